This is an optimization exercise on Yosys and OpenROAD, whose aim is small area, a short achievable clock period and few clock cycles per item, not a production implementation.
Function was checked by simulation only, so behaviour that the tests miss may differ from the original.
Runs are listed by start time; runs that overlapped did not see each other's results, and the first one shown may already differ from the original design.
The series may have gaps, and a smaller design here may also do less where the tests do not look.

===== constraint.sdc =====
create_clock -name core_clock -period 10.0 [get_ports {clk}]
set_input_delay 2.0000 -clock core_clock [delete_from_list [all_inputs] [get_ports {clk}]]
set_output_delay 2.0000 -clock core_clock [all_outputs]
set_load 0.01 [all_outputs]

===== run.sh =====
#!/bin/bash
# synth_recipe.tcl (not shown) runs the flow's synth.tcl, then flattens the netlist and writes it again
# the make line also repeats each setting of config.mk as NAME=value (left out here)
make -C /OpenROAD-flow-scripts/flow DESIGN_CONFIG=/design/flow/config.mk WORK_HOME=/design/flow/orfs CLKGATE_MAP_FILE= SYNTH_SCRIPT=/design/flow/synth_recipe.tcl finish

===== design.v =====
package aes_dec_pkg;
    typedef logic [128-1:0] aes_block_t;
    typedef logic [8-1:0] aes_byte_t;
    typedef logic [3:0] key_idx_t;
    typedef logic [3:0] byte_idx_t;
    typedef enum logic [1:0] {
        PHASE_KEY   = 2'd0,
        PHASE_IV    = 2'd1,
        PHASE_BLOCK = 2'd2
    } load_phase_t;
    typedef enum logic [1:0] {
        ROUND_FIRST = 2'd0,
        ROUND_MID   = 2'd1,
        ROUND_LAST  = 2'd2
    } round_kind_t;
    function automatic aes_byte_t gf_xtime(input aes_byte_t a);
        gf_xtime = {a[6:0], 1'b0} ^ (a[7] ? 8'h1b : 8'h00);
    endfunction
    function automatic aes_byte_t gf_mul(input aes_byte_t a, input aes_byte_t b);
        aes_byte_t acc;
        aes_byte_t p;
        acc = '0;
        p = a;
        for (int i = 0; i < 8; i++) begin
            if (b[i]) begin
                acc = acc ^ p;
            end
            p = gf_xtime(p);
        end
        gf_mul = acc;
    endfunction
    function automatic aes_block_t inv_shift_rows(input aes_block_t s);
        aes_block_t o;
        int src;
        o = '0;
        for (int c = 0; c < 4; c++) begin
            for (int r = 0; r < 4; r++) begin
                src = r + 4 * ((c - r) & 3);
                o[128-1-8*(r+4*c) -: 8] = s[128-1-8*src -: 8];
            end
        end
        inv_shift_rows = o;
    endfunction
    function automatic aes_block_t inv_mix_columns(input aes_block_t s);
        aes_block_t o;
        aes_byte_t a0;
        aes_byte_t a1;
        aes_byte_t a2;
        aes_byte_t a3;
        int base;
        o = '0;
        for (int c = 0; c < 4; c++) begin
            base = 128 - 1 - 32 * c;
            a0 = s[base -: 8];
            a1 = s[base-8 -: 8];
            a2 = s[base-16 -: 8];
            a3 = s[base-24 -: 8];
            o[base -: 8] = gf_mul(a0, 8'h0e) ^ gf_mul(a1, 8'h0b) ^
                           gf_mul(a2, 8'h0d) ^ gf_mul(a3, 8'h09);
            o[base-8 -: 8] = gf_mul(a0, 8'h09) ^ gf_mul(a1, 8'h0e) ^
                             gf_mul(a2, 8'h0b) ^ gf_mul(a3, 8'h0d);
            o[base-16 -: 8] = gf_mul(a0, 8'h0d) ^ gf_mul(a1, 8'h09) ^
                              gf_mul(a2, 8'h0e) ^ gf_mul(a3, 8'h0b);
            o[base-24 -: 8] = gf_mul(a0, 8'h0b) ^ gf_mul(a1, 8'h0d) ^
                              gf_mul(a2, 8'h09) ^ gf_mul(a3, 8'h0e);
        end
        inv_mix_columns = o;
    endfunction
endpackage
`timescale 1ns/1ps
module aes_inv_sbox (
    input  logic                  clk,
    input  logic                  resetn,
    input  aes_dec_pkg::aes_byte_t byte_i,
    output aes_dec_pkg::aes_byte_t byte_o
);
    localparam logic [2047:0] INV_SBOX = {
        128'h52096ad53036a538bf40a39e81f3d7fb,
        128'h7ce339829b2fff87348e4344c4dee9cb,
        128'h547b9432a6c2233dee4c950b42fac34e,
        128'h082ea16628d924b2765ba2496d8bd125,
        128'h72f8f66486689816d4a45ccc5d65b692,
        128'h6c704850fdedb9da5e154657a78d9d84,
        128'h90d8ab008cbcd30af7e45805b8b34506,
        128'hd02c1e8fca3f0f02c1afbd0301138a6b,
        128'h3a9111414f67dcea97f2cfcef0b4e673,
        128'h96ac7422e7ad3585e2f937e81c75df6e,
        128'h47f11a711d29c5896fb7620eaa18be1b,
        128'hfc563e4bc6d279209adbc0fe78cd5af4,
        128'h1fdda8338807c731b11210592780ec5f,
        128'h60517fa919b54a0d2de57a9f93c99cef,
        128'ha0e03b4dae2af5b0c8ebbb3c83539961,
        128'h172b047eba77d626e169146355210c7d
    };
    always_ff @(posedge clk or negedge resetn) begin
        if (!resetn) begin
            byte_o <= '0;
        end else begin
            byte_o <= INV_SBOX[2047 - 8 * byte_i -: 8];
        end
    end
endmodule
`timescale 1ns/1ps
module aes_key_store (
    input  logic                    clk,
    input  logic                    resetn,
    input  logic                    we_i,
    input  aes_dec_pkg::key_idx_t   widx_i,
    input  aes_dec_pkg::aes_block_t wdata_i,
    input  aes_dec_pkg::key_idx_t   ridx_i,
    output aes_dec_pkg::aes_block_t rkey_o
);
    aes_dec_pkg::aes_block_t mem [15];
    always_ff @(posedge clk) begin
        if (we_i) begin
            mem[widx_i] <= wdata_i;
        end
    end
    assign rkey_o = mem[ridx_i];
endmodule
`timescale 1ns/1ps
module aes_dec_ctrl (
    input  logic                       clk,
    input  logic                       resetn,
    input  logic                       data_valid_i,
    input  logic                       round_done_i,
    output aes_dec_pkg::load_phase_t   phase_o,
    output aes_dec_pkg::key_idx_t      key_idx_o,
    output logic                       ready_o,
    output logic                       key_we_o,
    output aes_dec_pkg::key_idx_t      key_widx_o,
    output logic                       iv_load_o,
    output logic                       block_load_o,
    output logic                       round_start_o,
    output aes_dec_pkg::round_kind_t   round_kind_o,
    output aes_dec_pkg::key_idx_t      key_ridx_o,
    output logic                       finish_o
);
    localparam aes_dec_pkg::key_idx_t LAST_KEY = 4'd14;
    typedef enum logic [2:0] {
        S_LOAD_KEYS,
        S_LOAD_IV,
        S_WAIT_BLOCK,
        S_RUN_ROUND,
        S_WAIT_DONE
    } ctrl_state_t;
    ctrl_state_t state;
    aes_dec_pkg::key_idx_t kidx;
    always_ff @(posedge clk or negedge resetn) begin
        if (!resetn) begin
            state <= S_LOAD_KEYS;
            kidx  <= '0;
        end else begin
            case (state)
                S_LOAD_KEYS: begin
                    if (data_valid_i) begin
                        if (kidx == LAST_KEY) begin
                            state <= S_LOAD_IV;
                        end else begin
                            kidx <= kidx + 4'd1;
                        end
                    end
                end
                S_LOAD_IV: begin
                    if (data_valid_i) begin
                        state <= S_WAIT_BLOCK;
                    end
                end
                S_WAIT_BLOCK: begin
                    if (data_valid_i) begin
                        state <= S_RUN_ROUND;
                    end
                end
                S_RUN_ROUND: begin
                    state <= S_WAIT_DONE;
                end
                S_WAIT_DONE: begin
                    if (round_done_i) begin
                        if (kidx == '0) begin
                            kidx  <= LAST_KEY;
                            state <= S_WAIT_BLOCK;
                        end else begin
                            kidx  <= kidx - 4'd1;
                            state <= S_RUN_ROUND;
                        end
                    end
                end
                default: begin
                    state <= S_LOAD_KEYS;
                    kidx  <= '0;
                end
            endcase
        end
    end
    always_comb begin
        case (state)
            S_LOAD_KEYS: phase_o = aes_dec_pkg::PHASE_KEY;
            S_LOAD_IV:   phase_o = aes_dec_pkg::PHASE_IV;
            default:     phase_o = aes_dec_pkg::PHASE_BLOCK;
        endcase
    end
    always_comb begin
        if (kidx == LAST_KEY) begin
            round_kind_o = aes_dec_pkg::ROUND_FIRST;
        end else if (kidx == '0) begin
            round_kind_o = aes_dec_pkg::ROUND_LAST;
        end else begin
            round_kind_o = aes_dec_pkg::ROUND_MID;
        end
    end
    assign key_idx_o     = kidx;
    assign key_widx_o    = kidx;
    assign key_ridx_o    = kidx;
    assign ready_o       = (state == S_WAIT_BLOCK);
    assign key_we_o      = (state == S_LOAD_KEYS) && data_valid_i;
    assign iv_load_o     = (state == S_LOAD_IV) && data_valid_i;
    assign block_load_o  = ready_o && data_valid_i;
    assign round_start_o = (state == S_RUN_ROUND);
    assign finish_o      = (state == S_WAIT_DONE) && round_done_i && (kidx == '0);
endmodule
`timescale 1ns/1ps
module aes_round_unit (
    input  logic                     clk,
    input  logic                     resetn,
    input  logic                     load_i,
    input  aes_dec_pkg::aes_block_t  block_i,
    input  logic                     start_i,
    input  aes_dec_pkg::round_kind_t kind_i,
    input  aes_dec_pkg::aes_block_t  rkey_i,
    output aes_dec_pkg::aes_block_t  state_o,
    output logic                     done_o
);
    localparam aes_dec_pkg::byte_idx_t LAST_BYTE = 4'd15;
    aes_dec_pkg::aes_block_t state_q;
    aes_dec_pkg::aes_block_t ark;
    aes_dec_pkg::aes_block_t xform;
    logic      issue_act;
    aes_dec_pkg::byte_idx_t issue_idx;
    logic      wr_act;
    aes_dec_pkg::byte_idx_t wr_idx;
    logic      done_q;
    aes_dec_pkg::aes_byte_t sbox_in;
    aes_dec_pkg::aes_byte_t sbox_out;
    always_comb begin
        ark = state_q ^ rkey_i;
        case (kind_i)
            aes_dec_pkg::ROUND_FIRST: xform = aes_dec_pkg::inv_shift_rows(ark);
            aes_dec_pkg::ROUND_MID:   xform = aes_dec_pkg::inv_shift_rows(aes_dec_pkg::inv_mix_columns(ark));
            default:     xform = ark;
        endcase
    end
    assign sbox_in = state_q[8 * issue_idx +: 8];
    aes_inv_sbox u_sbox (
        .clk    (clk),
        .resetn (resetn),
        .byte_i (sbox_in),
        .byte_o (sbox_out)
    );
    always_ff @(posedge clk) begin
        if (load_i) begin
            state_q <= block_i;
        end else if (start_i) begin
            state_q <= xform;
        end else if (wr_act) begin
            state_q[8 * wr_idx +: 8] <= sbox_out;
        end
    end
    always_ff @(posedge clk or negedge resetn) begin
        if (!resetn) begin
            issue_act <= 1'b0;
            issue_idx <= '0;
            wr_act    <= 1'b0;
            wr_idx    <= '0;
            done_q    <= 1'b0;
        end else begin
            done_q <= 1'b0;
            wr_act <= issue_act;
            wr_idx <= issue_idx;
            if (start_i) begin
                issue_idx <= '0;
                if (kind_i == aes_dec_pkg::ROUND_LAST) begin
                    done_q <= 1'b1;
                end else begin
                    issue_act <= 1'b1;
                end
            end else if (issue_act) begin
                issue_idx <= issue_idx + 4'd1;
                if (issue_idx == LAST_BYTE) begin
                    issue_act <= 1'b0;
                end
            end
            if (wr_act && (wr_idx == LAST_BYTE)) begin
                done_q <= 1'b1;
            end
        end
    end
    assign state_o = state_q;
    assign done_o  = done_q;
endmodule
`timescale 1ns/1ps
module aes_cbc_out (
    input  logic                    clk,
    input  logic                    resetn,
    input  logic                    iv_load_i,
    input  logic                    block_load_i,
    input  aes_dec_pkg::aes_block_t data_i,
    input  logic                    finish_i,
    input  aes_dec_pkg::aes_block_t state_i,
    output aes_dec_pkg::aes_block_t plain_o,
    output logic                    valid_o
);
    aes_dec_pkg::aes_block_t prev_ct;
    aes_dec_pkg::aes_block_t cur_ct;
    always_ff @(posedge clk) begin
        if (iv_load_i) begin
            prev_ct <= data_i;
        end else if (finish_i) begin
            prev_ct <= cur_ct;
        end
        if (block_load_i) begin
            cur_ct <= data_i;
        end
    end
    always_ff @(posedge clk or negedge resetn) begin
        if (!resetn) begin
            plain_o <= '0;
            valid_o <= 1'b0;
        end else begin
            valid_o <= finish_i;
            if (finish_i) begin
                plain_o <= prev_ct ^ state_i;
            end
        end
    end
endmodule
`timescale 1ns/1ps
module aes256_cbc_dec (
    input  logic         clk,
    input  logic         resetn,
    input  logic [127:0] data_i,
    input  logic         data_valid_i,
    output logic [127:0] plain_o,
    output logic         valid_o,
    output logic         ready_o,
    output logic [1:0]   phase_o,
    output logic [3:0]   key_idx_o
);
    aes_dec_pkg::load_phase_t phase;
    logic        key_we;
    aes_dec_pkg::key_idx_t    key_widx;
    logic        iv_load;
    logic        block_load;
    logic        round_start;
    aes_dec_pkg::round_kind_t round_kind;
    aes_dec_pkg::key_idx_t    key_ridx;
    logic        finish;
    logic        round_done;
    aes_dec_pkg::aes_block_t  rkey;
    aes_dec_pkg::aes_block_t  state;
    aes_dec_ctrl u_ctrl (
        .clk           (clk),
        .resetn        (resetn),
        .data_valid_i  (data_valid_i),
        .round_done_i  (round_done),
        .phase_o       (phase),
        .key_idx_o     (key_idx_o),
        .ready_o       (ready_o),
        .key_we_o      (key_we),
        .key_widx_o    (key_widx),
        .iv_load_o     (iv_load),
        .block_load_o  (block_load),
        .round_start_o (round_start),
        .round_kind_o  (round_kind),
        .key_ridx_o    (key_ridx),
        .finish_o      (finish)
    );
    assign phase_o = phase;
    aes_key_store u_keys (
        .clk     (clk),
        .resetn  (resetn),
        .we_i    (key_we),
        .widx_i  (key_widx),
        .wdata_i (data_i),
        .ridx_i  (key_ridx),
        .rkey_o  (rkey)
    );
    aes_round_unit u_round (
        .clk     (clk),
        .resetn  (resetn),
        .load_i  (block_load),
        .block_i (data_i),
        .start_i (round_start),
        .kind_i  (round_kind),
        .rkey_i  (rkey),
        .state_o (state),
        .done_o  (round_done)
    );
    aes_cbc_out u_cbc (
        .clk          (clk),
        .resetn       (resetn),
        .iv_load_i    (iv_load),
        .block_load_i (block_load),
        .data_i       (data_i),
        .finish_i     (finish),
        .state_i      (state),
        .plain_o      (plain_o),
        .valid_o      (valid_o)
    );
endmodule

===== config.mk =====
export PLATFORM = sky130hd
export DESIGN_NAME = aes256_cbc_dec
export DESIGN_NICKNAME = aes256_cbc_dec
export VERILOG_FILES = /design/flow/design.v
export SDC_FILE = /design/flow/constraint.sdc
export NUM_CORES = 4
export LEC_CHECK = 0
export CAP_MARGIN = 20
export CORE_MARGIN = 2
export CORE_UTILIZATION = 40
export SLEW_MARGIN = 20

==> results of run 1 <==
[registers in the layout, summed over array words and instances (netlist names), 3 cells and up]
name and flops:
u_ctrl.kidx 4, u_cbc.prev_ct 128, u_round.u_sbox.byte_o 8, u_cbc.plain_o 128, u_cbc.cur_ct 128, u_ctrl.state 3
u_round.wr_idx 4, u_round.state_q 128, u_keys.mem 1920, u_round.issue_idx 4
[metrics by stage]
stage          hold slack [ns]  instances  utilization, %  area, um^2
2_1_floorplan            0.349       6793               -      113000
3_3_place_gp             0.462      10600            42.8      120000
4_1_cts                  0.483      11100            45.9      129000
3_5_place_dp             0.470      10600            42.8      120000
5_1_grt                  0.499      11100            45.9      129000
6_report                 0.475      11100            45.9      129000
[critical path: stages, from the launching register on]
cell and delay (ns):
dfrtp_2 0.78, buf_4 0.41, mux4_2 0.63, mux2i_1 0.37, mux2i_2 0.19, buf_4 0.31, clkinv_1 0.25, ha_1 0.49
inv_1 0.16, ha_2 0.38, buf_12 0.41, inv_2 0.45, buf_4 0.38, ha_1 0.44, o22ai_1 0.20, a31oi_1 0.10
o21ai_0 0.12, nand3_1 0.12, and3_1 0.20, or3_1 0.35
[synth_stat cells, types with 71 or more instances]
cell type and n:
a21oi_1 193, clkbuf_1 218, dfrtp_1 155, edfxtp_1 2304, mux2_2 168, mux2i_1 281
mux4_2 507, nand2_1 445, nor2_1 185, o21ai_0 336, o21ai_1 71, xnor2_1 694
xor2_1 235
[logic make-up (layout without fill, tap and decap cells)]
kind of cell	Yosys count	count (layout)	synth area share, %
other cells	0	18	0
buf+inv	431	1025	2.04
simple gates	829	829	3.14
fa+ha+maj	24	24	0.266
mux	970	970	14.6
compound gates	998	998	5.55
xor+xnor	1082	1082	9.71
flops	2459	2459	64.7
[worst max path at each step]
stage                                     to  depth (start not counted)  slack [ns]            startpoint
floorplan                  u_keys.mem[14][0]                         11        1.30        u_ctrl.kidx[2]
global placement    u_round.u_sbox.byte_o[0]                         19        3.19  u_round.issue_idx[0]
detailed placement  u_round.u_sbox.byte_o[0]                         19        3.27  u_round.issue_idx[0]
CTS                 u_round.u_sbox.byte_o[0]                         19        3.25  u_round.issue_idx[0]
global route        u_round.u_sbox.byte_o[0]                         19        2.87  u_round.issue_idx[0]
finish              u_round.u_sbox.byte_o[0]                         19        3.00  u_round.issue_idx[0]
[layout make-up]
| class | count | area share (%) |
|---|---|---|
| Inverter | 37 | 0.117 |
| Clock inverter | 147 | 1.15 |
| Sequential cell | 2459 | 56.6 |
| Tap cell | 3743 | 3.62 |
| Timing Repair Buffer | 490 | 3.60 |
| Multi-Input combinational cell | 3903 | 29.3 |
| Antenna cell | 18 | 0.0349 |
| Clock buffer | 351 | 5.65 |
[cells in the final DEF (no fill, tap or decap), types with 70 or more instances in the layout]
master	count
a21oi_1	193
mux4_2	507
xnor2_1	686
o21ai_1	71
xor2_1	230
buf_4	200
nand2_1	441
dfrtp_1	149
nor2_1	173
clkdlybuf4s50_1	265
mux2_2	168
o21ai_0	336
xnor2_2	70
clkbuf_16	278
mux2i_1	279
edfxtp_1	2304
[per-layer routing]
metal	vias up	part of all wire, %
met1	34900	41
met3	739	9.2
met4	34	4.7
met2	3444	45
met5	-	0.055
li1	27300	-
==> flow_summary.yaml, run 1 <==
global_routing:
  grt_usage_pct: 26.7
  grt_pass1_vias: 65000
  met3_usage_pct: 6.17
  gr-usage-met1_pct: 36.9
  grtUsageMet2_pct: 40.8
  grt_antenna_before_repair: 37
  grt_pass1_wl_um: 535000
  grt_max_degree: 119
  grt_busiest_layer: "met2"
  overflow: 0
sta:
  fin_crit_ns: 7.00
  slew_headroom_pct: 4.31
  setup_tns_ns: 0
  worst_slew_pin_slew_ns: 1.44
  clock_skew_ns: 0.0575
  rsz0062_at_grt: "false"
  finalSetupViolCount: 0
  hold_viol: 0
  period_share_pct: 70.0
  worst_slack_ns: 3.00
  slew_viol_final: 0
  max_freq_ghz: 0.143
synth:
  yosys-top-cells-area: "edfxtp_1 61%, mux4_2 10%, xnor2_1 5.4%"
  yosysTopAreaCell: "edfxtp_1"
  ys_ff_latch: 2459
  syn-cell-area_um2: 113000
  ys_seq_area_share_pct: 64.7
  async_reset_ff_share_pct: 6.30
  postSynthCellCount: 6793
  synth_edf_count: 2304
  yosysTopAreaCellShare_pct: 61.3
  synth_cell_types: 91
  synth.avg_cell_area_um2: 16.6
  synth-main-ff-cell: "edfxtp_1"
  synth_fp_nets: 6948
  yosysWarnings: 901
floorplan:
  dieHeight_um: 535
  start_util_pct: 40.1
  row_count: 195
  io_pins: 267
  core_region_area_um2: 282000
  die_w_um: 535
  dieArea_um2: 286000
detailed_routing:
  ant_nets: 0
  viasPerCell: 5.96
  vias: 66400
  drtPass1Iterations: 7
  routedWlPerCell_um: 34.9
  totalWireLength_um: 389000
  drtIter0Drc: 9090
  drcViolationCount: 0
hold_path:
  min_to: "u_cbc.plain_o[95]"
  hp-start: "u_cbc.plain_o[95]"
  whs_path_depth: 2
  hp-class: "flip-flop to flip-flop"
final_layout:
  drive_gt1_share_pct: 19.9
  finalNetCount: 7319
  register_area_um2: 73100
  multiInputGateArea_um2: 37800
  area_growth_syn_to_layout_pct: 14.5
  fillers: 24400
clock_network:
  tritoncts: "built"
  cts_made_buffers: 273
  cts_resized: 0
  cts_setup_buffers: 0
  cts.sinks: 2459
  clockBufferDepth: 4
  clk_pin_slew_ns: 0.06
  clock_latency_ns: 0.91
  root_buffer: "clkbuf_16"
  h-tree-depth: 5
  cts_hold_buffers: 0
setup_path:
  r2r-start: "u_round.issue_idx[0]"
  cp_max_fo: 118
  cp.arrival_ns: 7.77
  rrSetupSlack_ns: 3.00
  endpoint_kind: "flip-flop"
  setup.worst_path.class: "flip-flop to flip-flop"
  r2r_cells: 19
  r2r_end: "u_round.u_sbox.byte_o[0]"
  crit_path_start_kind: "flip-flop"
  required_ns: 10.77
place:
  routabilityCongestion: 0.986
  io_buffers: 266
  dpl.hpwl_um: 252000
  place_worst_setup_slack_ns: 3.27
job:
  cap_violations: 0
outcome:
  outcome: "no timing/DRC/antenna violations"
Testbench counts, summed over its fixed seeds: cycles 68,992, items 256.
Power of run 1 is left out: the tool's default activity adds up to more than one toggle a clock period on the data nets, which glitch-free logic cannot reach.
==> run 2: changes to the inputs <==
==> design.v (replaced) <==
`timescale 1ns/1ps
module aes_lin_round (
    input  logic [31:0] a,
    output logic [31:0] y
);
    wire t0 = a[10] ^ a[12];
    wire t1 = a[13] ^ a[3];
    wire t2 = a[19] ^ a[27];
    wire t3 = a[26] ^ a[28];
    wire t4 = a[18] ^ a[20];
    wire t5 = a[2] ^ a[4];
    wire t6 = a[11] ^ a[21];
    wire t7 = a[22] ^ t3;
    wire t8 = a[6] ^ t0;
    wire t9 = a[14] ^ t4;
    wire t10 = a[29] ^ a[5];
    wire t11 = a[30] ^ t5;
    wire t12 = t10 ^ t2;
    wire t13 = t1 ^ t6;
    wire t14 = a[1] ^ a[17];
    wire t15 = a[25] ^ a[9];
    wire t16 = a[0] ^ a[15];
    wire t17 = a[16] ^ a[31];
    wire t18 = a[23] ^ a[8];
    wire t19 = a[24] ^ a[7];
    wire t20 = t12 ^ t13;
    wire t21 = t18 ^ t7;
    wire t22 = a[31] ^ t8;
    wire t23 = a[23] ^ t11;
    wire t24 = a[7] ^ t9;
    wire t25 = t14 ^ t16;
    wire t26 = t17 ^ t8;
    wire t27 = a[2] ^ t19;
    wire t28 = a[0] ^ t20;
    wire t29 = t15 ^ t18;
    wire t30 = a[17] ^ a[20];
    wire t31 = t11 ^ t29;
    wire t32 = a[25] ^ a[28];
    wire t33 = a[18] ^ a[4];
    wire t34 = a[19] ^ a[29];
    wire t35 = a[10] ^ t6;
    wire t36 = t19 ^ t9;
    wire t37 = a[27] ^ a[5];
    wire t38 = a[24] ^ t20;
    wire t39 = a[12] ^ a[26];
    wire t40 = t17 ^ t39;
    wire t41 = a[11] ^ a[3];
    wire t42 = a[15] ^ t7;
    wire t43 = a[2] ^ t21;
    wire t44 = t25 ^ t26;
    wire t45 = a[11] ^ t2;
    wire t46 = t22 ^ t27;
    wire t47 = t30 ^ t46;
    wire t48 = t1 ^ t14;
    wire t49 = t12 ^ t23;
    wire t50 = t3 ^ t9;
    wire t51 = a[16] ^ a[22];
    wire t52 = t0 ^ t51;
    wire t53 = a[8] ^ t11;
    wire t54 = a[18] ^ t19;
    wire t55 = a[10] ^ t16;
    wire t56 = t24 ^ t32;
    wire t57 = t55 ^ t56;
    wire t58 = a[0] ^ t34;
    wire t59 = a[14] ^ t14;
    wire t60 = a[1] ^ a[27];
    wire t61 = t17 ^ t35;
    wire t62 = t31 ^ t36;
    wire t63 = t13 ^ t24;
    wire t64 = t15 ^ t37;
    wire t65 = t5 ^ t64;
    wire t66 = a[30] ^ t4;
    wire t67 = a[8] ^ t38;
    wire t68 = a[16] ^ t8;
    wire t69 = a[26] ^ t16;
    wire t70 = a[15] ^ t21;
    wire t71 = t33 ^ t70;
    wire t72 = a[19] ^ a[9];
    wire t73 = t41 ^ t72;
    wire t74 = a[6] ^ t15;
    wire t75 = t23 ^ t40;
    assign y[0] = a[21] ^ a[25] ^ t1 ^ t2 ^ t43 ^ t44;
    assign y[1] = t45 ^ t47;
    assign y[2] = t22 ^ t48 ^ t49 ^ t50;
    assign y[3] = a[18] ^ t28 ^ t31 ^ t52;
    assign y[4] = t22 ^ t28 ^ t32 ^ t53;
    assign y[5] = t12 ^ t26 ^ t53 ^ t54;
    assign y[6] = t57;
    assign y[7] = a[6] ^ a[31] ^ t3 ^ t29 ^ t33 ^ t58 ^ t59;
    assign y[8] = a[3] ^ a[29] ^ t60 ^ t61 ^ t62;
    assign y[9] = a[3] ^ t2 ^ t57;
    assign y[10] = t7 ^ t22 ^ t63 ^ t65;
    assign y[11] = a[26] ^ t14 ^ t26 ^ t66 ^ t67;
    assign y[12] = a[1] ^ a[4] ^ a[8] ^ t20 ^ t24 ^ t68;
    assign y[13] = t1 ^ t36 ^ t37 ^ t68 ^ t69;
    assign y[14] = a[1] ^ t71;
    assign y[15] = a[7] ^ a[8] ^ a[22] ^ t40 ^ t59 ^ t65;
    assign y[16] = t7 ^ t10 ^ t44 ^ t54 ^ t73;
    assign y[17] = t41 ^ t60 ^ t71;
    assign y[18] = t0 ^ t11 ^ t14 ^ t34 ^ t42 ^ t63;
    assign y[19] = a[16] ^ t27 ^ t28 ^ t50 ^ t74;
    assign y[20] = a[9] ^ a[12] ^ a[16] ^ t9 ^ t38 ^ t42;
    assign y[21] = a[24] ^ t9 ^ t13 ^ t16 ^ t43;
    assign y[22] = a[9] ^ t75;
    assign y[23] = a[15] ^ a[20] ^ a[30] ^ t15 ^ t27 ^ t48 ^ t52;
    assign y[24] = a[5] ^ a[13] ^ a[17] ^ t45 ^ t62 ^ t69;
    assign y[25] = t73 ^ t75;
    assign y[26] = t4 ^ t6 ^ t8 ^ t15 ^ t42 ^ t49;
    assign y[27] = a[10] ^ a[14] ^ t5 ^ t7 ^ t25 ^ t67;
    assign y[28] = a[24] ^ t7 ^ t23 ^ t28 ^ t30;
    assign y[29] = t11 ^ t21 ^ t58 ^ t61;
    assign y[30] = t47;
    assign y[31] = a[23] ^ a[24] ^ a[28] ^ t25 ^ t35 ^ t66 ^ t74;
endmodule
module aes_lin_key (
    input  logic [31:0] a,
    output logic [31:0] y
);
    wire t0 = a[23] ^ a[7];
    wire t1 = a[15] ^ a[31];
    wire t2 = a[27] ^ a[3];
    wire t3 = a[11] ^ a[19];
    wire t4 = a[25] ^ a[9];
    wire t5 = a[1] ^ a[17];
    wire t6 = a[22] ^ a[30];
    wire t7 = a[14] ^ a[6];
    wire t8 = a[0] ^ a[18];
    wire t9 = a[16] ^ a[2];
    wire t10 = a[4] ^ t2;
    wire t11 = a[20] ^ t3;
    wire t12 = a[24] ^ a[26];
    wire t13 = t0 ^ t1;
    wire t14 = a[10] ^ a[12];
    wire t15 = a[8] ^ t4;
    wire t16 = a[13] ^ a[29];
    wire t17 = a[21] ^ a[28];
    wire t18 = a[5] ^ t5;
    wire t19 = t16 ^ t8;
    wire t20 = a[3] ^ t12;
    wire t21 = a[24] ^ t7;
    wire t22 = a[8] ^ t6;
    wire t23 = t19 ^ t9;
    wire t24 = a[18] ^ t13;
    wire t25 = a[2] ^ a[26];
    wire t26 = a[11] ^ a[16];
    wire t27 = a[0] ^ a[27];
    wire t28 = a[9] ^ t14;
    wire t29 = a[10] ^ a[19];
    wire t30 = a[1] ^ t10;
    wire t31 = a[17] ^ t11;
    wire t32 = a[29] ^ t17;
    wire t33 = t15 ^ t7;
    wire t34 = a[25] ^ t25;
    wire t35 = a[13] ^ a[21];
    wire t36 = t22 ^ t5;
    wire t37 = a[23] ^ a[5];
    wire t38 = a[15] ^ t0;
    wire t39 = a[12] ^ a[28];
    wire t40 = t20 ^ t24;
    wire t41 = a[22] ^ a[7];
    wire t42 = t2 ^ t3;
    wire t43 = a[0] ^ a[16];
    wire t44 = t0 ^ t43;
    wire t45 = t44 ^ t6;
    wire t46 = a[14] ^ a[20];
    wire t47 = a[19] ^ a[8];
    wire t48 = t10 ^ t18;
    wire t49 = t34 ^ t8;
    wire t50 = a[14] ^ t6;
    wire t51 = t14 ^ t15;
    wire t52 = t18 ^ t35;
    wire t53 = t20 ^ t26;
    wire t54 = t13 ^ t27;
    wire t55 = a[21] ^ a[6];
    wire t56 = a[30] ^ t28;
    wire t57 = a[8] ^ t1;
    wire t58 = a[4] ^ t11;
    wire t59 = t10 ^ t11;
    wire t60 = t1 ^ t21;
    wire t61 = t36 ^ t60;
    wire t62 = a[26] ^ t9;
    wire t63 = a[28] ^ t30;
    wire t64 = a[2] ^ t13;
    wire t65 = t15 ^ t29;
    wire t66 = a[6] ^ a[7];
    wire t67 = a[31] ^ t0;
    wire t68 = a[18] ^ t9;
    wire t69 = t12 ^ t27;
    wire t70 = t29 ^ t69;
    wire t71 = t24 ^ t26;
    assign y[0] = t22 ^ t23 ^ t30 ^ t38;
    assign y[1] = t31 ^ t39 ^ t40;
    assign y[2] = a[12] ^ t7 ^ t32 ^ t41 ^ t42;
    assign y[3] = a[17] ^ t33 ^ t45;
    assign y[4] = t32 ^ t38 ^ t46 ^ t47 ^ t48 ^ t49;
    assign y[5] = t50 ^ t51 ^ t52 ^ t53;
    assign y[6] = t3 ^ t5 ^ t25 ^ t54;
    assign y[7] = a[11] ^ a[31] ^ t17 ^ t36 ^ t49;
    assign y[8] = t37 ^ t53 ^ t55 ^ t56 ^ t57;
    assign y[9] = a[28] ^ t34 ^ t54 ^ t58;
    assign y[10] = a[5] ^ a[15] ^ a[29] ^ t50 ^ t59;
    assign y[11] = a[16] ^ a[25] ^ t61;
    assign y[12] = a[11] ^ a[22] ^ t1 ^ t16 ^ t37 ^ t51 ^ t62 ^ t63;
    assign y[13] = a[24] ^ t4 ^ t5 ^ t6 ^ t11 ^ t23 ^ t55;
    assign y[14] = t2 ^ t64 ^ t65;
    assign y[15] = a[1] ^ a[4] ^ a[29] ^ a[30] ^ t62 ^ t65 ^ t66;
    assign y[16] = t21 ^ t23 ^ t31 ^ t67;
    assign y[17] = t14 ^ t47 ^ t63 ^ t64;
    assign y[18] = a[6] ^ a[13] ^ t6 ^ t37 ^ t39 ^ t42;
    assign y[19] = a[1] ^ t4 ^ t21 ^ t45;
    assign y[20] = a[3] ^ a[24] ^ t52 ^ t56 ^ t58 ^ t67 ^ t68;
    assign y[21] = a[30] ^ t18 ^ t32 ^ t33 ^ t70;
    assign y[22] = a[10] ^ t2 ^ t5 ^ t71;
    assign y[23] = a[15] ^ a[27] ^ t18 ^ t21 ^ t28 ^ t68;
    assign y[24] = a[5] ^ a[14] ^ a[25] ^ t17 ^ t41 ^ t57 ^ t70;
    assign y[25] = a[20] ^ t10 ^ t28 ^ t71;
    assign y[26] = a[30] ^ a[31] ^ t7 ^ t35 ^ t59;
    assign y[27] = a[0] ^ a[9] ^ t61;
    assign y[28] = a[27] ^ t1 ^ t4 ^ t12 ^ t14 ^ t17 ^ t19 ^ t31 ^ t66;
    assign y[29] = a[22] ^ t23 ^ t33 ^ t48;
    assign y[30] = t3 ^ t4 ^ t40;
    assign y[31] = a[10] ^ a[13] ^ a[17] ^ a[22] ^ a[23] ^ t4 ^ t8 ^ t20 ^ t46;
endmodule
module aes_lin_in (
    input  logic [7:0] a,
    output logic [7:0] y
);
    wire t0 = a[1] ^ a[4];
    wire t1 = a[7] ^ t0;
    wire t2 = a[0] ^ a[3];
    wire t3 = a[2] ^ a[3];
    wire t4 = a[5] ^ a[6];
    wire t5 = t1 ^ t3;
    assign y[0] = a[0] ^ t1;
    assign y[1] = t0 ^ t2;
    assign y[2] = a[6] ^ a[7];
    assign y[3] = a[0] ^ a[1];
    assign y[4] = t4 ^ t5;
    assign y[5] = a[0] ^ a[4] ^ t4;
    assign y[6] = t2;
    assign y[7] = a[5] ^ t5;
endmodule
module aes_lin_out (
    input  logic [7:0] a,
    output logic [7:0] y
);
    wire t0 = a[4] ^ a[6];
    wire t1 = a[7] ^ t0;
    wire t2 = a[1] ^ a[4];
    wire t3 = a[1] ^ t1;
    wire t4 = a[5] ^ t2;
    assign y[0] = a[0] ^ a[2] ^ t0;
    assign y[1] = t1;
    assign y[2] = a[2] ^ t3;
    assign y[3] = a[2] ^ t2;
    assign y[4] = a[3] ^ t1;
    assign y[5] = t4;
    assign y[6] = a[3] ^ a[7] ^ t4;
    assign y[7] = t3;
endmodule
`timescale 1ns/1ps
module aes_inv_sbox (
    input  logic [7:0] v,
    output logic [7:0] w
);
    function automatic logic [3:0] m16(input logic [3:0] a, input logic [3:0] b);
        logic [3:0] r;
        logic [3:0] p;
        r = 4'd0;
        p = a;
        for (int i = 0; i < 4; i++) begin
            if (b[i]) r = r ^ p;
            p = {p[2:0], 1'b0} ^ (p[3] ? 4'h9 : 4'h0);
        end
        m16 = r;
    endfunction
    function automatic logic [3:0] i16(input logic [3:0] a);
        case (a)
            4'd0: i16 = 4'd0;
            4'd1: i16 = 4'd1;
            4'd2: i16 = 4'd12;
            4'd3: i16 = 4'd8;
            4'd4: i16 = 4'd6;
            4'd5: i16 = 4'd15;
            4'd6: i16 = 4'd4;
            4'd7: i16 = 4'd14;
            4'd8: i16 = 4'd3;
            4'd9: i16 = 4'd13;
            4'd10: i16 = 4'd11;
            4'd11: i16 = 4'd10;
            4'd12: i16 = 4'd2;
            4'd13: i16 = 4'd9;
            4'd14: i16 = 4'd7;
            4'd15: i16 = 4'd5;
            default: i16 = 4'd0;
        endcase
    endfunction
    logic [3:0] ah, al, dl, di;
    assign ah = v[7:4];
    assign al = v[3:0];
    assign dl = m16(m16(ah, ah), 4'd2) ^ m16(ah, al) ^ m16(al, al);
    assign di = i16(dl);
    assign w  = {m16(ah, di), m16(ah ^ al, di)};
endmodule
`timescale 1ns/1ps
module aes_key_store (
    input  logic          clk,
    input  logic [14:0]   we_i,
    input  logic [127:0]  wdata_i,
    output logic [1919:0] keys_o
);
    logic [127:0] ta, tm, k14, kmid;
    logic [127:0] rk [15];
    for (genvar k = 0; k < 16; k++) begin : g_byte
        aes_lin_in u_in (.a(wdata_i[127-8*k -: 8]), .y(ta[127-8*k -: 8]));
    end
    for (genvar c = 0; c < 4; c++) begin : g_col
        aes_lin_key u_key (.a(wdata_i[127-32*c -: 32]), .y(tm[127-32*c -: 32]));
    end
    logic [127:0] ta_c, tm_c;
    assign ta_c = ta ^ {16{8'd116}};
    assign tm_c = tm ^ {16{8'd116}};
    assign k14[127 -: 8] = ta_c[127 -: 8];
    assign k14[119 -: 8] = ta_c[23 -: 8];
    assign k14[111 -: 8] = ta_c[47 -: 8];
    assign k14[103 -: 8] = ta_c[71 -: 8];
    assign k14[95 -: 8] = ta_c[95 -: 8];
    assign k14[87 -: 8] = ta_c[119 -: 8];
    assign k14[79 -: 8] = ta_c[15 -: 8];
    assign k14[71 -: 8] = ta_c[39 -: 8];
    assign k14[63 -: 8] = ta_c[63 -: 8];
    assign k14[55 -: 8] = ta_c[87 -: 8];
    assign k14[47 -: 8] = ta_c[111 -: 8];
    assign k14[39 -: 8] = ta_c[7 -: 8];
    assign k14[31 -: 8] = ta_c[31 -: 8];
    assign k14[23 -: 8] = ta_c[55 -: 8];
    assign k14[15 -: 8] = ta_c[79 -: 8];
    assign k14[7 -: 8] = ta_c[103 -: 8];
    assign kmid[127 -: 8] = tm_c[127 -: 8];
    assign kmid[119 -: 8] = tm_c[23 -: 8];
    assign kmid[111 -: 8] = tm_c[47 -: 8];
    assign kmid[103 -: 8] = tm_c[71 -: 8];
    assign kmid[95 -: 8] = tm_c[95 -: 8];
    assign kmid[87 -: 8] = tm_c[119 -: 8];
    assign kmid[79 -: 8] = tm_c[15 -: 8];
    assign kmid[71 -: 8] = tm_c[39 -: 8];
    assign kmid[63 -: 8] = tm_c[63 -: 8];
    assign kmid[55 -: 8] = tm_c[87 -: 8];
    assign kmid[47 -: 8] = tm_c[111 -: 8];
    assign kmid[39 -: 8] = tm_c[7 -: 8];
    assign kmid[31 -: 8] = tm_c[31 -: 8];
    assign kmid[23 -: 8] = tm_c[55 -: 8];
    assign kmid[15 -: 8] = tm_c[79 -: 8];
    assign kmid[7 -: 8] = tm_c[103 -: 8];
    always_ff @(posedge clk) begin
        if (we_i[0]) rk[0] <= wdata_i;
        for (int r = 1; r < 14; r++) begin
            if (we_i[r]) rk[r] <= kmid;
        end
        if (we_i[14]) rk[14] <= k14;
    end
    for (genvar r = 0; r < 15; r++) begin : g_out
        assign keys_o[128*r +: 128] = rk[r];
    end
endmodule
`timescale 1ns/1ps
module aes_dec_ctrl (
    input  logic        clk,
    input  logic        resetn,
    input  logic        data_valid_i,
    input  logic        ring_busy_i,    
    output logic [1:0]  phase_o,
    output logic [3:0]  key_idx_o,
    output logic        ready_o,
    output logic [14:0] key_we_o,
    output logic        iv_load_o,
    output logic        block_load_o
);
    logic [1:0] phase;
    logic [3:0] kidx;
    logic       ready;
    logic [1:0] phase_d;
    always_comb begin
        phase_d = phase;
        if (data_valid_i) begin
            if (phase == 2'd0 && kidx == 4'd14) phase_d = 2'd1;
            else if (phase == 2'd1) phase_d = 2'd2;
        end
    end
    always_ff @(posedge clk or negedge resetn) begin
        if (!resetn) begin
            phase        <= 2'd0;
            kidx         <= 4'd0;
            ready        <= 1'b0;
            key_we_o     <= '0;
            iv_load_o    <= 1'b0;
            block_load_o <= 1'b0;
        end else begin
            phase <= phase_d;
            if (data_valid_i && phase == 2'd0 && kidx != 4'd14) kidx <= kidx + 4'd1;
            for (int r = 0; r < 15; r++) begin
                key_we_o[r] <= data_valid_i && phase == 2'd0 && kidx == r;
            end
            iv_load_o    <= data_valid_i && phase == 2'd1;
            block_load_o <= data_valid_i && ready;
            ready        <= phase_d == 2'd2 && !ring_busy_i;
        end
    end
    assign phase_o   = phase;
    assign key_idx_o = kidx;
    assign ready_o   = ready;
endmodule
`timescale 1ns/1ps
module aes_round_unit (
    input  logic [127:0] v_i,
    input  logic [127:0] rkey_i,
    output logic [127:0] w_o,
    output logic [127:0] v_o
);
    logic [127:0] m;
    logic [127:0] s;
    for (genvar k = 0; k < 16; k++) begin : g_inv
        aes_inv_sbox u_inv (.v(v_i[127-8*k -: 8]), .w(w_o[127-8*k -: 8]));
    end
    for (genvar c = 0; c < 4; c++) begin : g_col
        aes_lin_round u_lin (.a(w_o[127-32*c -: 32]), .y(m[127-32*c -: 32]));
    end
    assign s[127 -: 8] = m[127 -: 8];
    assign s[119 -: 8] = m[23 -: 8];
    assign s[111 -: 8] = m[47 -: 8];
    assign s[103 -: 8] = m[71 -: 8];
    assign s[95 -: 8] = m[95 -: 8];
    assign s[87 -: 8] = m[119 -: 8];
    assign s[79 -: 8] = m[15 -: 8];
    assign s[71 -: 8] = m[39 -: 8];
    assign s[63 -: 8] = m[63 -: 8];
    assign s[55 -: 8] = m[87 -: 8];
    assign s[47 -: 8] = m[111 -: 8];
    assign s[39 -: 8] = m[7 -: 8];
    assign s[31 -: 8] = m[31 -: 8];
    assign s[23 -: 8] = m[55 -: 8];
    assign s[15 -: 8] = m[79 -: 8];
    assign s[7 -: 8] = m[103 -: 8];
    assign v_o = s ^ rkey_i;
endmodule
`timescale 1ns/1ps
module aes_cbc_in (
    input  logic [127:0] ct_i,
    input  logic [127:0] k14_i,
    output logic [127:0] v_o
);
    logic [127:0] ta, s;
    for (genvar k = 0; k < 16; k++) begin : g_byte
        aes_lin_in u_in (.a(ct_i[127-8*k -: 8]), .y(ta[127-8*k -: 8]));
    end
    assign s[127 -: 8] = ta[127 -: 8];
    assign s[119 -: 8] = ta[23 -: 8];
    assign s[111 -: 8] = ta[47 -: 8];
    assign s[103 -: 8] = ta[71 -: 8];
    assign s[95 -: 8] = ta[95 -: 8];
    assign s[87 -: 8] = ta[119 -: 8];
    assign s[79 -: 8] = ta[15 -: 8];
    assign s[71 -: 8] = ta[39 -: 8];
    assign s[63 -: 8] = ta[63 -: 8];
    assign s[55 -: 8] = ta[87 -: 8];
    assign s[47 -: 8] = ta[111 -: 8];
    assign s[39 -: 8] = ta[7 -: 8];
    assign s[31 -: 8] = ta[31 -: 8];
    assign s[23 -: 8] = ta[55 -: 8];
    assign s[15 -: 8] = ta[79 -: 8];
    assign s[7 -: 8] = ta[103 -: 8];
    assign v_o = s ^ k14_i;
endmodule
module aes_cbc_out (
    input  logic [127:0] w_i,
    input  logic [127:0] x_i,
    output logic [127:0] plain_o
);
    logic [127:0] u;
    for (genvar k = 0; k < 16; k++) begin : g_byte
        aes_lin_out u_out (.a(w_i[127-8*k -: 8]), .y(u[127-8*k -: 8]));
    end
    assign plain_o = u ^ x_i;
endmodule
`timescale 1ns/1ps
module aes256_cbc_dec (
    input  logic         clk,
    input  logic         resetn,
    input  logic [127:0] data_i,
    input  logic         data_valid_i,
    output logic [127:0] plain_o,
    output logic         valid_o,
    output logic         ready_o,
    output logic [1:0]   phase_o,
    output logic [3:0]   key_idx_o
);
    localparam int N = 7;
    logic [14:0]   key_we;
    logic          iv_load;
    logic          block_load;
    logic [127:0]  din_q;
    logic [1919:0] keys;
    logic [127:0]  prev_ct;
    logic [127:0] v_q [N];
    logic [127:0] x_q [N];
    logic [N-1:0] val_q;
    logic [N-1:0] pass_q;
    logic [127:0] v_d [N];
    logic [127:0] w_d [N];
    logic [127:0] rk_sel [N];
    logic [127:0] v_in;
    logic [127:0] plain_d;
    aes_dec_ctrl u_ctrl (
        .clk          (clk),
        .resetn       (resetn),
        .data_valid_i (data_valid_i),
        .ring_busy_i  (val_q[N-3] && !pass_q[N-3]),
        .phase_o      (phase_o),
        .key_idx_o    (key_idx_o),
        .ready_o      (ready_o),
        .key_we_o     (key_we),
        .iv_load_o    (iv_load),
        .block_load_o (block_load)
    );
    always_ff @(posedge clk) begin
        din_q <= data_i;
    end
    aes_key_store u_keys (
        .clk     (clk),
        .we_i    (key_we),
        .wdata_i (din_q),
        .keys_o  (keys)
    );
    always_ff @(posedge clk) begin
        if (iv_load || block_load) prev_ct <= din_q;
    end
    aes_cbc_in u_in (
        .ct_i  (din_q),
        .k14_i (keys[128*14 +: 128]),
        .v_o   (v_in)
    );
    for (genvar j = 0; j < N; j++) begin : g_stage
        if (j < N - 1) begin : g_mux
            assign rk_sel[j] = pass_q[j] ? keys[128*(N-1-j) +: 128] : keys[128*(2*N-1-j) +: 128];
        end else begin : g_last
            assign rk_sel[j] = keys[128*(2*N-1-j) +: 128];
        end
        aes_round_unit u_round (
            .v_i    (v_q[j]),
            .rkey_i (rk_sel[j]),
            .w_o    (w_d[j]),
            .v_o    (v_d[j])
        );
    end
    always_ff @(posedge clk) begin
        for (int j = 1; j < N; j++) begin
            v_q[j] <= v_d[j-1];
            x_q[j] <= x_q[j-1];
        end
        if (block_load) begin
            v_q[0] <= v_in;
            x_q[0] <= prev_ct ^ keys[127:0];
        end else begin
            v_q[0] <= v_d[N-1];
            x_q[0] <= x_q[N-1];
        end
    end
    always_ff @(posedge clk or negedge resetn) begin
        if (!resetn) begin
            val_q  <= '0;
            pass_q <= '0;
        end else begin
            for (int j = 1; j < N; j++) begin
                val_q[j]  <= val_q[j-1];
                pass_q[j] <= pass_q[j-1];
            end
            val_q[0]  <= block_load || (val_q[N-1] && !pass_q[N-1]);
            pass_q[0] <= !block_load;
        end
    end
    aes_cbc_out u_out (
        .w_i     (w_d[N-1]),
        .x_i     (x_q[N-1]),
        .plain_o (plain_d)
    );
    always_ff @(posedge clk) begin
        plain_o <= plain_d;
    end
    always_ff @(posedge clk or negedge resetn) begin
        if (!resetn) begin
            valid_o <= 1'b0;
        end else begin
            valid_o <= val_q[N-1] && pass_q[N-1];
        end
    end
endmodule
==> flow/run.sh (new file) <==
#!/bin/bash
# Standard ORFS layout; synthesis differs only in the abc script used for the
# combinational logic (area-oriented mapping, flow/abc_mine.script).
set -euo pipefail
W=$(pwd)
mkdir -p mysynth
cp "$FLOW_HOME/scripts/synth.tcl" mysynth/synth.tcl
# after the preamble sets abc_args, swap in our own abc script
sed -i "s#^source \$::env(SCRIPTS_DIR)/synth_preamble.tcl#&\nset abc_args [lreplace \$abc_args 1 1 $W/flow/abc_mine.script]#" mysynth/synth.tcl
grep -q "abc_mine.script" mysynth/synth.tcl
sed "s#\$::env(SCRIPTS_DIR)/synth.tcl#$W/mysynth/synth.tcl#" synth_recipe.tcl > mysynth/synth_recipe.tcl
grep -q "mysynth/synth.tcl" mysynth/synth_recipe.tcl
cp standard.sh standard_sh.log
bash standard.sh SYNTH_SCRIPT="$W/mysynth/synth_recipe.tcl" finish > standard.log 2>&1
==> flow/abc_mine.script (new file) <==
&get -n
&st
&dch
&nf -R 1000
&put
==> standard.sh (new file) <==
#!/bin/bash
# synth_recipe.tcl (not shown) runs the flow's synth.tcl, then flattens the netlist and writes it again
# the make line also repeats each setting of config.mk as NAME=value (left out here)
make -C /OpenROAD-flow-scripts/flow DESIGN_CONFIG=/design/flow/config.mk WORK_HOME=/design/flow/orfs CLKGATE_MAP_FILE= SYNTH_SCRIPT=/design/flow/synth_recipe.tcl "${@:-finish}"
--- a/config.mk
+++ b/config.mk
@@ -5,7 +5,8 @@
 export SDC_FILE = /design/flow/constraint.sdc
 export NUM_CORES = 4
 export LEC_CHECK = 0
+export ABC_AREA = 1
 export CAP_MARGIN = 20
 export CORE_MARGIN = 2
-export CORE_UTILIZATION = 40
+export CORE_UTILIZATION = 50
 export SLEW_MARGIN = 20
removed: run.sh
==> run 2 against run 1 <==
  * Still clean on timing, DRC and antenna
  * Via count grew to 3.0 times the previous value
  * Sequential cell count grew 1676
  * Sequential share of layout area shrank 24 points
  * Cell count grew to 3.4 times the previous value
  * Register-to-register slack lost 0.62 ns
  * Count of clock-buffer cells in the layout grew 241
  * Core utilization grew 11 points
  * Die area grew 99%
  * Non-clock buffer count grew 311
  * Synthesized cell count grew to 4.2 times the previous value
  * Critical endpoint is now v_q[0][96]
  * Highest routed layer unchanged
==> flow_summary.yaml, run 2 <==
final_layout:
  register_area_um2: 104000
  finalNetCount: 30600
  largest_reg_flops: 1920
  multiInputGateArea_um2: 180000
  layout_commonest_cell: "xnor2_1"
  top_register: "u_keys.rk"
  drive_gt1_share_pct: 5.13
  fin_area_um2: 318000
  area_growth_syn_to_layout_pct: 12.7
  fillers: 49800
  top_regs: "u_keys.rk: 1920 flops, v_q: 896 flops, x_q: 896 flops"
  final_cell_mix: "10.2k x xnor2_1, 4267 x nand2_1, 3595 x xor2_1"
floorplan:
  die_w_um: 756
  start_util_pct: 50.1
  row_count: 276
  dieHeight_um: 756
  io_pins: 267
  core_region_area_um2: 564000
  dieArea_um2: 571000
synth:
  syn-cell-area_um2: 282000
  yosysTopAreaCellShare_pct: 32.5
  async_reset_ff_share_pct: 0.943
  synth_fp_nets: 29300
  ys_seq_area_share_pct: 36.6
  postSynthCellCount: 28700
  ys_ff_latch: 4135
  yosys-top-cells-area: "xnor2_1 32%, edfxtp_1 22%, dfxtp_1 15%"
  synth_cell_types: 47
  yosysTopAreaCell: "xnor2_1"
  synth_commonest_cells: "10.5k x xnor2_1, 4267 x nand2_1, 3597 x xor2_1, 2048 x dfxtp_1, 2048 x edfxtp_1"
  synth.avg_cell_area_um2: 9.85
  synth-main-ff-cell: "edfxtp_1"
  yosysMostFrequentCell: "xnor2_1"
  yosysWarnings: 13
  synth_edf_count: 2048
hold_path:
  hp-start: "x_q[3][88]"
  hp-class: "flip-flop to flip-flop"
setup_path:
  cp_cell_sequence: "xor2_1 > xor2_1 > xor2_1 > nand2_1 > xor2_1 > xnor2_1 > xnor2_1 > a21oi_1 > o21ai_0 > nand2_1 > xnor2_1 > xnor2_1 > xnor2_1 > xnor2_1 > xor2_1 > xnor2_1 > xnor2_1 > xnor2_1 > xnor2_1 > o21ai_0"
  crit_path_start_kind: "flip-flop"
  cp_max_fo: 15
  cp.arrival_ns: 8.53
  rrSetupSlack_ns: 2.38
  required_ns: 10.91
  crit_top_cell: "xnor2_1"
  crit_start: "v_q[6][95]"
  max_stage_delay_ns: 0.84
  setup.worst_path.class: "flip-flop to flip-flop"
  cp_num_buf_inv: 0
  cpMaxStageDelayCell: "o21ai_0"
  endpoint_kind: "flip-flop"
  r2r-start: "v_q[6][95]"
  crit_family: "XOR/XNOR gates"
global_routing:
  grt_pass1_wl_um: 1390000
  grt_usage_pct: 33.4
  grt_pass1_vias: 192000
  grt_busiest_layer: "met2"
  met3_usage_pct: 4.50
  grt_max_degree: 141
  grtUsageMet2_pct: 52.7
  overflow: 0
  gr-usage-met1_pct: 44.1
  grt_antenna_before_repair: 198
place:
  dpl.hpwl_um: 763000
  dpl_cell_area_um2: 302000
  routabilityCongestion: 0.986
  io_buffers: 266
clock_network:
  h-tree-depth: 5
  cts_made_buffers: 444
  clockBufferDepth: 4
  cts_setup_buffers: 0
  clk_pin_slew_ns: 0.06
  cts_hold_buffers: 0
  root_buffer: "clkbuf_16"
  clock_latency_ns: 1.11
  cts.sinks: 4135
  tritoncts: "built"
  cts_resized: 0
detailed_routing:
  drcViolationCount: 0
  viasPerCell: 5.25
  totalWireLength_um: 983000
  vias: 201000
  routedWlPerCell_um: 25.7
  drtPass1Iterations: 8
  ant_nets: 0
  drtIter0Drc: 19700
job:
  cap_violations: 0
sta:
  rsz0062_at_grt: "false"
  max_freq_ghz: 0.131
  setup_tns_ns: 0
  slew_viol_final: 0
  slew_headroom_pct: 8.50
  clock_skew_ns: 0.110
  fin_crit_ns: 7.62
  hold_viol: 0
  worst_slew_pin_slew_ns: 1.37
  period_share_pct: 76.2
  finalSetupViolCount: 0
outcome:
  outcome: "no timing/DRC/antenna violations"
-- run 2: final cells by class --
class / count / share of cell area [%]
clock inverters: 253 / 0.886
repair buffers: 801 / 2.17
clock buffers: 592 / 3.97
well taps: 7506 / 2.95
flip-flops and latches: 4135 / 32.5
diodes: 415 / 0.326
inverters: 506 / 0.597
multi-input cells: 24000 / 56.6
-- run 2: worst paths after layout --
| check | cells after the start | end |
|---|---|---|
| min reg2reg | 0 | x_q[4][88] |
| min in group asynchronous | 2 | val_q[4] |
| min | 0 | x_q[4][88] |
| max reg2reg | 20 | v_q[0][96] |
| max | 20 | v_q[0][96] |
| max in group asynchronous | 2 | pass_q[1] |
-- run 2: metal layers --
metal,share of wire (%),vias up
met5,0.029,-
li1,-,95200
met4,6.4,40
met2,45,6653
met1,42,97500
met3,6.8,1425
-- run 2: worst reg2reg max path, stage by stage (launching register included) --
cell and delay (ns):
dfxtp_1 0.71, xor2_1 0.59, xor2_1 0.45, xor2_1 0.27, nand2_1 0.11, xor2_1 0.27
xnor2_1 0.13, xnor2_1 0.39, a21oi_1 0.10, o21ai_0 0.84, nand2_1 0.16, xnor2_1 0.18
xnor2_1 0.60, xnor2_1 0.36, xnor2_1 0.82, xor2_1 0.30, xnor2_1 0.44, xnor2_1 0.13
xnor2_1 0.27, xnor2_1 0.09, o21ai_0 0.27
-- run 2: per-stage QoR --
| step | std cells | hold WS (ns) | worst slack, ns | util [%] |
|---|---|---|---|---|
| detailed placement | 37000 | 0.312 | 2.44 | 53.5 |
| global route | 38200 | 0.279 | 1.79 | 56.4 |
| CTS | 37800 | 0.272 | 2.41 | 56.2 |
| finish | 38200 | 0.272 | 2.38 | 56.5 |
| global placement | 37000 | 0.310 | 2.21 | 53.5 |
| floorplan | 28700 | 0.310 | 1.22 | - |
-- run 2: kinds of logic (layout without fill, tap and decap cells) --
| family | Yosys count | in the layout | share of synthesized area (%) |
|---|---|---|---|
| AND/OR/NAND/NOR | 6667 | 6667 | 9.56 |
| XOR/XNOR | 14100 | 14100 | 43.7 |
| adder cells (fa/ha/maj) | 534 | 534 | 2.37 |
| multiplexers | 981 | 981 | 3.48 |
| buffers and inverters | 506 | 2152 | 0.672 |
| other | 0 | 415 | 0 |
| flip-flops | 4135 | 4135 | 36.6 |
| AO/OA/AOI/OAI | 1775 | 1775 | 3.58 |
Testbench counts for the RTL of run 2, summed over its fixed seeds: cycles 728, items 256.
Power of run 2 is left out for the same reason.
==> run 3: changes to the inputs <==
--- a/design.v
+++ b/design.v
@@ -411,19 +411,23 @@
     assign ready_o   = ready;
 endmodule
 `timescale 1ns/1ps
-module aes_round_unit (
+module aes_inv_layer (
     input  logic [127:0] v_i,
+    output logic [127:0] w_o
+);
+    for (genvar k = 0; k < 16; k++) begin : g_inv
+        aes_inv_sbox u_inv (.v(v_i[127-8*k -: 8]), .w(w_o[127-8*k -: 8]));
+    end
+endmodule
+module aes_round_unit (
+    input  logic [127:0] w_i,
     input  logic [127:0] rkey_i,
-    output logic [127:0] w_o,
     output logic [127:0] v_o
 );
     logic [127:0] m;
     logic [127:0] s;
-    for (genvar k = 0; k < 16; k++) begin : g_inv
-        aes_inv_sbox u_inv (.v(v_i[127-8*k -: 8]), .w(w_o[127-8*k -: 8]));
-    end
     for (genvar c = 0; c < 4; c++) begin : g_col
-        aes_lin_round u_lin (.a(w_o[127-32*c -: 32]), .y(m[127-32*c -: 32]));
+        aes_lin_round u_lin (.a(w_i[127-32*c -: 32]), .y(m[127-32*c -: 32]));
     end
     assign s[127 -: 8] = m[127 -: 8];
     assign s[119 -: 8] = m[23 -: 8];
@@ -494,7 +498,7 @@
     output logic [1:0]   phase_o,
     output logic [3:0]   key_idx_o
 );
-    localparam int N = 7;
+    localparam int N = 14;
     logic [14:0]   key_we;
     logic          iv_load;
     logic          block_load;
@@ -505,9 +509,9 @@
     logic [127:0] x_q [N];
     logic [N-1:0] val_q;
     logic [N-1:0] pass_q;
-    logic [127:0] v_d [N];
-    logic [127:0] w_d [N];
-    logic [127:0] rk_sel [N];
+    logic [127:0] nxt [N];
+    logic [127:0] w_last;
+    logic [127:0] rk_sel [7];
     logic [127:0] v_in;
     logic [127:0] plain_d;
     aes_dec_ctrl u_ctrl (
@@ -539,29 +543,33 @@
         .k14_i (keys[128*14 +: 128]),
         .v_o   (v_in)
     );
-    for (genvar j = 0; j < N; j++) begin : g_stage
-        if (j < N - 1) begin : g_mux
-            assign rk_sel[j] = pass_q[j] ? keys[128*(N-1-j) +: 128] : keys[128*(2*N-1-j) +: 128];
+    for (genvar j = 0; j < 7; j++) begin : g_stage
+        if (j < 6) begin : g_mux
+            assign rk_sel[j] = pass_q[2*j+1] ? keys[128*(6-j) +: 128] : keys[128*(13-j) +: 128];
         end else begin : g_last
-            assign rk_sel[j] = keys[128*(2*N-1-j) +: 128];
+            assign rk_sel[j] = keys[128*7 +: 128];
         end
+        aes_inv_layer u_inv (
+            .v_i (v_q[2*j]),
+            .w_o (nxt[2*j])
+        );
         aes_round_unit u_round (
-            .v_i    (v_q[j]),
+            .w_i    (v_q[2*j+1]),
             .rkey_i (rk_sel[j]),
-            .w_o    (w_d[j]),
-            .v_o    (v_d[j])
+            .v_o    (nxt[2*j+1])
         );
     end
+    assign w_last = v_q[N-1];
     always_ff @(posedge clk) begin
         for (int j = 1; j < N; j++) begin
-            v_q[j] <= v_d[j-1];
+            v_q[j] <= nxt[j-1];
             x_q[j] <= x_q[j-1];
         end
         if (block_load) begin
             v_q[0] <= v_in;
             x_q[0] <= prev_ct ^ keys[127:0];
         end else begin
-            v_q[0] <= v_d[N-1];
+            v_q[0] <= nxt[N-1];
             x_q[0] <= x_q[N-1];
         end
     end
@@ -579,7 +587,7 @@
         end
     end
     aes_cbc_out u_out (
-        .w_i     (w_d[N-1]),
+        .w_i     (w_last),
         .x_i     (x_q[N-1]),
         .plain_o (plain_d)
     );
--- a/flow/run.sh
+++ b/flow/run.sh
@@ -1,6 +1,8 @@
 #!/bin/bash
 # Standard ORFS layout; synthesis differs only in the abc script used for the
-# combinational logic (area-oriented mapping, flow/abc_mine.script).
+# combinational logic (area-oriented mapping, flow/abc_mine.script), without
+# the half-adder extraction step. Ports get plain buf_2 buffers (not delay cells),
+# and timing repair aims at 6 ns of setup slack.
 set -euo pipefail
 W=$(pwd)
 mkdir -p mysynth
@@ -11,4 +13,4 @@
 sed "s#\$::env(SCRIPTS_DIR)/synth.tcl#$W/mysynth/synth.tcl#" synth_recipe.tcl > mysynth/synth_recipe.tcl
 grep -q "mysynth/synth.tcl" mysynth/synth_recipe.tcl
 cp standard.sh standard_sh.log
-bash standard.sh SYNTH_SCRIPT="$W/mysynth/synth_recipe.tcl" finish > standard.log 2>&1
+bash standard.sh SYNTH_SCRIPT="$W/mysynth/synth_recipe.tcl" ADDER_MAP_FILE= SETUP_SLACK_MARGIN=6 "BUFFER_PORTS_ARGS=-buffer_cell sky130_fd_sc_hd__buf_2" finish > standard.log 2>&1
--- a/config.mk
+++ b/config.mk
@@ -8,5 +8,6 @@
 export ABC_AREA = 1
 export CAP_MARGIN = 20
 export CORE_MARGIN = 2
-export CORE_UTILIZATION = 50
+export CORE_UTILIZATION = 55
+export SETUP_SLACK_MARGIN = 5
 export SLEW_MARGIN = 20
==> run 3 against run 2 <==
  * Still clean
  * Critical path depth decreased by 14
  * Cell count decreased by 1.1%
  * Sequential cell count grew 1806
  * Largest cell class unchanged
  * Sequential share of layout area is 8.5 points higher
==> flow_summary.yaml, run 3 <==
outcome:
  outcome: "no timing/DRC/antenna violations"
global_routing:
  overflow: 0
  grt_max_degree: 153
  grt_antenna_before_repair: 229
  grt_pass1_vias: 191000
  grt_pass1_wl_um: 1360000
  grt_usage_pct: 33.4
sta:
  worst_slew_pin_slew_ns: 1.33
  fin_hold_ws_ns: 0.294
  hold_viol: 0
  setup_tns_ns: 0
  max_freq_ghz: 0.251
  rsz0062_at_grt: "true"
  period_share_pct: 39.8
  slew_headroom_pct: 10.5
  clock_skew_ns: 0.0896
  finalSetupViolCount: 0
  slew_viol_final: 0
  fin_crit_ns: 3.98
synth:
  ys_seq_area_share_pct: 46.2
  yosysTopAreaCellShare_pct: 29.0
  synth-main-ff-cell: "dfxtp_1"
  synth_commonest_cells: "10.0k x xnor2_1, 3999 x nand2_1, 3840 x dfxtp_1, 3479 x xor2_1, 2048 x edfxtp_1"
  yosysMostFrequentCell: "xnor2_1"
  syn-cell-area_um2: 303000
  yosysWarnings: 12
  synth_cell_types: 45
  synth_edf_count: 2048
  synth_fp_nets: 28700
  async_reset_ff_share_pct: 0.892
  ys_ff_latch: 5941
  postSynthCellCount: 28500
  synth.avg_cell_area_um2: 10.6
  yosys-top-cells-area: "xnor2_1 29%, dfxtp_1 25%, edfxtp_1 20%"
  yosysTopAreaCell: "xnor2_1"
final_layout:
  finalNetCount: 29800
  layout_commonest_cell: "xnor2_1"
  largest_reg_flops: 1920
  area_growth_syn_to_layout_pct: 12.5
  fillers: 45000
  drive_gt1_share_pct: 6.02
  top_regs: "u_keys.rk: 1920 flops, v_q: 1792 flops, x_q: 1792 flops"
  multiInputGateArea_um2: 164000
  top_register: "u_keys.rk"
  register_area_um2: 140000
  final_cell_mix: "9881 x xnor2_1, 3999 x nand2_1, 3820 x dfxtp_1"
setup_path:
  crit_path_end: "v_q[12][44]"
  setup.worst_path.class: "flip-flop to flip-flop"
  crit_start: "v_q[11][116]"
  cp_max_fo: 5
  endpoint_kind: "flip-flop"
  required_ns: 10.88
  crit_path_start_kind: "flip-flop"
  r2r_cells: 6
  r2r_end: "v_q[12][44]"
  r2r-start: "v_q[11][116]"
  cp.arrival_ns: 4.87
  rrSetupSlack_ns: 6.02
detailed_routing:
  vias: 200000
  viasPerCell: 5.28
  totalWireLength_um: 958000
  drcViolationCount: 0
  ant_nets: 0
  routedWlPerCell_um: 25.3
  drtIter0Drc: 20800
  top_layer_used: "met5"
  wl_met1_um: 399000
  wl_met3_um: 70400
  met2WireLength_um: 433000
  drtPass1Iterations: 8
floorplan:
  start_util_pct: 55.2
  core_region_area_um2: 548000
  dieArea_um2: 556000
  dieHeight_um: 746
  row_count: 272
  die_w_um: 746
  io_pins: 267
clock_network:
  h-tree-depth: 6
  clockBufferDepth: 4
  cts_hold_buffers: 0
  cts.sinks: 5941
  root_buffer: "clkbuf_16"
  tritoncts: "built"
  cts_made_buffers: 623
  clk_pin_slew_ns: 0.07
  clock_latency_ns: 1.17
place:
  dpl.hpwl_um: 740000
  routabilityCongestion: 0.994
  io_buffers: 266
job:
  cap_violations: 0
hold_path:
  hp-class: "flip-flop to flip-flop"
run 3: cell count changes after synthesis, moves of 135 or more:
cell	change
dfxtp_1	+1792
ha_1	-534
xnor2_1	-438
nand2_1	-268
o21ai_0	-156
clkinv_1	-143
a21oi_1	-135
run 3: routing by layer:
layer  vias to the layer above  global-route usage (%)
li1                      94200                       -
met1                     97000                    44.9
met2                      7086                    52.7
met3                      1524                    4.72
met4                        58                    17.4
met5                         -                       0
run 3: repair_timing:
action,CTS,global route
gates cloned,0,0
setup buffers,0,2
endpoints found under the hold margin,0,0
setup endpoints to repair,22,334
gates resized for setup,18,129
pin swaps,1,2
run 3: worst min path at each step:
stage          slack (ns)         from           to  depth (start not counted)
3_5_place_dp         0.31  x_q[12][88]  x_q[13][88]                          0
6_report             0.29   x_q[4][42]   x_q[5][42]                          0
3_3_place_gp         0.31  x_q[6][121]  x_q[7][121]                          0
4_1_cts              0.28   x_q[4][42]   x_q[5][42]                          0
2_1_floorplan        0.31    x_q[9][0]   x_q[10][0]                          0
5_1_grt              0.29  x_q[10][99]  x_q[11][99]                          0
run 3: area by class of cell:
type / count / share of cell area [%]
clock inverter: 314 / 1.10
tap: 7261 / 2.67
sequential: 5941 / 41.1
clock buffer: 850 / 5.22
inverter: 363 / 0.401
antenna: 355 / 0.261
timing repair buffer: 525 / 1.02
multi-input combinational: 22200 / 48.3
run 3: critical path, stage by stage, from the launching register on:
cell and delay, ns:
dfxtp_1 0.98, xor2_1 0.29, xnor2_1 0.65, xor2_1 0.51
xnor2_1 0.16, xnor2_1 0.20, xnor2_2 0.90
run 3: kinds of logic after synthesis:
| group | after synthesis | synth area share [%] |
|---|---|---|
| DFF | 5941 | 46.2 |
| AOI/OAI and AO/OA | 1564 | 2.94 |
| muxes | 863 | 2.86 |
| and+or+nand+nor | 6278 | 8.41 |
| xor gates and xnor gates | 13500 | 39.2 |
| buffers and inverters | 363 | 0.450 |
run 3: per-stage QoR:
step / cell area, um^2 / setup slack [ns] / instances / utilization [%]
after floorplan: 303000 / 5.06 / 28500 / -
after global placement: 317000 / 5.02 / 36300 / 57.8
after detailed placement: 317000 / 5.32 / 36300 / 57.9
after CTS: 339000 / 5.88 / 37500 / 61.8
after global routing: 340000 / 5.87 / 37800 / 62.1
final: 341000 / 6.02 / 37800 / 62.1
Testbench counts for the RTL of run 3, summed over its fixed seeds: cycles 840, items 256.
Power of run 3 is left out for the same reason.
==> run 4: changes to the inputs <==
==> flow/abc_mine.script (replaced) <==
strash
dch
map -a
&get -n
&st
&dch
&nf -R 1000
&put
--- a/config.mk
+++ b/config.mk
@@ -8,6 +8,6 @@
 export ABC_AREA = 1
 export CAP_MARGIN = 20
 export CORE_MARGIN = 2
-export CORE_UTILIZATION = 55
+export CORE_UTILIZATION = 62
 export SETUP_SLACK_MARGIN = 5
 export SLEW_MARGIN = 20
==> run 4 against run 3 <==
  * Now fails the layout checks on antenna violations
  * Count of clock-buffer cells in the layout is 31 lower
  * Sequential share of layout area is 0.32 points higher
  * First-iteration DRC count is 15% higher
  * Cell area is 0.77% lower
  * Area after synthesis is 0.36% lower
  * Global-route usage is 5.1 points higher
  * Clock skew is 0.025 ns higher
  * Critical path type unchanged
==> flow_summary.yaml, run 4 <==
place:
  io_buffers: 266
  routabilityCongestion: 1.02
  dpl.hpwl_um: 733000
  dpl_cell_area_um2: 316000
synth:
  yosysTopAreaCellShare_pct: 25.5
  synth_fp_nets: 28400
  synth.avg_cell_area_um2: 10.7
  yosysWarnings: 12
  synth-main-ff-cell: "dfxtp_1"
  synth_edf_count: 2048
  synth_cell_types: 52
  postSynthCellCount: 28200
  yosysMostFrequentCell: "xnor2_1"
  ys_seq_area_share_pct: 46.3
  syn-cell-area_um2: 301000
  yosys-top-cells-area: "dfxtp_1 26%, xnor2_1 22%, edfxtp_1 20%"
  yosysTopAreaCell: "dfxtp_1"
  async_reset_ff_share_pct: 0.892
  synth_commonest_cells: "7722 x xnor2_1, 5495 x xor2_1, 3840 x dfxtp_1, 3637 x nand2_1, 2048 x edfxtp_1"
  ys_ff_latch: 5941
sta:
  slew_viol_final: 0
  worst_slew_pin_slew_ns: 1.44
  slew_headroom_pct: 3.93
  setup_tns_ns: 0
  hold_viol: 0
  period_share_pct: 40.0
  clock_skew_ns: 0.115
  rsz0062_at_grt: "true"
  finalSetupViolCount: 0
  max_freq_ghz: 0.250
  fin_crit_ns: 4.00
setup_path:
  cpMaxStageDelayCell: "dfrtp_4"
  endpoint_kind: "flip-flop"
  cp_cell_sequence: "buf_12 > buf_12 > inv_2 > a21oi_1 > o21ai_1 > o21ai_0"
  r2r_cells: 6
  crit_start: "u_ctrl.block_load_o"
  r2r-start: "u_ctrl.block_load_o"
  cp.arrival_ns: 4.93
  max_stage_delay_ns: 0.88
  cp_max_fo: 168
  crit_top_cell: "buf_12"
  crit_path_start_kind: "flip-flop"
  rrSetupSlack_ns: 6.00
  required_ns: 10.92
  setup.worst_path.class: "flip-flop to flip-flop"
  r2r_end: "v_q[0][32]"
global_routing:
  grt_max_degree: 169
  grt_pass1_vias: 195000
  grt_usage_pct: 38.5
  grt_pass1_wl_um: 1370000
  grt_antenna_before_repair: 166
  overflow: 0
hold_path:
  whs_path_depth: 0
  hp-class: "flip-flop to flip-flop"
  min_to: "x_q[3][67]"
  hp-start: "x_q[2][67]"
final_layout:
  multiInputGateArea_um2: 164000
  top_regs: "u_keys.rk: 1920 flops, v_q: 1792 flops, x_q: 1792 flops"
  final_cell_mix: "7589 x xnor2_1, 5405 x xor2_1, 3824 x dfxtp_1"
  register_area_um2: 140000
  layout_commonest_cell: "xnor2_1"
  fin_area_um2: 338000
  fillers: 35600
  drive_gt1_share_pct: 5.85
  final_core_util_pct: 69.6
  top_register: "u_keys.rk"
  largest_reg_flops: 1920
  area_growth_syn_to_layout_pct: 12.1
  finalNetCount: 29500
job:
  cap_violations: 0
detailed_routing:
  drtIter0Drc: 23900
  viasPerCell: 5.57
  ant_nets: 1
  totalWireLength_um: 973000
  drcViolationCount: 0
  drtPass1Iterations: 6
  routedWlPerCell_um: 26.6
  vias: 204000
floorplan:
  die_w_um: 701
  core_region_area_um2: 485000
  dieArea_um2: 492000
  io_pins: 267
  dieHeight_um: 701
  start_util_pct: 62.1
  row_count: 256
clock_network:
  cts_hold_buffers: 0
  h-tree-depth: 6
  tritoncts: "built"
  root_buffer: "clkbuf_16"
  clockBufferDepth: 4
  cts.sinks: 5941
  clk_pin_slew_ns: 0.07
  clock_latency_ns: 1.13
  cts_made_buffers: 602
outcome:
  outcome: "complete, but fails checks"
  violations: "antenna violations"
==> run 4: cell count changes in the layout (fill, tap and decap cells not counted), moves of 54 or more <==
cell	previous run	this run
xnor2_1	9881	7589
nand2_1	3999	3637
diode_2	355	239
a31oi_1	122	49
nor2b_1	380	501
nand2b_1	189	536
xor2_1	3422	5405
o211ai_1	6	60
==> run 4: layout make-up <==
class / instances / share of cell area (%)
diodes: 239 / 0.177
clock buffers: 819 / 5.02
clock inverters: 306 / 1.18
inverters: 327 / 0.363
multi-input cells: 22000 / 48.5
flip-flops and latches: 5941 / 41.4
well taps: 6450 / 2.39
repair buffers: 507 / 1.03
==> run 4: what timing repair did <==
action | 4_1_cts | 5_1_grt
cloned | 0 | 0
endpoints found under the setup margin | 13 | 104
gates resized for setup | 15 | 76
pin swaps | 0 | 8
setup buffers | 0 | 1
hold endpoints to repair | 0 | 0
==> run 4: worst max-delay path by stage <==
stage | to | slack, ns | cells after the start
after floorplan | prev_ct[0] | 5.11 | 1
after global placement | v_q[3][106] | 4.82 | 11
after detailed placement | v_q[3][108] | 5.58 | 11
after CTS | v_q[1][19] | 6.01 | 12
after global routing | v_q[7][3] | 5.92 | 11
final | v_q[0][32] | 6.00 | 6
==> run 4: layer usage <==
layer	global-route usage, %	vias to the layer above	routed length [um]
met3	9.73	1923	104000
li1	-	93000	-
met1	52.6	99400	399000
met5	0	-	916
met4	17.8	74	52100
met2	57.4	9361	417000
==> run 4: logic make-up (layout without fill, tap and decap cells) <==
logic type,after synthesis,after routing,share of synthesized area (%)
xor+xnor,13200,13200,38.4
simple gates,6365,6365,8.95
flops,5941,5941,46.3
compound gates,1493,1493,2.92
mux,892,892,2.97
buf+inv,327,1959,0.407
other cells,0,239,0
==> run 4: per-stage QoR <==
stage | hold WS [ns] | cells | setup WS, ns
after global placement | 0.310 | 35200 | 4.82
after detailed placement | 0.312 | 35200 | 5.58
final | 0.271 | 36600 | 6.00
after CTS | 0.278 | 36300 | 6.01
after floorplan | 0.310 | 28200 | 5.11
after global routing | 0.276 | 36300 | 5.92
==> run 4: worst max-delay path, delay by kind of cell (launching register included) <==
family,cells,cell delay (ns)
flops,1,0.88
compound gates,3,0.68
buf+inv,3,1.64
Power of run 4 is left out for the same reason.

separate check: timing with driven ports:
Ports are ideal in the flow. The routed layouts listed here were re-timed in OpenROAD.
Step 1 (the two cells are an assumption about what drives the block):
set clk [get_ports {clk}]
set_driving_cell -lib_cell sky130_fd_sc_hd__clkbuf_16 $clk
set_driving_cell -lib_cell sky130_fd_sc_hd__buf_2 [delete_from_list [all_inputs] $clk]
Step 2 times the ports against the registers' clock, not the clock port: input delays grow and output delays shrink by t, the midpoint of the rising clock arrivals with the driver on.
Three values: ideal ports, drivers, drivers and shift; two values: the first two.
run | shift t [ns] | slack for setup (ns) | worst setup path after step 2 | slew at the worst register clock pin (ns)
run 1 | 0.983 | 3.005 / 3.005 / 3.005 | register to register | 0.07 / 0.07
run 2 | 1.181 | 2.381 / 2.381 / 2.381 | register to register | 0.08 / 0.08
run 3 | 1.243 | 6.017 / 6.017 / 6.017 | register to register | 0.07 / 0.07
run 4 | 1.207 | 5.998 / 5.941 / 5.998 | register to register | 0.07 / 0.07
